This design comes from an exercise in tuning for small area and a short achievable clock period on the open sky130 flow, not from production work. The RTL was checked by simulation tests, not by an equivalence proof against the original design. Order is by start time. A run may have started before the one above it ended, and the first run may already hold edits. Not every run is shown, and edits may drop behaviour that the tests do not exercise. Power figures rest on the tool's default switching activity, not on a simulated workload.

## design/flow/config.mk

```make
export PLATFORM = sky130hd
export DESIGN_NAME = sorted_priority_queue
export DESIGN_NICKNAME = sorted_priority_queue
export VERILOG_FILES = /design/flow/design.v
export SDC_FILE = /design/flow/constraint.sdc
export NUM_CORES = 4
export LEC_CHECK = 0
export CAP_MARGIN = 20
export CORE_MARGIN = 2
export CORE_UTILIZATION = 40
export SLEW_MARGIN = 20
```

## design/flow/constraint.sdc

```tcl
create_clock -name core_clock -period 3.2 [get_ports {i_clk}]
set_input_delay 0.6400 -clock core_clock [delete_from_list [all_inputs] [get_ports {i_clk}]]
set_output_delay 0.6400 -clock core_clock [all_outputs]
set_load 0.01 [all_outputs]
```

## design/flow/design.v

```verilog
package spq_pkg;
    localparam int VALUE_W = 32;
    localparam int PRIO_W  = 8;
    localparam int OCC_W   = 5;
    localparam int STAT_W  = 2;
    typedef enum logic {
        KIND_INSERT = 1'b0,
        KIND_REMOVE = 1'b1
    } t_kind;
    typedef enum logic [STAT_W-1:0] {
        ST_DONE  = 2'd0,
        ST_FULL  = 2'd1,
        ST_EMPTY = 2'd2
    } t_status;
    typedef struct packed {
        logic                      kind;
        logic signed [VALUE_W-1:0] item_value;
        logic        [PRIO_W-1:0]  item_priority;
    } t_cmd;
    typedef struct packed {
        logic        [STAT_W-1:0]  status;
        logic signed [VALUE_W-1:0] head_value;
        logic        [PRIO_W-1:0]  head_priority;
        logic        [OCC_W-1:0]   occupancy;
    } t_result;
    typedef struct packed {
        logic signed [VALUE_W-1:0] item_value;
        logic        [PRIO_W-1:0]  item_priority;
    } t_entry;
    typedef struct packed {
        logic ins_en;
        logic rem_en;
    } t_cell_ctl;
endpackage
module spq_cell #(
    parameter int ENTRY_W = 40,
    parameter int PRIO_W  = 8
) (
    input  logic               i_clk,
    input  logic               i_ins_en,
    input  logic               i_rem_en,
    input  logic               i_occ,
    input  logic [ENTRY_W-1:0] i_new,
    input  logic [ENTRY_W-1:0] i_left,
    input  logic [ENTRY_W-1:0] i_right,
    input  logic               i_left_flag,
    output logic               o_flag,
    output logic [ENTRY_W-1:0] o_entry
);
    logic [ENTRY_W-1:0] r_entry;
    logic [ENTRY_W-1:0] n_entry;
    assign o_flag  = !i_occ || (r_entry[PRIO_W-1:0] < i_new[PRIO_W-1:0]);
    assign o_entry = r_entry;
    always_comb begin
        n_entry = r_entry;
        if (i_rem_en) begin
            n_entry = i_right;
        end else if (i_ins_en && o_flag) begin
            if (i_left_flag) begin
                n_entry = i_left;
            end else begin
                n_entry = i_new;
            end
        end
    end
    always_ff @(posedge i_clk) begin
        r_entry <= n_entry;
    end
endmodule
module sorted_priority_queue #(
    parameter int DEPTH = 16
) (
    input  logic        i_clk,
    input  logic        i_rst_n,
    input  logic        start,
    output logic        busy,
    input  logic [40:0] i_cmd,
    output logic        o_strobe,
    output logic [46:0] o_result
);
    localparam int VALUE_W = spq_pkg::VALUE_W;
    localparam int PRIO_W  = spq_pkg::PRIO_W;
    localparam int OCC_W   = spq_pkg::OCC_W;
    localparam int STAT_W  = spq_pkg::STAT_W;
    localparam int ENTRY_W = VALUE_W + PRIO_W;
    localparam int CNT_W   = $clog2(DEPTH + 1);
    localparam logic [STAT_W-1:0] ST_DONE  = 2'd0;
    localparam logic [STAT_W-1:0] ST_FULL  = 2'd1;
    localparam logic [STAT_W-1:0] ST_EMPTY = 2'd2;
    logic [CNT_W-1:0] r_count;
    logic [CNT_W-1:0] n_count;
    logic             r_busy;
    logic             r_strobe;
    logic [46:0]      r_result;
    logic [STAT_W-1:0]  n_status;
    logic [VALUE_W-1:0] n_head_value;
    logic [PRIO_W-1:0]  n_head_priority;
    logic             w_accept;
    logic             w_full;
    logic             w_empty;
    logic             w_kind;
    logic             w_ins_en;
    logic             w_rem_en;
    logic [ENTRY_W-1:0]            w_new;
    logic [DEPTH-1:0][ENTRY_W-1:0] w_entry;
    logic [DEPTH-1:0]              w_flag;
    logic [DEPTH-1:0]              w_occ;
    logic [CNT_W+OCC_W-1:0]        w_occ_ext;
    assign busy     = r_busy;
    assign o_strobe = r_strobe;
    assign o_result = r_result;
    assign w_kind   = i_cmd[40];
    assign w_new    = i_cmd[ENTRY_W-1:0];
    assign w_accept = start && !r_busy;
    assign w_full   = (r_count == CNT_W'(DEPTH));
    assign w_empty  = (r_count == '0);
    assign w_ins_en = w_accept && (w_kind == spq_pkg::KIND_INSERT) && !w_full;
    assign w_rem_en = w_accept && (w_kind == spq_pkg::KIND_REMOVE) && !w_empty;
    for (genvar gi = 0; gi < DEPTH; gi++) begin : g_cell
        logic [ENTRY_W-1:0] w_left;
        logic [ENTRY_W-1:0] w_right;
        logic               w_lflag;
        assign w_occ[gi] = (r_count > CNT_W'(gi));
        if (gi == 0) begin : g_head
            assign w_left  = w_new;
            assign w_lflag = 1'b0;
        end else begin : g_body
            assign w_left  = w_entry[gi-1];
            assign w_lflag = w_flag[gi-1];
        end
        if (gi == DEPTH - 1) begin : g_tail
            assign w_right = '0;
        end else begin : g_inner
            assign w_right = w_entry[gi+1];
        end
        spq_cell #(
            .ENTRY_W (ENTRY_W),
            .PRIO_W  (PRIO_W)
        ) u_cell (
            .i_clk       (i_clk),
            .i_ins_en    (w_ins_en),
            .i_rem_en    (w_rem_en),
            .i_occ       (w_occ[gi]),
            .i_new       (w_new),
            .i_left      (w_left),
            .i_right     (w_right),
            .i_left_flag (w_lflag),
            .o_flag      (w_flag[gi]),
            .o_entry     (w_entry[gi])
        );
    end
    always_comb begin
        n_count = r_count;
        if (w_ins_en) begin
            n_count = r_count + CNT_W'(1);
        end else if (w_rem_en) begin
            n_count = r_count - CNT_W'(1);
        end
    end
    assign w_occ_ext = {{OCC_W{1'b0}}, n_count};
    always_comb begin
        n_status        = ST_DONE;
        n_head_value    = '0;
        n_head_priority = '0;
        if (w_kind == spq_pkg::KIND_INSERT) begin
            n_status = w_full ? ST_FULL : ST_DONE;
        end else if (w_empty) begin
            n_status = ST_EMPTY;
        end else begin
            n_status        = ST_DONE;
            n_head_value    = w_entry[0][ENTRY_W-1:PRIO_W];
            n_head_priority = w_entry[0][PRIO_W-1:0];
        end
    end
    always_ff @(posedge i_clk) begin
        if (!i_rst_n) begin
            r_count  <= '0;
            r_busy   <= 1'b1;
            r_strobe <= 1'b0;
        end else begin
            r_count  <= n_count;
            r_busy   <= 1'b0;
            r_strobe <= w_accept;
        end
    end
    always_ff @(posedge i_clk) begin
        if (w_accept) begin
            r_result <= {n_status, n_head_value, n_head_priority,
                         w_occ_ext[OCC_W-1:0]};
        end
    end
endmodule
```

## design/flow/run.sh

```bash
#!/bin/bash
# synth_recipe.tcl (not shown) runs the flow's synth.tcl, then flattens the netlist and writes it again
# the make line also repeats each setting of config.mk as NAME=value (left out here)
make -C /OpenROAD-flow-scripts/flow DESIGN_CONFIG=/design/flow/config.mk WORK_HOME=/design/flow/orfs CLKGATE_MAP_FILE= SYNTH_SCRIPT=/design/flow/synth_recipe.tcl finish
```

==> key figures, run 1 <==
Run status
  • Status: complete, no violations

Die
  • Rows: 113
  • Core area: 0.09473 sq mm
  • Chip Height: 312.8 um
  • Die width: 312.8 um
  • I/O pin cnt: 93
  • Die area: 0.09786 sq mm
  • Starting density of the core: 40.27%

Placement
  • Worst slack, placed: -0.4931 ns
  • Placer Congestion: 0.8661
  • Port Buffer Count: 92
  • DPL Wire Length: 83050 um

GRT
  • Largest net degree at the start of global routing: 72
  • Total gr overflow: 0
  • Vias in the first global route: 29.20k
  • Global-route wire length before repair: 186800 um
  • Antenna violations before repair: 0
  • GRT Overall Usage: 24.84%

Route
  • Top sig layer: met4
  • DRT iter0 DRCs: 3071
  • Antenna Violating Nets Remaining: 0
  • Via count: 29.95k
  • Post-Route WL: 124000 um
  • Routed len/inst: 24.95 um
  • First drt pass iteration count: 5
  • DRT met1 WL: 55180 um
  • Met3 Routed Length: 8067 um
  • Drt via density: 6.028
  • Met2 routed WL: 56300 um
  • DR DRC count: 0

Clock tree
  • Cts bufs inserted: 83
  • Root buffer selected by CTS: clkbuf_16
  • Skew-Pair Late Insertion Delay: 0.68 ns
  • CTS tree: built
  • Clock sinks: 694
  • Setup Fix Bufs, Post-CTS: 0
  • Clock Path Buffers: 3
  • Clock-pin slew on the worst setup and hold paths: 0.06 ns
  • CTS HTree Levels: 3
  • Post-CTS sizing: 0
  • Hold-fix buffers, CTS: 0

Worst setup path
  • WP data arrival: 3.47 ns
  • CP Class: in2reg
  • Worst Setup End Kind: flop
  • RR Startpoint: r_count[0]
  • Critical path's slowest cell: clkdlybuf4s50_1
  • Critical-path cell list: clkdlybuf4s50_1 > clkinvlp_4 > ha_1 > nand2_1 > o21ai_0 > a31oi_1 > o21ai_4 > buf_12 > nor2_1 > a221o_1
  • CP Max Fanout: 38
  • Max stage delay on crit path: 0.61 ns
  • Worst Setup SP: i_cmd[2]
  • CP required: 3.60 ns
  • CP Launch Type: primary input

Flow run
  • Max Cap Violations: 0

Layout
  • Most frequent cells in the layout: edfxtp_1 (647), nand2_1 (556), mux2i_1 (280)
  • Most common cell after layout, fill and taps aside: edfxtp_1
  • Share of cells above drive strength 1: 15.12%
  • Area Growth Syn to Fin: 19.47%
  • Antenna Cells: 0
  • Fillers: 8650
  • Nets: 3799
  • Final core utilization: 48.11%

Synth
  • Sequential fraction of the synthesis area: 53.40%
  • Library cells used by synthesis: 52
  • Post-Synthesis Cells: 3545
  • Most used DFF post-synth: edfxtp_1
  • Yosys reg bits: 694
  • Synthesized cell area: 0.03815 sq mm
  • Post-synthesis async set-or-reset flop share: 0%
  • Synth warnings: 2
  • Avg Cell Area, Syn: 10.76 sq um
  • EDFF count, synth: 647

Timing
  • Final worst path period share: 96.04%
  • Final min period: 3.073 ns
  • Slew Limit Fails: 0
  • Setup WS post-layout: 0.1267 ns
  • Slew @ Worst Pin: 0.8675 ns
  • Max Freq: 0.3254 GHz
  • Hold slack: 0.5323 ns
  • Final hold vios: 0
  • Worst Skew: 0.03249 ns
  • Endpoints failing setup: 0
  • Rel. slew slack: 42.05%
  • Fin Setup TNS: 0 ns
  • RSZ-0062 raised after global routing: no

Power and ir drop
  • Power Total: 26310 uW
  • Power Density: 577.2 mW/mm^2
  • P_leak: 0.01793 uW
  • Worst vdd ir: 0.0004158 V

Min path
  • Hold Crit Class: reg2reg
  • HP Start: g_cell[0].u_cell.r_entry[37]
-- kinds of logic after synthesis --
logic type,Yosys count,synth area share (%)
compound gates,1101,20.28
simple gates,921,10.18
flops,694,53.40
buf+inv,428,4.857
mux,280,7.347
fa+ha+maj,118,3.870
xor+xnor,3,0.06889
-- cell type report --
type | count | area, sq um | share of cell area [%]
tap | 1265 | 1583 | 3.473
clock buffer | 113 | 2270 | 4.980
multi-input combinational | 2423 | 16450 | 36.10
timing repair buffer | 379 | 4339 | 9.521
clock inverter | 38 | 322.8 | 0.7083
inverter | 56 | 240.2 | 0.5271
sequential | 694 | 20370 | 44.69
-- cell usage after synthesis (all sizes together) (3+ instances only) --
| cell type | n | area (sq um) |
|---|---|---|
| o21ai | 370 | 1852 |
| nand4 | 5 | 31.28 |
| a22oi | 42 | 315.3 |
| o22ai | 42 | 262.8 |
| mux2i | 280 | 2803 |
| and2 | 51 | 319.1 |
| o211ai | 4 | 30.03 |
| nand3 | 46 | 230.2 |
| xnor2 | 3 | 26.28 |
| and3 | 4 | 25.02 |
| a21o | 51 | 382.9 |
| a21oi | 234 | 1321 |
| buf | 147 | 798.3 |
| ha | 118 | 1476 |
| dfxtp | 47 | 940.9 |
| a211o | 5 | 43.79 |
| a221o | 241 | 2412 |
| inv | 56 | 210.2 |
| a211oi | 8 | 72.57 |
| clkbuf | 225 | 844.6 |
| nand2 | 566 | 2125 |
| o311a | 40 | 450.4 |
| a2111oi | 42 | 386.6 |
| edfxtp | 647 | 19430 |
| nor2b | 66 | 412.9 |
| nor3 | 10 | 55.05 |
| nor2 | 161 | 606.8 |
| nand2b | 8 | 50.05 |
| o21a | 9 | 67.56 |
-- critical path, delay by kind of cell --
kind / cells / cell delay [ns]
and+or+nand+nor: 2 / 0.11
adders and majority gates: 1 / 0.35
buffers and inverters: 3 / 1.14
AOI/OAI and AO/OA: 4 / 1.17
-- stage by stage --
stage | std cells | cell area [sq um]
after global placement | 4817 | 42980
after floorplan | 3545 | 38720
after detailed placement | 4817 | 42980
after global routing | 4968 | 45580
final | 4968 | 45580
after CTS | 4968 | 45580
-- power breakdown --
group | internal [uW] | switching, uW
Clock | 5170 | 4100
Combinational | 2210 | 3150
Sequential | 11100 | 541
-- metal layers --
metal | track usage (%) | vias up
met5 | 0 | -
met4 | 9.145 | 0
met3 | 3.407 | 251
met2 | 39.23 | 1193
met1 | 34.89 | 14958
li1 | - | 13544
-- state kept, by name, summed over array words and instances, names as in the netlist --
signal                 flops
g_cell.u_cell.r_entry    640
r_result                  47
r_count                    5
r_busy                     1
r_strobe                   1
-- final timing paths --
path / to / slack [ns] / cells past startpoint
hold / removal: r_result[42] / 0.53 / 1
setup reg to reg: g_cell[15].u_cell.r_entry[27] / 0.36 / 8
setup / recovery: g_cell[13].u_cell.r_entry[26] / 0.13 / 10
hold reg to reg: r_result[42] / 0.53 / 1
==> inputs of run 2 (changes only) <==
==> design/flow/design.v (replaced) <==
package spq_pkg;
    localparam int VALUE_W = 32;
    localparam int PRIO_W  = 8;
    localparam int OCC_W   = 5;
    localparam int STAT_W  = 2;
    typedef enum logic {
        KIND_INSERT = 1'b0,
        KIND_REMOVE = 1'b1
    } t_kind;
    typedef enum logic [STAT_W-1:0] {
        ST_DONE  = 2'd0,
        ST_FULL  = 2'd1,
        ST_EMPTY = 2'd2
    } t_status;
    typedef struct packed {
        logic                      kind;
        logic signed [VALUE_W-1:0] item_value;
        logic        [PRIO_W-1:0]  item_priority;
    } t_cmd;
    typedef struct packed {
        logic        [STAT_W-1:0]  status;
        logic signed [VALUE_W-1:0] head_value;
        logic        [PRIO_W-1:0]  head_priority;
        logic        [OCC_W-1:0]   occupancy;
    } t_result;
    typedef struct packed {
        logic signed [VALUE_W-1:0] item_value;
        logic        [PRIO_W-1:0]  item_priority;
    } t_entry;
    typedef struct packed {
        logic ins_en;
        logic rem_en;
    } t_cell_ctl;
endpackage
module spq_cell #(
    parameter int ENTRY_W = 40,
    parameter int PRIO_W  = 8,
    parameter bit INV     = 1'b0
) (
    input  logic               i_clk,
    input  logic               i_en,
    input  logic               i_sel_right,
    input  logic               i_sel_left,
    input  logic               i_sel_new,
    input  logic [ENTRY_W-1:0] i_new_x,
    input  logic [ENTRY_W-1:0] i_left,
    input  logic [ENTRY_W-1:0] i_right,
    output logic [ENTRY_W-1:0] o_entry
);
    logic [ENTRY_W-1:0] r_entry;
    logic [ENTRY_W-1:0] n_entry;
    assign o_entry = r_entry;
    assign n_entry = ~(({ENTRY_W{i_sel_right}} & i_right) |
                       ({ENTRY_W{i_sel_left}}  & i_left)  |
                       ({ENTRY_W{i_sel_new}}   & i_new_x));
    always_ff @(posedge i_clk) begin
        if (i_en) begin
            r_entry <= n_entry;
        end
    end
endmodule
module sorted_priority_queue #(
    parameter int DEPTH = 16
) (
    input  logic        i_clk,
    input  logic        i_rst_n,
    input  logic        start,
    output logic        busy,
    input  logic [40:0] i_cmd,
    output logic        o_strobe,
    output logic [46:0] o_result
);
    localparam int VALUE_W = spq_pkg::VALUE_W;
    localparam int PRIO_W  = spq_pkg::PRIO_W;
    localparam int OCC_W   = spq_pkg::OCC_W;
    localparam int STAT_W  = spq_pkg::STAT_W;
    localparam int ENTRY_W = VALUE_W + PRIO_W;
    localparam int CNT_W   = $clog2(DEPTH + 1);
    localparam logic [STAT_W-1:0] ST_DONE  = 2'd0;
    localparam logic [STAT_W-1:0] ST_FULL  = 2'd1;
    localparam logic [STAT_W-1:0] ST_EMPTY = 2'd2;
    logic [CNT_W-1:0]   r_count;
    logic               r_busy;
    logic               r_strobe;
    logic [STAT_W-1:0]  r_status;
    logic               r_head_en;    
    logic               r_ins_en;
    logic               r_rem_en;
    logic [ENTRY_W-1:0] r_new;
    logic [DEPTH-1:0]   r_occ;
    logic               w_accept;
    logic               w_kind;
    logic               w_full;
    logic               w_empty;
    logic [DEPTH-1:0][ENTRY_W-1:0] w_entry;
    logic [DEPTH-1:0]              w_flag;
    assign busy     = r_busy;
    assign o_strobe = r_strobe;
    assign o_result = {r_status,
                       ~w_entry[0] & {ENTRY_W{r_head_en}},
                       {{(OCC_W-CNT_W){1'b0}}, r_count}};
    assign w_kind   = i_cmd[40];
    assign w_accept = start && !r_busy;
    assign w_full   = (r_count == CNT_W'(DEPTH));
    assign w_empty  = (r_count == '0);
    always_ff @(posedge i_clk) begin
        if (!i_rst_n) begin
            r_count  <= '0;
            r_busy   <= 1'b1;
            r_strobe <= 1'b0;
            r_ins_en <= 1'b0;
            r_rem_en <= 1'b0;
        end else begin
            r_busy   <= 1'b0;
            r_strobe <= w_accept;
            r_ins_en <= w_accept && (w_kind == spq_pkg::KIND_INSERT) && !w_full;
            r_rem_en <= w_accept && (w_kind == spq_pkg::KIND_REMOVE) && !w_empty;
            if (w_accept && (w_kind == spq_pkg::KIND_INSERT) && !w_full) begin
                r_count <= r_count + CNT_W'(1);
            end else if (w_accept && (w_kind == spq_pkg::KIND_REMOVE) && !w_empty) begin
                r_count <= r_count - CNT_W'(1);
            end
        end
    end
    always_ff @(posedge i_clk) begin
        r_new     <= i_cmd[ENTRY_W-1:0];
        r_head_en <= (w_kind == spq_pkg::KIND_REMOVE) && !w_empty;
        if (w_kind == spq_pkg::KIND_INSERT) begin
            r_status <= w_full ? ST_FULL : ST_DONE;
        end else begin
            r_status <= w_empty ? ST_EMPTY : ST_DONE;
        end
    end
    always_ff @(posedge i_clk) begin
        if (!i_rst_n) begin
            r_occ <= '0;
        end else if (r_rem_en) begin
            r_occ <= {1'b0, r_occ[DEPTH-1:1]};
        end else if (r_ins_en) begin
            r_occ <= {r_occ[DEPTH-2:0], 1'b1};
        end
    end
    for (genvar gi = 0; gi < DEPTH; gi++) begin : g_cell
        localparam bit INV = ((gi % 2) == 0);
        logic [ENTRY_W-1:0] w_left;
        logic [ENTRY_W-1:0] w_right;
        logic [ENTRY_W-1:0] w_true;
        logic               w_lflag;
        assign w_true = w_entry[gi] ^ {ENTRY_W{INV}};
        assign w_flag[gi] = !r_occ[gi] ||
                            (w_true[PRIO_W-1:0] < r_new[PRIO_W-1:0]);
        if (gi == 0) begin : g_head
            assign w_left  = '0;
            assign w_lflag = 1'b0;
        end else begin : g_body
            assign w_left  = w_entry[gi-1];
            assign w_lflag = w_flag[gi-1];
        end
        if (gi == DEPTH - 1) begin : g_tail
            assign w_right = '0;
        end else begin : g_inner
            assign w_right = w_entry[gi+1];
        end
        spq_cell #(
            .ENTRY_W (ENTRY_W),
            .PRIO_W  (PRIO_W),
            .INV     (INV)
        ) u_cell (
            .i_clk       (i_clk),
            .i_en        (r_rem_en || (r_ins_en && w_flag[gi])),
            .i_sel_right (r_rem_en),
            .i_sel_left  (r_ins_en && w_lflag),
            .i_sel_new   (r_ins_en && !w_lflag),
            .i_new_x     (INV ? r_new : ~r_new),
            .i_left      (w_left),
            .i_right     (w_right),
            .o_entry     (w_entry[gi])
        );
    end
endmodule
--- a/design/flow/config.mk
+++ b/design/flow/config.mk
@@ -9,3 +9,4 @@
 export CORE_MARGIN = 2
 export CORE_UTILIZATION = 40
 export SLEW_MARGIN = 20
+export SYNTH_HIERARCHICAL = 1
==> run 2 against run 1 <==
  * Still clean
  * Wire length fell by 15%
  * Maximum frequency fell by 0.80%
  * Clock-buffer cell count rose by 2
  * Global-route usage barely moved
  * Clock skew fell by 0.0058 ns
  * Clock power fell by 6.8%
  * Total power fell by 20%
  * Register-to-register slack got worse by 0.26 ns
  * Sequential power fell by 9%
  * Via count fell by 20%
  * Worst setup slack got worse by 0.025 ns
  * Critical endpoint is now g_cell[2].u_cell.r_entry[13]
  * Largest power group unchanged
==> key figures, run 2 <==
Worst setup path
  • Critical-path cell list: inv_1 > buf_12 > ha_1 > a21oi_1 > o21ai_0 > a22o_1 > nor2_4 > buf_4 > a222oi_1 (was clkdlybuf4s50_1 > clkinvlp_4 > ha_1 > nand2_1 > o21ai_0 > a31oi_1 > o21ai_4 > buf_12 > nor2_1 > a221o_1)
  • Reg-to-reg endpoint: g_cell[2].u_cell.r_entry[13] (was g_cell[15].u_cell.r_entry[27])
  • Worst Setup End Kind: flop (unchanged)
  • Worst Setup SP: r_new[5] (was i_cmd[2])
  • Top delay family on crit path: simple AND/OR/NAND/NOR gates (was compound AO/OA/AOI/OAI gates)
  • CP required: 3.53 ns (was 3.60 ns)
  • Buf+Inv Stages, Crit Path: 3 (unchanged)
  • Flop2flop setup slack: 0.10 ns (was 0.36 ns)
  • CP Class: reg2reg (was in2reg)
  • RR Startpoint: r_new[5] (was r_count[0])
  • Max stage delay on crit path: 0.81 ns (was 0.61 ns)
  • Worst Setup EP: g_cell[2].u_cell.r_entry[13] (was g_cell[13].u_cell.r_entry[26])
  • WP depth: 9 (was 10)
  • CP Launch Type: flop (was primary input)
  • WP data arrival: 3.42 ns (was 3.47 ns)
  • CP Max Fanout: 23 (was 38)
  • Critical path's slowest cell: nor2_4 (was clkdlybuf4s50_1)
  • Worst R2R Path Depth: 9 (was 8)

Route
  • DR DRC count: 0 (unchanged)
  • Routed len/inst: 30.96 um (was 24.95 um)
  • Drt via density: 7.071 (was 6.028)
  • Post-Route WL: 105500 um (was 124000 um)
  • Via count: 24.10k (was 29.95k)
  • DRT iter0 DRCs: 6258 (was 3071)
  • Antenna Violating Nets Remaining: 0 (unchanged)
  • First drt pass iteration count: 14 (was 5)

Layout
  • Most frequent cells in the layout: a222oi_1 (640), edfxtp_1 (640), ha_1 (115) (was edfxtp_1 (647), nand2_1 (556), mux2i_1 (280))
  • Antenna Cells: 0 (unchanged)
  • Nets: 2455 (was 3799)
  • Share of cells above drive strength 1: 11.28% (was 15.12%)
  • Biggest regs: g_cell.u_cell.r_entry: 640 flops, r_new: 40 flops, r_occ: 16 flops (was g_cell.u_cell.r_entry: 640 flops, r_result: 47 flops, r_count: 5 flops)
  • Largest register FFs: 640 (unchanged)
  • Register area: 0.02059 sq mm (was 0.02037 sq mm)
  • Area Growth Syn to Fin: 17.97% (was 19.47%)
  • Biggest register: g_cell.u_cell.r_entry (unchanged)
  • Footprint of the multi-input gates: 0.01043 sq mm (was 0.01645 sq mm)
  • Final std cells w/o fill: 3409 (was 4968)
  • Fillers: 6784 (was 8650)

Flow run
  • Max Cap Violations: 0 (unchanged)

Placement
  • Placer Congestion: 0.8218 (was 0.8661)
  • Placed cell count: 3261 (was 4817)
  • Worst slack, placed: 0.1167 ns (was -0.4931 ns)
  • DPL Wire Length: 61480 um (was 83050 um)
  • Port Buffer Count: 92 (unchanged)

Clock tree
  • Clock Path Buffers: 3 (unchanged)
  • Cts bufs inserted: 79 (was 83)
  • Hold-fix buffers, CTS: 0 (unchanged)
  • Clock sinks: 708 (was 694)
  • Post-CTS sizing: 0 (unchanged)
  • Root buffer selected by CTS: clkbuf_16 (unchanged)
  • CTS HTree Levels: 3 (unchanged)
  • Skew-Pair Late Insertion Delay: 0.63 ns (was 0.68 ns)
  • CTS tree: built (unchanged)
  • Clock-pin slew on the worst setup and hold paths: 0.06 ns (about the same)
  • Setup Fix Bufs, Post-CTS: 0 (unchanged)

Synth
  • Adder-Cell Fraction of Synth Area: 4.578% (was 3.870%)
  • Mux share of post-synthesis cell area: 0.2513% (was 7.347%)
  • Post-synthesis xor/xnor area fraction: 0.1374% (was 0.06888%)
  • Post-Synthesis Cells: 2131 (was 3545)
  • Simple-Gate Fraction of Synth Area: 2.697% (was 10.18%)
  • Synthesized cell area: 0.03187 sq mm (was 0.03815 sq mm)
  • Most used DFF post-synth: edfxtp_1 (unchanged)
  • Commonest cells post-synth: a222oi_1 (640), edfxtp_1 (640), buf_2 (177), ha_1 (115), inv_1 (108) (was edfxtp_1 (647), nand2_1 (566), mux2i_1 (280), o21ai_0 (262), a221o_1 (241))
  • Combinational family with the most area after synthesis: compound AO/OA/AOI/OAI gates (unchanged)
  • Synth area leader: edfxtp_1 (unchanged)
  • Library cells used by synthesis: 37 (was 52)
  • Area contributors post-synth: edfxtp_1 (60%), a222oi_1 (20%), ha_1 (4.5%), dfxtp_1 (4.3%), buf_2 (2.8%) (was edfxtp_1 (51%), mux2i_1 (7.3%), a221o_1 (6.3%), nand2_1 (5.6%), ha_1 (3.9%))
  • Post-synthesis async set-or-reset flop share: 0% (unchanged)
  • Sequential fraction of the synthesis area: 64.58% (was 53.40%)
  • Share of the synthesized area in the top cell type: 60.31% (was 50.93%)
  • Compound-Gate Fraction of Synth Area: 23.28% (was 20.28%)
  • Yosys reg bits: 708 (was 694)
  • Synth warnings: 9 (was 2)
  • Avg Cell Area, Syn: 14.95 sq um (was 10.76 sq um)
  • EDFF count, synth: 640 (was 647)

Power and ir drop
  • Int Pwr: 16110 uW (was 18520 uW)
  • Power Total: 21170 uW (was 26310 uW)
  • Power Density: 563.0 mW/mm^2 (was 577.2 mW/mm^2)
  • Sw Pwr: 5051 uW (was 7786 uW)
  • Worst vdd ir: 0.0003561 V (was 0.0004158 V)
  • Clk pwr share: 40.8% (was 35.2%)
  • P_leak: 0.01143 uW (was 0.01793 uW)
  • Logic pwr share: 8.6% (was 20.4%)
  • Net Sw Frac: 23.86% (was 29.59%)
  • Flop pwr share: 50.6% (was 44.4%)

Timing
  • Final hold vios: 0 (unchanged)
  • Max Freq: 0.3228 GHz (was 0.3254 GHz)
  • Worst Skew: 0.02665 ns (was 0.03249 ns)
  • Slew Limit Fails: 0 (unchanged)
  • Final worst path period share: 96.82% (was 96.04%)
  • RSZ-0062 raised after global routing: no (unchanged)
  • Setup WS post-layout: 0.1018 ns (was 0.1267 ns)
  • Final min period: 3.098 ns (was 3.073 ns)
  • Fin Setup TNS: 0 ns (unchanged)
  • Rel. slew slack: 19.40% (was 42.05%)
  • Slew @ Worst Pin: 1.208 ns (was 0.8675 ns)
  • Endpoints failing setup: 0 (unchanged)

Run status
  • Status: complete, no violations (unchanged)

Die
  • Starting density of the core: 40.41% (was 40.27%)
  • Die width: 286.3 um (was 312.8 um)
  • Core area: 0.07887 sq mm (was 0.09473 sq mm)
  • Rows: 103 (was 113)
  • Die area: 0.08194 sq mm (was 0.09786 sq mm)
  • I/O pin cnt: 93 (unchanged)
  • Chip Height: 286.3 um (was 312.8 um)

GRT
  • Global-route wire length before repair: 155300 um (was 186800 um)
  • Met2 Use GR: 39.98% (was 39.23%)
  • Grt met1 use: 33.12% (was 34.89%)
  • GRT Overall Usage: 24.83% (was 24.84%)
  • Largest net degree at the start of global routing: 117 (was 72)
  • M3 GR Usage: 4.173% (was 3.407%)
  • Antenna violations before repair: 1 (was 0)
  • Total gr overflow: 0 (unchanged)
  • Busiest grt layer: met2 (unchanged)
  • Vias in the first global route: 24.06k (was 29.20k)

Min path
  • Hold Crit Class: in2reg (was reg2reg)
==> run 2: cell types whose count changed in the layout (fill, tap and decap cells not counted), moves of 123 or more <==
cell and delta:
mux2i_1 -272, nor2_1 -140, a221o_1 -241, nand2_1 -521
o21ai_0 -221, buf_4 -123, a222oi_1 +640
==> run 2: power by group through the flow <==
stage          clock (uW)  sequential [uW]  combinational, uW
2_1_floorplan           0            10800               1020
3_3_place_gp            0            10900               1720
3_5_place_dp            0            10900               1780
4_1_cts              8780            10700               1790
5_1_grt              9140            10700               1940
6_report             8640            10700               1810
==> run 2: cells by family after synthesis <==
group / count (synthesis)
other cells: 1
flops: 708
mux: 8
compound gates: 808
buf+inv: 319
simple gates: 166
fa+ha+maj: 116
xor+xnor: 5
==> run 2: how the worst min path moves through the flow <==
| stage | startpoint | end | slack, ns | cells after the start |
|---|---|---|---|---|
| 2_1_floorplan | r_occ[15] | r_occ[14] | 0.45 | 2 |
| 6_report | i_cmd[11] | r_new[11] | 0.45 | 1 |
| 3_3_place_gp | r_occ[15] | r_occ[14] | 0.49 | 2 |
| 3_5_place_dp | r_occ[15] | r_occ[14] | 0.49 | 2 |
| 5_1_grt | i_cmd[11] | r_new[11] | 0.44 | 1 |
| 4_1_cts | i_cmd[4] | r_new[4] | 0.43 | 1 |
==> run 2: per-layer routing <==
layer	part of all wire, %	routed length, um	vias up
met2	46	49060	1861
met3	13	13390	248
met4	4.5	4799	0
met5	0	0	-
li1	-	-	10010
met1	36	38290	11985
==> run 2: final cells by class <==
type | instances | area share (%)
Clock buffer | 115 | 5.841
Clock inverter | 30 | 0.5425
Inverter | 108 | 1.078
Multi-Input combinational cell | 1190 | 27.75
Sequential cell | 708 | 54.77
Tap cell | 1050 | 3.495
Timing Repair Buffer | 208 | 6.530
==> run 2: stage by stage <==
step | instance area (sq um) | utilization [%] | hold slack, ns
final | 37590 | 47.66 | 0.4519
after global routing | 37590 | 47.66 | 0.4425
after CTS | 37570 | 47.64 | 0.4276
after detailed placement | 35180 | 44.60 | 0.4887
after global placement | 35180 | 44.60 | 0.4852
after floorplan | 32210 | - | 0.4539
==> inputs of run 3 (changes only) <==
--- a/design/flow/design.v
+++ b/design/flow/design.v
@@ -87,22 +87,30 @@
     logic               r_ins_en;
     logic               r_rem_en;
     logic [ENTRY_W-1:0] r_new;
+    logic [DEPTH-1:0]   r_flag;       
     logic [DEPTH-1:0]   r_occ;
     logic               w_accept;
     logic               w_kind;
     logic               w_full;
     logic               w_empty;
+    logic [PRIO_W-1:0]  w_in_prio;
+    logic [DEPTH:0]     w_cmp;        
+    logic               w_cmp_new;    
+    logic [DEPTH-1:0]   n_flag;
+    logic [DEPTH-1:0]   w_sel_left;
+    logic [DEPTH-1:0]   w_sel_new;
+    logic [DEPTH-1:0]   w_en;
     logic [DEPTH-1:0][ENTRY_W-1:0] w_entry;
-    logic [DEPTH-1:0]              w_flag;
     assign busy     = r_busy;
     assign o_strobe = r_strobe;
     assign o_result = {r_status,
                        ~w_entry[0] & {ENTRY_W{r_head_en}},
                        {{(OCC_W-CNT_W){1'b0}}, r_count}};
-    assign w_kind   = i_cmd[40];
-    assign w_accept = start && !r_busy;
-    assign w_full   = (r_count == CNT_W'(DEPTH));
-    assign w_empty  = (r_count == '0);
+    assign w_kind    = i_cmd[40];
+    assign w_in_prio = i_cmd[PRIO_W-1:0];
+    assign w_accept  = start && !r_busy;
+    assign w_full    = (r_count == CNT_W'(DEPTH));
+    assign w_empty   = (r_count == '0);
     always_ff @(posedge i_clk) begin
         if (!i_rst_n) begin
             r_count  <= '0;
@@ -124,6 +132,7 @@
     end
     always_ff @(posedge i_clk) begin
         r_new     <= i_cmd[ENTRY_W-1:0];
+        r_flag    <= n_flag;
         r_head_en <= (w_kind == spq_pkg::KIND_REMOVE) && !w_empty;
         if (w_kind == spq_pkg::KIND_INSERT) begin
             r_status <= w_full ? ST_FULL : ST_DONE;
@@ -140,21 +149,37 @@
             r_occ <= {r_occ[DEPTH-2:0], 1'b1};
         end
     end
+    for (genvar gi = 0; gi < DEPTH; gi++) begin : g_ctl
+        if (gi == 0) begin : g_head
+            assign w_sel_left[gi] = 1'b0;
+            assign w_sel_new[gi]  = r_ins_en;
+        end else begin : g_body
+            assign w_sel_left[gi] = r_ins_en && r_flag[gi-1];
+            assign w_sel_new[gi]  = r_ins_en && !r_flag[gi-1];
+        end
+        assign w_en[gi] = r_rem_en || (r_ins_en && r_flag[gi]);
+    end
+    assign w_cmp_new   = (r_new[PRIO_W-1:0] < w_in_prio);
+    assign w_cmp[DEPTH] = 1'b1;
     for (genvar gi = 0; gi < DEPTH; gi++) begin : g_cell
         localparam bit INV = ((gi % 2) == 0);
         logic [ENTRY_W-1:0] w_left;
         logic [ENTRY_W-1:0] w_right;
-        logic [ENTRY_W-1:0] w_true;
-        logic               w_lflag;
-        assign w_true = w_entry[gi] ^ {ENTRY_W{INV}};
-        assign w_flag[gi] = !r_occ[gi] ||
-                            (w_true[PRIO_W-1:0] < r_new[PRIO_W-1:0]);
+        logic [PRIO_W-1:0]  w_prio;
+        assign w_prio     = w_entry[gi][PRIO_W-1:0] ^ {PRIO_W{INV}};
+        assign w_cmp[gi]  = !r_occ[gi] || (w_prio < w_in_prio);
+        if (gi == 0) begin : g_flag_head
+            assign n_flag[gi] = r_rem_en ? w_cmp[gi+1] :
+                                w_en[gi] ? w_cmp_new   : w_cmp[gi];
+        end else begin : g_flag_body
+            assign n_flag[gi] = r_rem_en       ? w_cmp[gi+1] :
+                                w_sel_left[gi] ? w_cmp[gi-1] :
+                                w_en[gi]       ? w_cmp_new   : w_cmp[gi];
+        end
         if (gi == 0) begin : g_head
-            assign w_left  = '0;
-            assign w_lflag = 1'b0;
+            assign w_left = '0;
         end else begin : g_body
-            assign w_left  = w_entry[gi-1];
-            assign w_lflag = w_flag[gi-1];
+            assign w_left = w_entry[gi-1];
         end
         if (gi == DEPTH - 1) begin : g_tail
             assign w_right = '0;
@@ -167,10 +192,10 @@
             .INV     (INV)
         ) u_cell (
             .i_clk       (i_clk),
-            .i_en        (r_rem_en || (r_ins_en && w_flag[gi])),
+            .i_en        (w_en[gi]),
             .i_sel_right (r_rem_en),
-            .i_sel_left  (r_ins_en && w_lflag),
-            .i_sel_new   (r_ins_en && !w_lflag),
+            .i_sel_left  (w_sel_left[gi]),
+            .i_sel_new   (w_sel_new[gi]),
             .i_new_x     (INV ? r_new : ~r_new),
             .i_left      (w_left),
             .i_right     (w_right),
--- a/design/flow/config.mk
+++ b/design/flow/config.mk
@@ -8,5 +8,6 @@
 export CAP_MARGIN = 20
 export CORE_MARGIN = 2
 export CORE_UTILIZATION = 40
+export SETUP_SLACK_MARGIN = 1.3
 export SLEW_MARGIN = 20
 export SYNTH_HIERARCHICAL = 1
==> run 3 against run 2 <==
  * Still clean on timing, DRC and antenna
  * Wire length up 13%
  * Sequential share of layout area is 3.5 points lower
  * Cell count up 6.9%
  * Global-route usage increased by 2.3 points
  * Clock-buffer cell count shrank 9
  * Sequential power about the same
  * Non-clock buffer count rose by 88
  * Die area rose by 3.3%
  * Total power increased by 8.6%
==> key figures, run 3 <==
Run status
  • Status: complete, no violations (unchanged)

Placement
  • DPL Wire Length: 66140 um (was 61480 um)
  • Port Buffer Count: 92 (unchanged)
  • Placer Congestion: 0.8628 (was 0.8218)

Synth
  • Synthesized cell area: 0.03294 sq mm (was 0.03187 sq mm)
  • EDFF count, synth: 640 (unchanged)
  • Library cells used by synthesis: 56 (was 37)
  • Post-synthesis async set-or-reset flop share: 0% (unchanged)
  • Area contributors post-synth: edfxtp_1 (58%), a222oi_1 (19%), dfxtp_1 (5.1%), ha_1 (4.6%), buf_2 (2.7%) (was edfxtp_1 (60%), a222oi_1 (20%), ha_1 (4.5%), dfxtp_1 (4.3%), buf_2 (2.8%))
  • Sequential fraction of the synthesis area: 63.44% (was 64.58%)
  • Most used DFF post-synth: edfxtp_1 (unchanged)
  • Post-Synthesis Cells: 2258 (was 2131)
  • Yosys reg bits: 724 (was 708)
  • Synth area leader: edfxtp_1 (unchanged)
  • Share of the synthesized area in the top cell type: 58.34% (was 60.31%)
  • Avg Cell Area, Syn: 14.59 sq um (was 14.95 sq um)
  • Synth warnings: 9 (unchanged)
  • Commonest cells post-synth: a222oi_1 (640), edfxtp_1 (640), buf_2 (179), inv_1 (131), ha_1 (122) (was a222oi_1 (640), edfxtp_1 (640), buf_2 (177), ha_1 (115), inv_1 (108))

Timing
  • Endpoints failing setup: 0 (unchanged)
  • Slew Limit Fails: 0 (unchanged)
  • Rel. slew slack: 27.29% (was 19.40%)
  • Fin Setup TNS: 0 ns (unchanged)
  • RSZ-0062 raised after global routing: yes (was no)
  • Worst Skew: 0.03024 ns (was 0.02665 ns)
  • Final min period: 2.459 ns (was 3.098 ns)
  • Final hold vios: 0 (unchanged)
  • Slew @ Worst Pin: 1.086 ns (was 1.208 ns)
  • Final worst path period share: 76.85% (was 96.82%)
  • Max Freq: 0.4066 GHz (was 0.3228 GHz)

Die
  • Rows: 105 (was 103)
  • Die width: 291.0 um (was 286.3 um)
  • Chip Height: 291.0 um (was 286.3 um)
  • Core area: 0.08185 sq mm (was 0.07887 sq mm)
  • Die area: 0.08467 sq mm (was 0.08194 sq mm)
  • Starting density of the core: 40.25% (was 40.41%)
  • I/O pin cnt: 93 (unchanged)

Clock tree
  • Cts bufs inserted: 79 (unchanged)
  • Clock-pin slew on the worst setup and hold paths: 0.07 ns (was 0.06 ns)
  • Root buffer selected by CTS: clkbuf_16 (unchanged)
  • Clock Path Buffers: 3 (unchanged)
  • CTS HTree Levels: 3 (unchanged)
  • Skew-Pair Late Insertion Delay: 0.64 ns (was 0.63 ns)
  • Clock sinks: 724 (was 708)
  • Hold-fix buffers, CTS: 0 (unchanged)
  • CTS tree: built (unchanged)

Power and ir drop
  • Logic pwr share: 11.6% (was 8.6%)
  • Sw Pwr: 5698 uW (was 5051 uW)
  • Flop pwr share: 48.0% (was 50.6%)
  • Worst vdd ir: 0.0004786 V (was 0.0003561 V)
  • Power Density: 563.1 mW/mm^2 (was 563.0 mW/mm^2)
  • Int Pwr: 17300 uW (was 16110 uW)
  • Net Sw Frac: 24.78% (was 23.86%)
  • P_leak: 0.01281 uW (was 0.01143 uW)
  • Clk pwr share: 40.4% (was 40.8%)

Worst setup path
  • Critical-path cell list: buf_12 > buf_12 > buf_12 > buf_16 > nor2b_1 > buf_2 (was inv_1 > buf_12 > ha_1 > a21oi_1 > o21ai_0 > a22o_1 > nor2_4 > buf_4 > a222oi_1)
  • CP required: 2.56 ns (was 3.53 ns)
  • WP data arrival: 1.82 ns (was 3.42 ns)
  • Max stage delay on crit path: 0.35 ns (was 0.81 ns)
  • CP Launch Type: flop (unchanged)
  • Critical path's slowest cell: dfxtp_4 (was nor2_4)
  • Worst Setup End Kind: primary output (was flop)
  • CP Class: reg2out (was reg2reg)
  • Most used cell, CP: buf_12
  • Top delay family on crit path: buffers and inverters (was simple AND/OR/NAND/NOR gates)
  • Worst Setup SP: r_head_en (was r_new[5])
  • RR Startpoint: r_count[2] (was r_new[5])
  • WP depth: 6 (was 9)
  • Worst R2R Path Depth: 9 (unchanged)
  • CP Max Fanout: 6 (was 23)
  • Buf+Inv Stages, Crit Path: 5 (was 3)

Route
  • DRT iter0 DRCs: 6186 (was 6258)
  • Post-Route WL: 119500 um (was 105500 um)
  • Via count: 26.21k (was 24.10k)
  • Routed len/inst: 32.80 um (was 30.96 um)
  • Antenna Violating Nets Remaining: 0 (unchanged)
  • DR DRC count: 0 (unchanged)
  • Drt via density: 7.192 (was 7.071)
  • First drt pass iteration count: 15 (was 14)

Min path
  • HP Start: i_cmd[3] (was i_cmd[11])
  • Hold depth: 1 (unchanged)
  • Hold Crit Class: in2reg (unchanged)

GRT
  • Vias in the first global route: 25.86k (was 24.06k)
  • Largest net degree at the start of global routing: 101 (was 117)
  • Global-route wire length before repair: 173400 um (was 155300 um)
  • GRT Overall Usage: 27.11% (was 24.83%)
  • Total gr overflow: 0 (unchanged)
  • Antenna violations before repair: 1 (unchanged)

Layout
  • Biggest regs: g_cell.u_cell.r_entry: 640 flops, r_new: 40 flops (was g_cell.u_cell.r_entry: 640 flops, r_new: 40 flops, r_occ: 16 flops)
  • Nets: 2677 (was 2455)
  • Fillers: 6932 (was 6784)
  • Final core utilization: 49.89% (was 47.66%)
  • Largest register FFs: 640 (unchanged)
  • Most frequent cells in the layout: a222oi_1 (640), edfxtp_1 (640), buf_4 (109) (was a222oi_1 (640), edfxtp_1 (640), ha_1 (115))
  • Share of cells above drive strength 1: 21.65% (was 11.28%)
  • Biggest register: g_cell.u_cell.r_entry (unchanged)
  • Area Growth Syn to Fin: 23.96% (was 17.97%)

Flow run
  • Max Cap Violations: 0 (unchanged)
==> run 3: layout make-up <==
class | instances | area, sq um | area share (%)
diodes | 1 | 2.502 | 0.006128
clock buffers | 106 | 2192 | 5.368
clock inverters | 38 | 409.1 | 1.002
inverters | 131 | 563.0 | 1.379
multi-input cells | 1276 | 11830 | 28.96
flip-flops and latches | 724 | 20940 | 51.27
well taps | 1070 | 1339 | 3.278
repair buffers | 296 | 3553 | 8.702
repair inverters | 2 | 15.01 | 0.03677
==> run 3: metal layers <==
| metal | vias up | track usage, % | routed length (um) |
|---|---|---|---|
| li1 | 10671 | - | - |
| met1 | 13120 | 34.59 | 43310 |
| met2 | 2098 | 44.14 | 56540 |
| met3 | 317 | 5.192 | 14240 |
| met4 | 2 | 13.77 | 5411 |
| met5 | - | 0 | 11 |
==> run 3: power by group through the flow <==
stage	sequential [uW]	combinational [uW]	clock, uW
after global routing	11000	2810	9780
after detailed placement	11200	1980	0
after floorplan	11100	1190	0
after global placement	11200	1930	0
after CTS	11000	2470	9410
final	11000	2680	9290
==> run 3: logic make-up (layout without fill, tap and decap cells) <==
kind of cell	count (synthesis)	count (layout)	synth area share, %
compound gates	815	815	22.99
flops	724	724	63.44
mux	18	18	0.5469
simple gates	228	232	3.551
xor+xnor	4	4	0.1064
fa+ha+maj	123	123	4.694
buf+inv	345	573	4.656
other cells	1	85	0.01138
==> run 3: final timing paths <==
check,endpoint,slack [ns]
hold / removal,r_new[3],0.15
setup / recovery,o_result[11],0.74
hold reg to reg,r_strobe,0.50
setup reg to reg,r_count[4],1.06
==> run 3: through the flow <==
stage                     power, uW  area, sq um  setup WS (ns)  hold WS [ns]  instances
final                         23000        40840         0.7406        0.1537       3644
after global routing          23630        40830         0.7208        0.1454       3643
after CTS                     22880        40070         0.7124        0.2248       3620
after detailed placement      13190        35940        0.08920        0.5449       3392
after global placement        13120        35940         0.1159        0.5216       3392
after floorplan               12270        33530         0.8633        0.4628       2341
==> run 3: timing repair <==
item                                     CTS  global route
setup buffers                             65            21
pin swaps                                 13            22
endpoints found under the setup margin  1312           297
cloned                                    19             2
resized for setup                        322           116
==> inputs of run 4 (changes only) <==
--- a/design/flow/design.v
+++ b/design/flow/design.v
@@ -83,7 +83,7 @@
     logic               r_busy;
     logic               r_strobe;
     logic [STAT_W-1:0]  r_status;
-    logic               r_head_en;    
+    logic [ENTRY_W-1:0] r_head;
     logic               r_ins_en;
     logic               r_rem_en;
     logic [ENTRY_W-1:0] r_new;
@@ -92,6 +92,10 @@
     logic               w_accept;
     logic               w_kind;
     logic               w_full;
+    logic               w_ins_acc;
+    logic               w_rem_acc;
+    logic [CNT_W-1:0]   w_cnt_inc;
+    logic [CNT_W-1:0]   w_cnt_dec;
     logic               w_empty;
     logic [PRIO_W-1:0]  w_in_prio;
     logic [DEPTH:0]     w_cmp;        
@@ -101,16 +105,30 @@
     logic [DEPTH-1:0]   w_sel_new;
     logic [DEPTH-1:0]   w_en;
     logic [DEPTH-1:0][ENTRY_W-1:0] w_entry;
+    logic               w_head_en;
+    logic [ENTRY_W-1:0] w_head_next;
     assign busy     = r_busy;
     assign o_strobe = r_strobe;
-    assign o_result = {r_status,
-                       ~w_entry[0] & {ENTRY_W{r_head_en}},
-                       {{(OCC_W-CNT_W){1'b0}}, r_count}};
+    assign o_result = {r_status, r_head, {{(OCC_W-CNT_W){1'b0}}, r_count}};
+    assign w_head_en   = (w_kind == spq_pkg::KIND_REMOVE) && !w_empty;
+    assign w_head_next = r_rem_en                ? w_entry[1] :
+                         (r_ins_en && r_flag[0]) ? r_new      : ~w_entry[0];
     assign w_kind    = i_cmd[40];
     assign w_in_prio = i_cmd[PRIO_W-1:0];
     assign w_accept  = start && !r_busy;
-    assign w_full    = (r_count == CNT_W'(DEPTH));
+    assign w_full    = r_count[CNT_W-1];
     assign w_empty   = (r_count == '0);
+    assign w_ins_acc = w_accept && (w_kind == spq_pkg::KIND_INSERT) && !w_full;
+    assign w_rem_acc = w_accept && (w_kind == spq_pkg::KIND_REMOVE) && !w_empty;
+    for (genvar gc = 0; gc < CNT_W; gc++) begin : g_cnt
+        if (gc == 0) begin : g_lsb
+            assign w_cnt_inc[gc] = !r_count[gc];
+            assign w_cnt_dec[gc] = !r_count[gc];
+        end else begin : g_msb
+            assign w_cnt_inc[gc] = r_count[gc] ^ (&r_count[gc-1:0]);
+            assign w_cnt_dec[gc] = r_count[gc] ^ !(|r_count[gc-1:0]);
+        end
+    end
     always_ff @(posedge i_clk) begin
         if (!i_rst_n) begin
             r_count  <= '0;
@@ -121,19 +139,19 @@
         end else begin
             r_busy   <= 1'b0;
             r_strobe <= w_accept;
-            r_ins_en <= w_accept && (w_kind == spq_pkg::KIND_INSERT) && !w_full;
-            r_rem_en <= w_accept && (w_kind == spq_pkg::KIND_REMOVE) && !w_empty;
-            if (w_accept && (w_kind == spq_pkg::KIND_INSERT) && !w_full) begin
-                r_count <= r_count + CNT_W'(1);
-            end else if (w_accept && (w_kind == spq_pkg::KIND_REMOVE) && !w_empty) begin
-                r_count <= r_count - CNT_W'(1);
+            r_ins_en <= w_ins_acc;
+            r_rem_en <= w_rem_acc;
+            if (w_ins_acc) begin
+                r_count <= w_cnt_inc;
+            end else if (w_rem_acc) begin
+                r_count <= w_cnt_dec;
             end
         end
     end
     always_ff @(posedge i_clk) begin
         r_new     <= i_cmd[ENTRY_W-1:0];
         r_flag    <= n_flag;
-        r_head_en <= (w_kind == spq_pkg::KIND_REMOVE) && !w_empty;
+        r_head    <= w_head_next & {ENTRY_W{w_head_en}};
         if (w_kind == spq_pkg::KIND_INSERT) begin
             r_status <= w_full ? ST_FULL : ST_DONE;
         end else begin
--- a/design/flow/config.mk
+++ b/design/flow/config.mk
@@ -8,6 +8,6 @@
 export CAP_MARGIN = 20
 export CORE_MARGIN = 2
 export CORE_UTILIZATION = 40
-export SETUP_SLACK_MARGIN = 1.3
+export SETUP_SLACK_MARGIN = 1.4
 export SLEW_MARGIN = 20
 export SYNTH_HIERARCHICAL = 1
==> run 4 against run 3 <==
  * Non-clock buffer count down 4
  * Total power up 0.59%
  * Via count up 6.4%
  * First-iteration DRC count up 28%
  * Die area up 3.8%
  * Register-to-register slack better by 0.097 ns
  * Utilization down 0.47 points
  * Still clean
==> key figures, run 4 <==
Run status
  • Status: complete, no violations (unchanged)

Synth
  • Synth warnings: 9 (unchanged)
  • Post-Synthesis Cells: 2413 (was 2258)
  • Synth area leader: edfxtp_1 (unchanged)
  • Library cells used by synthesis: 61 (was 56)
  • Share of the synthesized area in the top cell type: 56.20% (was 58.34%)
  • Commonest cells post-synth: a222oi_1 (640), edfxtp_1 (640), buf_2 (183), nor2_1 (130), dfxtp_1 (123) (was a222oi_1 (640), edfxtp_1 (640), buf_2 (179), inv_1 (131), ha_1 (122))
  • Synthesized cell area: 0.03420 sq mm (was 0.03294 sq mm)
  • Yosys reg bits: 763 (was 724)
  • Avg Cell Area, Syn: 14.17 sq um (was 14.59 sq um)
  • Area contributors post-synth: edfxtp_1 (56%), a222oi_1 (19%), dfxtp_1 (7.2%), ha_1 (4.4%), buf_2 (2.7%) (was edfxtp_1 (58%), a222oi_1 (19%), dfxtp_1 (5.1%), ha_1 (4.6%), buf_2 (2.7%))
  • Sequential fraction of the synthesis area: 63.40% (was 63.44%)
  • Post-synthesis async set-or-reset flop share: 0% (unchanged)
  • EDFF count, synth: 640 (unchanged)
  • Most used DFF post-synth: edfxtp_1 (unchanged)

Timing
  • Fin Setup TNS: 0 ns (unchanged)
  • Worst Skew: 0.03096 ns (was 0.03024 ns)
  • Slew @ Worst Pin: 0.7453 ns (was 1.086 ns)
  • Slew Limit Fails: 0 (unchanged)
  • Rel. slew slack: 50.26% (was 27.29%)
  • Final hold vios: 0 (unchanged)
  • Max Freq: 0.4895 GHz (was 0.4066 GHz)
  • RSZ-0062 raised after global routing: yes (unchanged)
  • Final worst path period share: 63.84% (was 76.85%)
  • Final min period: 2.043 ns (was 2.459 ns)
  • Endpoints failing setup: 0 (unchanged)

GRT
  • Global-route wire length before repair: 182000 um (was 173400 um)
  • Antenna violations before repair: 2 (was 1)
  • Vias in the first global route: 27.14k (was 25.86k)
  • GRT Overall Usage: 27.88% (was 27.11%)
  • Largest net degree at the start of global routing: 140 (was 101)
  • Total gr overflow: 0 (unchanged)

Worst setup path
  • CP Launch Type: flop (unchanged)
  • CP required: 3.76 ns (was 2.56 ns)
  • CP Max Fanout: 2 (was 6)
  • Worst Setup End Kind: flop (was primary output)
  • CP Class: reg2reg (was reg2out)
  • WP data arrival: 2.61 ns (was 1.82 ns)

Route
  • Via count: 27.88k (was 26.21k)
  • DRT iter0 DRCs: 7930 (was 6186)
  • Post-Route WL: 131400 um (was 119500 um)
  • First drt pass iteration count: 15 (unchanged)
  • Antenna Violating Nets Remaining: 0 (unchanged)
  • DR DRC count: 0 (unchanged)
  • Drt via density: 7.208 (was 7.192)
  • Routed len/inst: 33.97 um (was 32.80 um)

Power and ir drop
  • Worst vdd ir: 0.0003399 V (was 0.0004786 V)
  • Power Density: 550.6 mW/mm^2 (was 563.1 mW/mm^2)
  • P_leak: 0.01346 uW (was 0.01281 uW)
  • Power Total: 23130 uW (was 23000 uW)

Die
  • Die width: 296.4 um (was 291.0 um)
  • Rows: 107 (was 105)
  • Starting density of the core: 40.23% (was 40.25%)
  • Die area: 0.08785 sq mm (was 0.08467 sq mm)
  • I/O pin cnt: 93 (unchanged)
  • Chip Height: 296.4 um (was 291.0 um)
  • Core area: 0.08501 sq mm (was 0.08185 sq mm)

Layout
  • Largest register FFs: 640 (unchanged)
  • Share of cells above drive strength 1: 19.21% (was 21.65%)
  • Biggest register: g_cell.u_cell.r_entry (unchanged)
  • Biggest regs: g_cell.u_cell.r_entry: 640 flops, r_head: 40 flops, r_new: 40 flops (was g_cell.u_cell.r_entry: 640 flops, r_new: 40 flops)
  • Area Growth Syn to Fin: 22.85% (was 23.96%)
  • Final core utilization: 49.42% (was 49.89%)
  • Nets: 2818 (was 2677)
  • Most frequent cells in the layout: a222oi_1 (640), edfxtp_1 (640), nor2_1 (121) (was a222oi_1 (640), edfxtp_1 (640), buf_4 (109))
  • Fillers: 7105 (was 6932)

Placement
  • Port Buffer Count: 92 (unchanged)
  • DPL Wire Length: 65630 um (was 66140 um)
  • Placer Congestion: 0.8366 (was 0.8628)

Clock tree
  • Clock Path Buffers: 3 (unchanged)
  • CTS HTree Levels: 3 (unchanged)
  • Clock sinks: 763 (was 724)
  • Clock-pin slew on the worst setup and hold paths: 0.06 ns (was 0.07 ns)
  • Cts bufs inserted: 84 (was 79)
  • Root buffer selected by CTS: clkbuf_16 (unchanged)
  • Skew-Pair Late Insertion Delay: 0.66 ns (was 0.64 ns)
  • CTS tree: built (unchanged)

Flow run
  • Max Cap Violations: 0 (unchanged)

Min path
  • Hold Crit Class: in2reg (unchanged)
run 4: cell count changes in the layout (fill, tap and decap cells not counted), sizes merged, moves of 10 or more:
cell,delta
nor2,+89
a211oi,+41
dfxtp,+39
a21oi,+32
nor2b,-32
clkbuf,+18
clkinvlp,-14
clkdlybuf4s15,-13
o22ai,-10
run 4: cells by family after synthesis:
logic type               count (synthesis)  synth area share (%)
other                                    1               0.01097
XOR/XNOR                                 5                0.1281
buffers and inverters                  356                 4.599
adder cells (fa/ha/maj)                119                 4.354
AND/OR/NAND/NOR                        258                 3.454
flip-flops                             763                 63.40
multiplexers                            14                0.4171
AO/OA/AOI/OAI                          897                 23.64
run 4: per-layer routing:
metal	global-route usage [%]	share of wire (%)	vias to the layer above
met5	0.3880	0.069	-
met4	13.12	5.3	4
met3	5.880	14	394
met2	43.12	44	2541
met1	37.52	36	13711
li1	-	-	11231
run 4: power breakdown:
| group | leakage (uW) | switching [uW] | internal [uW] |
|---|---|---|---|
| Combinational | 0.00599 | 1270 | 766 |
| Clock | 0.00133 | 4110 | 5610 |
| Sequential | 0.00615 | 255 | 11100 |
| Total | 0.0135 | 5630 | 17500 |
run 4: cell type report:
class                   instances  area, sq um  share of cell area (%)
flip-flops and latches        763        21710                   51.67
multi-input cells            1392        12230                   29.12
repair buffers                292         3377                   8.038
clock buffers                 117         2380                   5.664
well taps                    1144         1431                   3.407
inverters                     122        526.8                   1.254
clock inverters                37        352.8                  0.8398
diodes                          1        2.502                0.005956
run 4: worst paths after layout:
path / startpoint / cells past startpoint / slack (ns) / to
worst max-delay path: g_cell[1].u_cell.r_entry[1] / 7 / 1.16 / r_flag[2]
worst min-delay path: i_cmd[2] / 1 / 0.1 / r_new[2]
worst max register to register: g_cell[1].u_cell.r_entry[1] / 7 / 1.16 / r_flag[2]
worst min register to register: r_occ[15] / 2 / 0.55 / r_occ[15]
run 4: stage by stage:
stage          instances  setup slack [ns]  hold slack [ns]  cell area (sq um)
5_1_grt             3867             1.094          0.07493              42010
6_report            3868             1.157          0.09793              42010
3_3_place_gp        3581           0.07184           0.5143              36980
2_1_floorplan       2496            0.7785           0.4649              34710
3_5_place_dp        3581           0.05423           0.5299              36980
4_1_cts             3808             1.164          0.06964              40820
run 4: what timing repair did:
item	CTS	global route
endpoints found under the setup margin	1378	926
hold buffers	0	0
setup buffers	57	40
resized for setup	374	100
gates cloned	16	19
pin swaps	53	45
run 4: worst max-delay path: stages, from the launching register on:
cell	delay [ns]
edfxtp_1	0.46
ha_2	0.23
nor4_4	0.25
o21ai_1	0.10
a31o_2	0.23
a211o_1	0.31
nor2b_4	0.14
o311ai_2	0.22
==> inputs of run 5 (changes only) <==
--- a/design/flow/design.v
+++ b/design/flow/design.v
@@ -83,7 +83,7 @@
     logic               r_busy;
     logic               r_strobe;
     logic [STAT_W-1:0]  r_status;
-    logic [ENTRY_W-1:0] r_head;
+    logic [3:0]         r_head_off;
     logic               r_ins_en;
     logic               r_rem_en;
     logic [ENTRY_W-1:0] r_new;
@@ -105,14 +105,13 @@
     logic [DEPTH-1:0]   w_sel_new;
     logic [DEPTH-1:0]   w_en;
     logic [DEPTH-1:0][ENTRY_W-1:0] w_entry;
-    logic               w_head_en;
-    logic [ENTRY_W-1:0] w_head_next;
+    logic [ENTRY_W-1:0] w_head;
     assign busy     = r_busy;
     assign o_strobe = r_strobe;
-    assign o_result = {r_status, r_head, {{(OCC_W-CNT_W){1'b0}}, r_count}};
-    assign w_head_en   = (w_kind == spq_pkg::KIND_REMOVE) && !w_empty;
-    assign w_head_next = r_rem_en                ? w_entry[1] :
-                         (r_ins_en && r_flag[0]) ? r_new      : ~w_entry[0];
+    for (genvar gb = 0; gb < ENTRY_W; gb++) begin : g_head_out
+        assign w_head[gb] = ~(w_entry[0][gb] | r_head_off[gb / 10]);
+    end
+    assign o_result = {r_status, w_head, {{(OCC_W-CNT_W){1'b0}}, r_count}};
     assign w_kind    = i_cmd[40];
     assign w_in_prio = i_cmd[PRIO_W-1:0];
     assign w_accept  = start && !r_busy;
@@ -151,7 +150,10 @@
     always_ff @(posedge i_clk) begin
         r_new     <= i_cmd[ENTRY_W-1:0];
         r_flag    <= n_flag;
-        r_head    <= w_head_next & {ENTRY_W{w_head_en}};
+        r_head_off[0] <= !((w_kind == spq_pkg::KIND_REMOVE) && !w_empty);
+        r_head_off[1] <= !w_rem_acc;
+        r_head_off[2] <= !(start && (w_kind == spq_pkg::KIND_REMOVE) && !w_empty);
+        r_head_off[3] <= !(i_rst_n && (w_kind == spq_pkg::KIND_REMOVE) && !w_empty);
         if (w_kind == spq_pkg::KIND_INSERT) begin
             r_status <= w_full ? ST_FULL : ST_DONE;
         end else begin
==> run 5 against run 4 <==
  * Still clean on timing, DRC and antenna
  * Critical endpoint is now o_result[13]
  * Largest cell class unchanged
  * Utilization grew 1.1 points
  * Non-clock buffer count up 51
  * Wire length shrank 4.9%
  * Total power fell by 6.7%
  * Register-to-register slack improved by 0.17 ns
  * Clock-buffer cell count decreased by 26
  * Cell count is 4.4% lower
  * Via count fell by 4.5%
==> key figures, run 5 <==
Route
  • Post-Route WL: 125000 um (was 131400 um)
  • First drt pass iteration count: 15 (unchanged)
  • DRT iter0 DRCs: 7044 (was 7930)
  • Drt via density: 7.204 (was 7.208)
  • Routed len/inst: 33.81 um (was 33.97 um)
  • Antenna Violating Nets Remaining: 0 (unchanged)
  • Via count: 26.64k (was 27.88k)
  • DR DRC count: 0 (unchanged)

Synth
  • Yosys reg bits: 727 (was 763)
  • Post-Synthesis Cells: 2265 (was 2413)
  • Avg Cell Area, Syn: 14.50 sq um (was 14.17 sq um)
  • Synth warnings: 9 (unchanged)
  • Area contributors post-synth: edfxtp_1 (59%), a222oi_1 (20%), dfxtp_1 (5.3%), ha_1 (4.5%), buf_2 (2.7%) (was edfxtp_1 (56%), a222oi_1 (19%), dfxtp_1 (7.2%), ha_1 (4.4%), buf_2 (2.7%))
  • Most used DFF post-synth: edfxtp_1 (unchanged)
  • Sequential fraction of the synthesis area: 63.81% (was 63.40%)
  • EDFF count, synth: 640 (unchanged)
  • Synth area leader: edfxtp_1 (unchanged)
  • Post-synthesis async set-or-reset flop share: 0% (unchanged)
  • Library cells used by synthesis: 58 (was 61)
  • Synthesized cell area: 0.03285 sq mm (was 0.03420 sq mm)
  • Commonest cells post-synth: a222oi_1 (640), edfxtp_1 (640), buf_2 (180), inv_1 (133), ha_1 (119) (was a222oi_1 (640), edfxtp_1 (640), buf_2 (183), nor2_1 (130), dfxtp_1 (123))
  • Share of the synthesized area in the top cell type: 58.51% (was 56.20%)

Layout
  • Register area: 0.02100 sq mm (was 0.02171 sq mm)
  • Fillers: 6769 (was 7105)
  • Footprint of the multi-input gates: 0.01183 sq mm (was 0.01223 sq mm)
  • Biggest register: g_cell.u_cell.r_entry (unchanged)
  • Most frequent cells in the layout: a222oi_1 (640), edfxtp_1 (640), buf_4 (145) (was a222oi_1 (640), edfxtp_1 (640), nor2_1 (121))
  • Nets: 2726 (was 2818)
  • Biggest regs: g_cell.u_cell.r_entry: 640 flops, r_new: 40 flops (was g_cell.u_cell.r_entry: 640 flops, r_head: 40 flops, r_new: 40 flops)
  • Area Growth Syn to Fin: 25.60% (was 22.85%)
  • Largest register FFs: 640 (unchanged)
  • Share of cells above drive strength 1: 23.76% (was 19.21%)

Worst setup path
  • CP Max Fanout: 6 (was 2)
  • CP required: 2.56 ns (was 3.76 ns)
  • CP Launch Type: flop (unchanged)
  • Worst Setup End Kind: primary output (was flop)
  • WP data arrival: 1.44 ns (was 2.61 ns)
  • CP Class: reg2out (was reg2reg)

Power and ir drop
  • Power Total: 21570 uW (was 23130 uW)
  • Power Density: 522.9 mW/mm^2 (was 550.6 mW/mm^2)
  • Worst vdd ir: 0.0003710 V (was 0.0003399 V)
  • P_leak: 0.01310 uW (was 0.01346 uW)

Timing
  • Final worst path period share: 65.12% (was 63.84%)
  • Rel. slew slack: 41.54% (was 50.26%)
  • Fin Setup TNS: 0 ns (unchanged)
  • Slew @ Worst Pin: 0.8759 ns (was 0.7453 ns)
  • RSZ-0062 raised after global routing: yes (unchanged)
  • Slew Limit Fails: 0 (unchanged)
  • Endpoints failing setup: 0 (unchanged)
  • Hold slack: 0.1037 ns (was 0.09793 ns)
  • Final hold vios: 0 (unchanged)
  • Worst Skew: 0.01979 ns (was 0.03096 ns)
  • Final min period: 2.084 ns (was 2.043 ns)
  • Max Freq: 0.4799 GHz (was 0.4895 GHz)

Clock tree
  • CTS tree: built (unchanged)
  • Root buffer selected by CTS: clkbuf_16 (unchanged)
  • Clock Path Buffers: 3 (unchanged)
  • Skew-Pair Late Insertion Delay: 0.65 ns (was 0.66 ns)
  • Clock-pin slew on the worst setup and hold paths: 0.06 ns (about the same)
  • Cts bufs inserted: 79 (was 84)
  • CTS HTree Levels: 3 (unchanged)
  • Clock sinks: 727 (was 763)

GRT
  • Global-route wire length before repair: 179700 um (was 182000 um)
  • Largest net degree at the start of global routing: 97 (was 140)
  • Vias in the first global route: 26.49k (was 27.14k)
  • Total gr overflow: 0 (unchanged)
  • GRT Overall Usage: 28.37% (was 27.88%)
  • Antenna violations before repair: 2 (unchanged)

Die
  • Die width: 290.6 um (was 296.4 um)
  • Rows: 105 (was 107)
  • Die area: 0.08443 sq mm (was 0.08785 sq mm)
  • Chip Height: 290.6 um (was 296.4 um)
  • Core area: 0.08172 sq mm (was 0.08501 sq mm)
  • I/O pin cnt: 93 (unchanged)
  • Starting density of the core: 40.20% (was 40.23%)

Placement
  • DPL Wire Length: 71220 um (was 65630 um)
  • Placer Congestion: 0.9364 (was 0.8366)
  • Port Buffer Count: 92 (unchanged)

Flow run
  • Max Cap Violations: 0 (unchanged)

Min path
  • Hold Crit Class: in2reg (unchanged)

Run status
  • Status: complete, no violations (unchanged)
## run 5: cell count changes after synthesis, moves of 9 or more
cell      delta
a211oi_1    -44
dfxtp_1     -36
a21oi_1     -32
inv_1       +11
o22ai_1      +9
nand2_1     +19
clkbuf_1    -13
nor2_1      -47
## run 5: through the flow
stage	setup slack (ns)	util (%)	cells	area, sq um
after floorplan	0.9375	-	2348	33520
after global placement	0.1529	43.97	3390	35930
after detailed placement	0.1208	43.97	3390	35930
after CTS	1.084	49.65	3664	40570
after global routing	1.094	50.49	3696	41250
final	1.116	50.49	3697	41260
## run 5: logic make-up (layout without fill, tap and decap cells)
group	Yosys count	after routing	synth area share, %
other	1	85	0.01142
AND/OR/NAND/NOR	235	243	3.280
AO/OA/AOI/OAI	819	819	23.22
adder cells (fa/ha/maj)	119	119	4.533
flip-flops	727	727	63.81
buffers and inverters	350	620	4.719
multiplexers	12	12	0.3695
XOR/XNOR	2	2	0.05334
## run 5: cell type report
class / instances / area share [%]
antenna: 1 / 0.006065
clock buffer: 91 / 4.925
clock inverter: 53 / 1.516
inverter: 133 / 1.404
multi-input combinational: 1279 / 28.68
sequential: 727 / 50.89
tap: 1070 / 3.245
timing repair buffer: 343 / 9.332
## run 5: worst paths after layout
check,end,slack (ns),cells past startpoint,startpoint
worst max-delay path,o_result[13],1.12,3,r_head_off[0]
worst max register to register,r_flag[4],1.33,7,g_cell[4].u_cell.r_entry[6]
worst min register to register,r_ins_en,0.54,2,r_count[4]
worst min-delay path,r_new[3],0.10,1,i_cmd[3]
## run 5: where the power goes
group | internal (uW) | switching (uW)
clock network | 5430 | 4040
registers | 10500 | 193
logic | 552 | 879
total | 16500 | 5110
## run 5: what timing repair did
item	in CTS	in global routing
cloned	14	3
hold buffers	0	0
pin swaps	55	55
endpoints found under the setup margin	1335	479
setup buffers	116	29
resized for setup	424	96
endpoints found under the hold margin	0	0
## run 5: per-layer routing
| metal | track usage [%] | vias up | part of all wire, % |
|---|---|---|---|
| li1 | - | 10787 | - |
| met1 | 37.86 | 13083 | 36 |
| met2 | 43.71 | 2399 | 45 |
| met3 | 6.401 | 366 | 14 |
| met4 | 13.99 | 0 | 5.2 |
| met5 | 0 | - | 0 |
## run 5: worst max-delay path, cell delays in order (launching register included)
cell     delay, ns
dfxtp_4       0.38
buf_12        0.15
nor2_4        0.15
buf_6         0.13
==> inputs of run 6 (changes only) <==
--- a/design/flow/design.v
+++ b/design/flow/design.v
@@ -35,7 +35,9 @@
 module spq_cell #(
     parameter int ENTRY_W = 40,
     parameter int PRIO_W  = 8,
-    parameter bit INV     = 1'b0
+    parameter bit INV       = 1'b0,
+    parameter bit HAS_LEFT  = 1'b1,
+    parameter bit HAS_RIGHT = 1'b1
 ) (
     input  logic               i_clk,
     input  logic               i_en,
@@ -50,9 +52,9 @@
     logic [ENTRY_W-1:0] r_entry;
     logic [ENTRY_W-1:0] n_entry;
     assign o_entry = r_entry;
-    assign n_entry = ~(({ENTRY_W{i_sel_right}} & i_right) |
-                       ({ENTRY_W{i_sel_left}}  & i_left)  |
-                       ({ENTRY_W{i_sel_new}}   & i_new_x));
+    assign n_entry = ~(({ENTRY_W{i_sel_right && HAS_RIGHT}} & i_right) |
+                       ({ENTRY_W{i_sel_left && HAS_LEFT}}   & i_left)  |
+                       ({ENTRY_W{i_sel_new}}                & i_new_x));
     always_ff @(posedge i_clk) begin
         if (i_en) begin
             r_entry <= n_entry;
@@ -209,7 +211,9 @@
         spq_cell #(
             .ENTRY_W (ENTRY_W),
             .PRIO_W  (PRIO_W),
-            .INV     (INV)
+            .INV       (INV),
+            .HAS_LEFT  (gi != 0),
+            .HAS_RIGHT (gi != DEPTH - 1)
         ) u_cell (
             .i_clk       (i_clk),
             .i_en        (w_en[gi]),
==> run 6 against run 5 <==
  * Utilization rose by 0.66 points
  * Worst setup slack lost 0.065 ns
  * Clock skew rose by 0.011 ns
  * Clock power grew 3.3%
  * Sequential share of layout area about the same
  * Die area shrank 0.55%
  * Worst hold slack better by 0.022 ns
  * Synthesized cell count fell by 0.40%
  * Wire length grew 0.18%
  * Total power up 1.2%
  * Sequential power about the same
  * Critical endpoint is now o_result[24]
  * Largest cell class unchanged
  * Largest power group unchanged
==> key figures, run 6 <==
Synth
  • Synth warnings: 11 (was 9)
  • Post-Synthesis Cells: 2256 (was 2265)
  • Synthesized cell area: 0.03267 sq mm (was 0.03285 sq mm)
  • Avg Cell Area, Syn: 14.48 sq um (was 14.50 sq um)

Timing
  • Final hold vios: 0 (unchanged)
  • Slew Limit Fails: 0 (unchanged)
  • Final min period: 2.149 ns (was 2.084 ns)
  • RSZ-0062 raised after global routing: yes (unchanged)
  • Final worst path period share: 67.14% (was 65.12%)
  • Rel. slew slack: 38.30% (was 41.54%)
  • Max Freq: 0.4654 GHz (was 0.4799 GHz)
  • Endpoints failing setup: 0 (unchanged)
  • Worst Skew: 0.03109 ns (was 0.01979 ns)
  • Fin Setup TNS: 0 ns (unchanged)
  • Slew @ Worst Pin: 0.9245 ns (was 0.8759 ns)

Clock tree
  • CTS HTree Levels: 3 (unchanged)
  • Root buffer selected by CTS: clkbuf_16 (unchanged)
  • Clock sinks: 727 (unchanged)
  • CTS tree: built (unchanged)
  • Clock-pin slew on the worst setup and hold paths: 0.06 ns (about the same)
  • Clock Path Buffers: 3 (unchanged)
  • Skew-Pair Late Insertion Delay: 0.65 ns (about the same)
  • Cts bufs inserted: 80 (was 79)

Worst setup path
  • CP required: 2.56 ns (about the same)
  • Critical-path cell list: buf_12 > nor2_4 > buf_6 (unchanged)
  • Worst Setup SP: r_head_off[1] (was r_head_off[0])
  • Critical path's slowest cell: dfxtp_4 (unchanged)
  • Top delay family on crit path: flip-flops (unchanged)
  • WP data arrival: 1.51 ns (was 1.44 ns)
  • WP depth: 3 (unchanged)
  • Worst R2R Path Depth: 8 (was 7)
  • CP Max Fanout: 5 (was 6)
  • Worst Setup EP: o_result[24] (was o_result[13])
  • Worst Setup End Kind: primary output (unchanged)
  • Flop2flop setup slack: 1.29 ns (was 1.33 ns)
  • Reg-to-reg endpoint: g_cell[2].u_cell.r_entry[11] (was r_flag[4])
  • CP Launch Type: flop (unchanged)
  • Max stage delay on crit path: 0.38 ns (about the same)
  • Buf+Inv Stages, Crit Path: 2 (unchanged)
  • RR Startpoint: r_ins_en (was g_cell[4].u_cell.r_entry[6])
  • CP Class: reg2out (unchanged)

GRT
  • Largest net degree at the start of global routing: 144 (was 97)
  • Total gr overflow: 0 (unchanged)
  • GRT Overall Usage: 28.00% (was 28.37%)
  • Global-route wire length before repair: 174300 um (was 179700 um)
  • Vias in the first global route: 25.44k (was 26.49k)
  • Antenna violations before repair: 4 (was 2)

Power and ir drop
  • P_leak: 0.01281 uW (was 0.01310 uW)
  • Sw Pwr: 5092 uW (was 5112 uW)
  • Flop pwr share: 48.9% (was 49.5%)
  • Clk pwr share: 44.8% (was 43.9%)
  • Worst vdd ir: 0.0003659 V (was 0.0003710 V)
  • Power Density: 529.3 mW/mm^2 (was 522.9 mW/mm^2)
  • Logic pwr share: 6.4% (was 6.6%)
  • Net Sw Frac: 23.31% (was 23.69%)
  • Int Pwr: 16750 uW (was 16460 uW)

Die
  • Chip Height: 289.8 um (was 290.6 um)
  • I/O pin cnt: 93 (unchanged)
  • Rows: 104 (was 105)
  • Die area: 0.08397 sq mm (was 0.08443 sq mm)
  • Die width: 289.8 um (was 290.6 um)
  • Core area: 0.08068 sq mm (was 0.08172 sq mm)
  • Starting density of the core: 40.49% (was 40.20%)

Run status
  • Status: complete, no violations (unchanged)

Placement
  • Placed cell count: 3282 (was 3390)
  • Placer Congestion: 0.9044 (was 0.9364)
  • Port Buffer Count: 92 (unchanged)
  • DPL Wire Length: 65300 um (was 71220 um)

Flow run
  • Max Cap Violations: 0 (unchanged)

Route
  • Routed len/inst: 34.75 um (was 33.81 um)
  • Antenna Violating Nets Remaining: 0 (unchanged)
  • DR DRC count: 0 (unchanged)
  • Drt via density: 7.245 (was 7.204)
  • Post-Route WL: 125200 um (was 125000 um)
  • Via count: 26.10k (was 26.64k)
  • First drt pass iteration count: 17 (was 15)
  • DRT iter0 DRCs: 6612 (was 7044)

Layout
  • Nets: 2637 (was 2726)
  • Most common cell after layout, fill and taps aside: edfxtp_1
  • Share of cells above drive strength 1: 25.33% (was 23.76%)
  • Area Growth Syn to Fin: 26.32% (was 25.60%)
  • Fillers: 6643 (was 6769)
  • Biggest regs: g_cell.u_cell.r_entry: 640 flops, r_new: 40 flops (unchanged)
  • Largest register FFs: 640 (unchanged)
  • Final std cells w/o fill: 3603 (was 3697)
  • Register area: 0.02101 sq mm (was 0.02100 sq mm)
  • Footprint of the multi-input gates: 0.01134 sq mm (was 0.01183 sq mm)
  • Most frequent cells in the layout: edfxtp_1 (640), a222oi_1 (560), buf_4 (120) (was a222oi_1 (640), edfxtp_1 (640), buf_4 (145))
  • Biggest register: g_cell.u_cell.r_entry (unchanged)

Min path
  • Hold Crit Class: in2reg (unchanged)
[run 6: cell types whose count changed in the layout (fill, tap and decap cells not counted), sizes merged, moves of 3 or more]
cell    delta
buf       -11
conb      -84
clkinv     -9
a222oi    -80
clkbuf    +24
a22oi     +80
nand2      -3
[run 6: cell type report]
type                       instances  area share, %
multi-input combinational       1191          27.49
tap                             1060          3.214
clock inverter                    46          1.286
timing repair buffer             341          10.30
antenna                            1       0.006064
clock buffer                     104          5.367
inverter                         133          1.422
sequential                       727          50.92
[run 6: power by group through the flow]
| stage | clock, uW | combinational, uW | sequential (uW) |
|---|---|---|---|
| final | 9780 | 1390 | 10700 |
| after global routing | 10200 | 1450 | 10700 |
| after CTS | 9870 | 1210 | 10700 |
| after detailed placement | 0 | 1060 | 10900 |
| after global placement | 0 | 1030 | 10900 |
| after floorplan | 0 | 628 | 10800 |
[run 6: repair_timing]
item | in CTS | in global routing
setup buffers | 94 | 45
endpoints found under the setup margin | 1299 | 415
hold buffers | 0 | 0
pin swaps | 68 | 75
resized for setup | 384 | 199
gates cloned | 17 | 14
[run 6: worst reg2reg max path: stages, from the launching register on]
cell and delay, ns:
dfxtp_4 0.42, buf_16 0.17, buf_12 0.13, buf_16 0.12, nor2b_4 0.12, buf_12 0.14
buf_12 0.15, buf_12 0.17, a222oi_1 0.28
[run 6: stage by stage]
| stage | worst slack (ns) | total power [uW] | util, % | cell area, sq um | hold WS, ns |
|---|---|---|---|---|---|
| 2_1_floorplan | 0.9375 | 11410 | - | 33020 | 0.4665 |
| 3_3_place_gp | 0.2526 | 11900 | 43.65 | 35220 | 0.5246 |
| 3_5_place_dp | 0.2028 | 11940 | 43.65 | 35220 | 0.5146 |
| 4_1_cts | 1.042 | 21740 | 49.22 | 39710 | 0.1161 |
| 5_1_grt | 1.021 | 22360 | 51.14 | 41260 | 0.1157 |
| 6_report | 1.051 | 21840 | 51.15 | 41260 | 0.1260 |
[run 6: layer usage]
layer | global-route usage [%] | wire length (um)
met1 | 37.40 | 44940
met2 | 44.20 | 57040
met3 | 5.683 | 17190
met4 | 12.53 | 6028
met5 | 0 | 0
[run 6: worst min-delay path by stage]
stage,startpoint,to,slack [ns],depth (start not counted)
after floorplan,r_occ[4],r_occ[3],0.47,2
after global placement,r_count[4],r_ins_en,0.52,1
after detailed placement,r_count[4],r_ins_en,0.51,1
after CTS,i_cmd[5],r_new[5],0.12,1
after global routing,i_cmd[5],r_new[5],0.12,1
final,i_cmd[5],r_new[5],0.13,1
==> inputs of run 7 (changes only) <==
--- a/design/flow/design.v
+++ b/design/flow/design.v
@@ -85,7 +85,7 @@
     logic               r_busy;
     logic               r_strobe;
     logic [STAT_W-1:0]  r_status;
-    logic [3:0]         r_head_off;
+    logic [ENTRY_W-1:0] r_head;
     logic               r_ins_en;
     logic               r_rem_en;
     logic [ENTRY_W-1:0] r_new;
@@ -107,13 +107,14 @@
     logic [DEPTH-1:0]   w_sel_new;
     logic [DEPTH-1:0]   w_en;
     logic [DEPTH-1:0][ENTRY_W-1:0] w_entry;
-    logic [ENTRY_W-1:0] w_head;
+    logic               w_head_en;
+    logic [ENTRY_W-1:0] w_head_next;
     assign busy     = r_busy;
     assign o_strobe = r_strobe;
-    for (genvar gb = 0; gb < ENTRY_W; gb++) begin : g_head_out
-        assign w_head[gb] = ~(w_entry[0][gb] | r_head_off[gb / 10]);
-    end
-    assign o_result = {r_status, w_head, {{(OCC_W-CNT_W){1'b0}}, r_count}};
+    assign o_result = {r_status, r_head, {{(OCC_W-CNT_W){1'b0}}, r_count}};
+    assign w_head_en   = (w_kind == spq_pkg::KIND_REMOVE) && !w_empty;
+    assign w_head_next = r_rem_en                ? w_entry[1] :
+                         (r_ins_en && r_flag[0]) ? r_new      : ~w_entry[0];
     assign w_kind    = i_cmd[40];
     assign w_in_prio = i_cmd[PRIO_W-1:0];
     assign w_accept  = start && !r_busy;
@@ -152,10 +153,7 @@
     always_ff @(posedge i_clk) begin
         r_new     <= i_cmd[ENTRY_W-1:0];
         r_flag    <= n_flag;
-        r_head_off[0] <= !((w_kind == spq_pkg::KIND_REMOVE) && !w_empty);
-        r_head_off[1] <= !w_rem_acc;
-        r_head_off[2] <= !(start && (w_kind == spq_pkg::KIND_REMOVE) && !w_empty);
-        r_head_off[3] <= !(i_rst_n && (w_kind == spq_pkg::KIND_REMOVE) && !w_empty);
+        r_head    <= w_head_next & {ENTRY_W{w_head_en}};
         if (w_kind == spq_pkg::KIND_INSERT) begin
             r_status <= w_full ? ST_FULL : ST_DONE;
         end else begin
@@ -190,13 +188,17 @@
         logic [PRIO_W-1:0]  w_prio;
         assign w_prio     = w_entry[gi][PRIO_W-1:0] ^ {PRIO_W{INV}};
         assign w_cmp[gi]  = !r_occ[gi] || (w_prio < w_in_prio);
+        logic w_keep;
+        assign w_keep = !w_en[gi];
         if (gi == 0) begin : g_flag_head
-            assign n_flag[gi] = r_rem_en ? w_cmp[gi+1] :
-                                w_en[gi] ? w_cmp_new   : w_cmp[gi];
+            assign n_flag[gi] = (r_rem_en      && w_cmp[gi+1]) ||
+                                (w_sel_new[gi] && r_flag[gi] && w_cmp_new) ||
+                                (w_keep        && w_cmp[gi]);
         end else begin : g_flag_body
-            assign n_flag[gi] = r_rem_en       ? w_cmp[gi+1] :
-                                w_sel_left[gi] ? w_cmp[gi-1] :
-                                w_en[gi]       ? w_cmp_new   : w_cmp[gi];
+            assign n_flag[gi] = (r_rem_en       && w_cmp[gi+1]) ||
+                                (w_sel_left[gi] && w_cmp[gi-1]) ||
+                                (w_sel_new[gi] && r_flag[gi] && w_cmp_new) ||
+                                (w_keep         && w_cmp[gi]);
         end
         if (gi == 0) begin : g_head
             assign w_left = '0;
==> run 7 against run 6 <==
  * Via count up 2.3%
  * Synthesized area up 3.9%
  * Register-to-register slack worse by 0.12 ns
  * Worst setup slack better by 0.12 ns
  * Sequential power up 7%
  * Design area down 1.3%
  * Highest routed layer is now met5
==> key figures, run 7 <==
Run status
  • Status: complete, no violations (unchanged)

Route
  • DRT iter0 DRCs: 6949 (was 6612)
  • Antenna Violating Nets Remaining: 0 (unchanged)
  • Drt via density: 7.154 (was 7.245)
  • DR DRC count: 0 (unchanged)
  • Via count: 26.71k (was 26.10k)
  • Routed len/inst: 32.49 um (was 34.75 um)
  • Post-Route WL: 121300 um (was 125200 um)
  • First drt pass iteration count: 17 (unchanged)

Layout
  • Register area: 0.02171 sq mm (was 0.02101 sq mm)
  • Fillers: 7242 (was 6643)
  • Biggest regs: g_cell.u_cell.r_entry: 640 flops, r_head: 40 flops, r_new: 40 flops (was g_cell.u_cell.r_entry: 640 flops, r_new: 40 flops)
  • Nets: 2696 (was 2637)
  • Footprint of the multi-input gates: 0.01149 sq mm (was 0.01134 sq mm)
  • Largest register FFs: 640 (unchanged)
  • Area Growth Syn to Fin: 19.99% (was 26.32%)
  • Most frequent cells in the layout: edfxtp_1 (640), a222oi_1 (561), nor2_1 (132) (was edfxtp_1 (640), a222oi_1 (560), buf_4 (120))
  • Antenna Cells: 0 (was 1)
  • Most common cell after layout, fill and taps aside: edfxtp_1 (unchanged)
  • Share of cells above drive strength 1: 19.77% (was 25.33%)
  • Biggest register: g_cell.u_cell.r_entry (unchanged)

Min path
  • Hold Crit Class: in2reg (unchanged)

Timing
  • Max Freq: 0.4934 GHz (was 0.4654 GHz)
  • Endpoints failing setup: 0 (unchanged)
  • Setup WS post-layout: 1.173 ns (was 1.051 ns)
  • Worst Skew: 0.02158 ns (was 0.03109 ns)
  • Fin Setup TNS: 0 ns (unchanged)
  • Final worst path period share: 63.33% (was 67.14%)
  • Final hold vios: 0 (unchanged)
  • Rel. slew slack: 36.99% (was 38.30%)
  • Hold slack: 0.1440 ns (was 0.1260 ns)
  • Slew Limit Fails: 0 (unchanged)
  • Final min period: 2.027 ns (was 2.149 ns)
  • Slew @ Worst Pin: 0.9441 ns (was 0.9245 ns)
  • RSZ-0062 raised after global routing: yes (unchanged)

Worst setup path
  • Worst Setup End Kind: flop (was primary output)
  • CP Class: reg2reg (was reg2out)
  • WP data arrival: 2.54 ns (was 1.51 ns)
  • CP required: 3.72 ns (was 2.56 ns)
  • CP Max Fanout: 8 (was 5)
  • CP Launch Type: flop (unchanged)

Synth
  • Synthesized cell area: 0.03395 sq mm (was 0.03267 sq mm)
  • Synth warnings: 11 (unchanged)
  • Avg Cell Area, Syn: 14.22 sq um (was 14.48 sq um)
  • Post-Synthesis Cells: 2387 (was 2256)

Placement
  • DPL Wire Length: 67740 um (was 65300 um)
  • Placer Congestion: 0.8735 (was 0.9044)
  • Worst slack, placed: 0.08482 ns (was 0.2028 ns)
  • Port Buffer Count: 92 (unchanged)

Clock tree
  • Root buffer selected by CTS: clkbuf_16 (unchanged)
  • Skew-Pair Late Insertion Delay: 0.65 ns (about the same)
  • CTS HTree Levels: 3 (unchanged)
  • CTS tree: built (unchanged)
  • Cts bufs inserted: 83 (was 80)
  • Clock-pin slew on the worst setup and hold paths: 0.06 ns (about the same)
  • Clock sinks: 763 (was 727)
  • Clock Path Buffers: 3 (unchanged)

Power and ir drop
  • Power Total: 22810 uW (was 21840 uW)
  • P_leak: 0.01262 uW (was 0.01281 uW)
  • Power Density: 559.8 mW/mm^2 (was 529.3 mW/mm^2)
  • Worst vdd ir: 0.0004009 V (was 0.0003659 V)

GRT
  • Largest net degree at the start of global routing: 131 (was 144)
  • Total gr overflow: 0 (unchanged)
  • Vias in the first global route: 26.25k (was 25.44k)
  • Global-route wire length before repair: 173200 um (was 174300 um)
  • GRT Overall Usage: 26.52% (was 28.00%)
  • Antenna violations before repair: 3 (was 4)

Die
  • Starting density of the core: 40.51% (was 40.49%)
  • Rows: 106 (was 104)
  • Core area: 0.08382 sq mm (was 0.08068 sq mm)
  • Chip Height: 295.3 um (was 289.8 um)
  • Die width: 295.3 um (was 289.8 um)
  • Die area: 0.08723 sq mm (was 0.08397 sq mm)
  • I/O pin cnt: 93 (unchanged)

Flow run
  • Max Cap Violations: 0 (unchanged)
[run 7: metal layers]
| layer | GRT usage, % | wire (um) | vias to the layer above |
|---|---|---|---|
| li1 | - | - | 10881 |
| met1 | 36.37 | 44820 | 13180 |
| met2 | 40.38 | 53280 | 2289 |
| met3 | 5.525 | 16990 | 352 |
| met4 | 12.37 | 6141 | 10 |
| met5 | 0 | 75 | - |
[run 7: worst max-delay path, stage by stage (launching register included)]
cell	delay, ns
dfxtp_2	0.32
buf_6	0.11
ha_4	0.24
o21a_1	0.12
nor2_2	0.05
nor4_4	0.31
a2111oi_4	0.06
buf_6	0.15
buf_12	0.15
and3_4	0.17
a211o_1	0.22
[run 7: power breakdown]
group          internal (uW)  switching (uW)
combinational            763            1240
sequential             11100             274
clock                   5320            4060
[run 7: path summary, 6_finish.rpt]
kind	endpoint	cells past startpoint	slack [ns]	startpoint
min	r_new[1]	1	0.14	i_cmd[1]
max	r_flag[10]	10	1.17	r_new[3]
max reg2reg	r_flag[10]	10	1.17	r_new[3]
min reg2reg	r_ins_en	1	0.47	r_count[4]
[run 7: final cells by class]
class                           instances  area share, %
Multi-Input combinational cell       1285          28.20
Tap cell                             1134          3.483
Sequential cell                       763          53.30
Clock inverter                         51          1.010
Inverter                              120          1.275
Timing Repair Buffer                  280          7.322
Clock buffer                          101          5.418
[run 7: through the flow]
stage,instances,area [sq um],utilization [%]
after global placement,3487,36580,43.64
after CTS,3704,40040,47.77
after floorplan,2387,34210,-
after global routing,3734,40740,48.60
final,3734,40740,48.60
after detailed placement,3487,36580,43.64
[run 7: timing repair]
| action | in CTS | in global routing |
|---|---|---|
| gates resized for setup | 311 | 100 |
| endpoints found under the setup margin | 1335 | 193 |
| setup buffers | 56 | 26 |
| endpoints found under the hold margin | 0 | 0 |
| gates cloned | 9 | 4 |
| pin swaps | 27 | 39 |
| hold buffers | 0 | 0 |
==> inputs of run 8 (changes only) <==
--- a/design/flow/design.v
+++ b/design/flow/design.v
@@ -179,7 +179,23 @@
         end
         assign w_en[gi] = r_rem_en || (r_ins_en && r_flag[gi]);
     end
-    assign w_cmp_new   = (r_new[PRIO_W-1:0] < w_in_prio);
+    function automatic logic f_lt(input logic [7:0] a, input logic [7:0] b);
+        logic [7:0] lt1, eq1;
+        logic [3:0] lt2, eq2;
+        logic [1:0] lt4, eq4;
+        lt1 = ~a & b;
+        eq1 = ~(a ^ b);
+        for (int k = 0; k < 4; k++) begin
+            lt2[k] = lt1[2*k+1] | (eq1[2*k+1] & lt1[2*k]);
+            eq2[k] = eq1[2*k+1] & eq1[2*k];
+        end
+        for (int k = 0; k < 2; k++) begin
+            lt4[k] = lt2[2*k+1] | (eq2[2*k+1] & lt2[2*k]);
+            eq4[k] = eq2[2*k+1] & eq2[2*k];
+        end
+        f_lt = lt4[1] | (eq4[1] & lt4[0]);
+    endfunction
+    assign w_cmp_new   = f_lt(r_new[PRIO_W-1:0], w_in_prio);
     assign w_cmp[DEPTH] = 1'b1;
     for (genvar gi = 0; gi < DEPTH; gi++) begin : g_cell
         localparam bit INV = ((gi % 2) == 0);
@@ -187,7 +203,7 @@
         logic [ENTRY_W-1:0] w_right;
         logic [PRIO_W-1:0]  w_prio;
         assign w_prio     = w_entry[gi][PRIO_W-1:0] ^ {PRIO_W{INV}};
-        assign w_cmp[gi]  = !r_occ[gi] || (w_prio < w_in_prio);
+        assign w_cmp[gi]  = !r_occ[gi] || f_lt(w_prio, w_in_prio);
         logic w_keep;
         assign w_keep = !w_en[gi];
         if (gi == 0) begin : g_flag_head
==> run 8 against run 7 <==
  * Wire length rose by 12%
  * Clock skew rose by 0.0030 ns
  * Sequential cell count did not move
  * Non-clock buffer count rose by 60
  * Register-to-register slack improved by 0.11 ns
  * Largest power group unchanged
==> key figures, run 8 <==
Synth
  • Avg Cell Area, Syn: 14.06 sq um (was 14.22 sq um)
  • Synthesized cell area: 0.03423 sq mm (was 0.03395 sq mm)
  • Post-Synthesis Cells: 2434 (was 2387)
  • Synth warnings: 11 (unchanged)

Layout
  • Final std cells w/o fill: 3858 (was 3734)
  • Area Growth Syn to Fin: 24.14% (was 19.99%)
  • Largest register FFs: 640 (unchanged)
  • Share of cells above drive strength 1: 23.30% (was 19.77%)
  • Final core utilization: 49.99% (was 48.60%)
  • Biggest register: g_cell.u_cell.r_entry (unchanged)
  • Most common cell after layout, fill and taps aside: edfxtp_1 (unchanged)
  • Most frequent cells in the layout: edfxtp_1 (640), a222oi_1 (561), buf_4 (142) (was edfxtp_1 (640), a222oi_1 (561), nor2_1 (132))
  • Biggest regs: g_cell.u_cell.r_entry: 640 flops, r_head: 40 flops, r_new: 40 flops (unchanged)
  • Nets: 2804 (was 2696)

Clock tree
  • Cts bufs inserted: 85 (was 83)
  • CTS tree: built (unchanged)
  • Clock sinks: 763 (unchanged)
  • Clock Path Buffers: 3 (unchanged)
  • Skew-Pair Late Insertion Delay: 0.66 ns (was 0.65 ns)
  • CTS HTree Levels: 3 (unchanged)
  • Hold-fix buffers, CTS: 0 (unchanged)
  • Root buffer selected by CTS: clkbuf_16 (unchanged)
  • Clock-pin slew on the worst setup and hold paths: 0.06 ns (about the same)

GRT
  • Largest net degree at the start of global routing: 112 (was 131)
  • Global-route wire length before repair: 189300 um (was 173200 um)
  • Antenna violations before repair: 3 (unchanged)
  • Vias in the first global route: 27.20k (was 26.25k)
  • GRT Overall Usage: 29.45% (was 26.52%)
  • Total gr overflow: 0 (unchanged)

Power and ir drop
  • Sw Pwr: 5502 uW (was 5575 uW)
  • Flop pwr share: 48.4% (was 50.1%)
  • Power Density: 542.5 mW/mm^2 (was 559.8 mW/mm^2)
  • Logic pwr share: 7.2% (was 8.8%)
  • Int Pwr: 17550 uW (was 17230 uW)
  • Clk pwr share: 44.4% (was 41.1%)
  • P_leak: 0.01331 uW (was 0.01262 uW)
  • Net Sw Frac: 23.87% (was 24.44%)
  • Worst vdd ir: 0.0003747 V (was 0.0004009 V)

Die
  • Starting density of the core: 40.27% (was 40.51%)
  • Rows: 107 (was 106)
  • Die area: 0.08794 sq mm (was 0.08723 sq mm)
  • I/O pin cnt: 93 (unchanged)
  • Core area: 0.08501 sq mm (was 0.08382 sq mm)
  • Chip Height: 296.5 um (was 295.3 um)
  • Die width: 296.5 um (was 295.3 um)

Worst setup path
  • CP required: 3.75 ns (was 3.72 ns)
  • Reg-to-reg endpoint: r_head[8] (was r_flag[10])
  • Flop2flop setup slack: 1.29 ns (was 1.17 ns)
  • CP Max Fanout: 8 (unchanged)
  • Worst R2R Path Depth: 7 (was 10)
  • Worst Setup End Kind: flop (unchanged)
  • CP Class: in2reg (was reg2reg)
  • RR Startpoint: r_count[4] (was r_new[3])
  • CP Launch Type: primary input (was flop)
  • WP data arrival: 2.47 ns (was 2.54 ns)
  • Worst Setup SP: i_cmd[6] (was r_new[3])
  • Worst Setup EP: r_flag[2] (was r_flag[10])

Timing
  • Slew @ Worst Pin: 0.8318 ns (was 0.9441 ns)
  • RSZ-0062 raised after global routing: yes (unchanged)
  • Setup WS post-layout: 1.285 ns (was 1.173 ns)
  • Worst Skew: 0.02454 ns (was 0.02158 ns)
  • Final min period: 1.915 ns (was 2.027 ns)
  • Final worst path period share: 59.84% (was 63.33%)
  • Max Freq: 0.5222 GHz (was 0.4934 GHz)
  • Slew Limit Fails: 0 (unchanged)
  • Final hold vios: 0 (unchanged)
  • Endpoints failing setup: 0 (unchanged)
  • Rel. slew slack: 44.49% (was 36.99%)
  • Fin Setup TNS: 0 ns (unchanged)

Run status
  • Status: complete, no violations (unchanged)

Placement
  • Worst slack, placed: 0.3587 ns (was 0.08482 ns)
  • Port Buffer Count: 92 (unchanged)
  • Placer Congestion: 0.9217 (was 0.8735)
  • Placed cell count: 3545 (was 3487)
  • DPL Wire Length: 71580 um (was 67740 um)

Route
  • Via count: 28.21k (was 26.71k)
  • Routed len/inst: 35.29 um (was 32.49 um)
  • DR DRC count: 0 (unchanged)
  • Drt via density: 7.312 (was 7.154)
  • Antenna Violating Nets Remaining: 0 (unchanged)
  • First drt pass iteration count: 13 (was 17)
  • DRT iter0 DRCs: 6816 (was 6949)
  • Post-Route WL: 136100 um (was 121300 um)

Min path
  • HP Start: i_cmd[15] (was i_cmd[1])
  • Hold Crit Class: in2reg (unchanged)

Flow run
  • Max Cap Violations: 0 (unchanged)
[run 8: through the flow]
stage          hold slack [ns]  area (sq um)  power, uW
4_1_cts                 0.3978         41600      22970
3_5_place_dp            0.5328         37220      12660
3_3_place_gp            0.5044         37220      12620
5_1_grt                 0.4043         42490      23620
6_report                0.4229         42500      23050
2_1_floorplan           0.4755         34730      11990
[run 8: final cells by class]
cell class                      count  area (sq um)
Fill cell                        7127         42520
Sequential cell                   763         21720
Multi-Input combinational cell   1319         12130
Timing Repair Buffer              340          3805
Clock buffer                      113          2323
Tap cell                         1144          1431
Clock inverter                     46         550.5
Inverter                          132         533.0
Antenna cell                        1         2.502
[run 8: worst min path at each step]
stage / end / depth (start not counted) / slack [ns]
after floorplan: r_occ[14] / 2 / 0.48
after global placement: r_occ[0] / 2 / 0.50
after detailed placement: r_occ[0] / 2 / 0.53
after CTS: r_new[36] / 1 / 0.40
after global routing: r_new[36] / 1 / 0.40
final: r_new[15] / 1 / 0.42
[run 8: metal layers]
layer,share of wire (%),vias up,GRT usage [%]
met1,36,14042,39.73
li1,-,11188,-
met3,14,396,6.866
met2,44,2584,45.12
met4,4.9,0,13.55
met5,0,-,0
[run 8: what timing repair did]
action / CTS / global route
pin swaps: 32 / 55
setup buffers: 105 / 24
resized for setup: 323 / 117
gates cloned: 15 / 9
setup endpoints to repair: 1393 / 188
[run 8: power groups by stage]
stage / logic, uW / clock network, uW / registers (uW)
floorplan: 700 / 0 / 11300
global placement: 1260 / 0 / 11400
detailed placement: 1290 / 0 / 11400
CTS: 1500 / 10300 / 11100
global route: 1730 / 10700 / 11200
finish: 1660 / 10200 / 11200
[run 8: worst max-delay path, stage by stage]
cell	delay, ns
clkdlybuf4s15_2	0.24
bufbuf_16	0.31
ha_1	0.31
nand2_1	0.07
o21ai_0	0.09
nor3b_1	0.21
buf_4	0.17
o21ai_0	0.11
a211o_1	0.30
==> inputs of run 9 (changes only) <==
--- a/design/flow/config.mk
+++ b/design/flow/config.mk
@@ -8,6 +8,6 @@
 export CAP_MARGIN = 20
 export CORE_MARGIN = 2
 export CORE_UTILIZATION = 40
-export SETUP_SLACK_MARGIN = 1.4
+export SETUP_SLACK_MARGIN = 1.3
 export SLEW_MARGIN = 20
 export SYNTH_HIERARCHICAL = 1
==> run 9 against run 8 <==
  * Still clean on timing, DRC and antenna
  * Clock skew fell by 0.0036 ns
  * Die area is the same
  * Register-to-register slack worse by 0.07 ns
  * Sequential power about the same
  * Largest cell class unchanged
==> key figures, run 9 <==
Run status
  • Status: complete, no violations (unchanged)

Worst setup path
  • Buf+Inv Stages, Crit Path: 1 (was 3)
  • Flop2flop setup slack: 1.21 ns (was 1.29 ns)
  • CP Launch Type: flop (was primary input)
  • Max stage delay on crit path: 0.58 ns (was 0.31 ns)
  • CP required: 3.72 ns (was 3.75 ns)
  • Critical-path cell list: buf_16 > a211oi_1 > a21oi_1 > nor2_1 (was clkdlybuf4s15_2 > bufbuf_16 > ha_1 > nand2_1 > o21ai_0 > nor3b_1 > buf_4 > o21ai_0 > a211o_1)
  • CP Class: reg2reg (was in2reg)
  • Critical path's slowest cell: dfxtp_4 (was bufbuf_16)
  • Reg-to-reg endpoint: r_head[25] (was r_head[8])
  • WP data arrival: 2.50 ns (was 2.47 ns)
  • WP depth: 4 (was 9)
  • Top delay family on crit path: flip-flops (was buffers and inverters)
  • RR Startpoint: r_rem_en (was r_count[4])
  • Worst Setup End Kind: flop (unchanged)
  • CP Max Fanout: 202 (was 8)
  • Worst R2R Path Depth: 4 (was 7)

Die
  • Core area: 0.08501 sq mm (unchanged)
  • Die area: 0.08794 sq mm (unchanged)
  • I/O pin cnt: 93 (unchanged)
  • Starting density of the core: 40.27% (unchanged)
  • Rows: 107 (unchanged)
  • Chip Height: 296.5 um (unchanged)
  • Die width: 296.5 um (unchanged)

Min path
  • Hold depth: 2 (was 1)
  • HP Start: i_cmd[3] (was i_cmd[15])
  • Worst hold endpoint: r_new[3] (was r_new[15])
  • Hold Crit Class: in2reg (unchanged)

Timing
  • Endpoints failing setup: 0 (unchanged)
  • Slew Limit Fails: 0 (unchanged)
  • Setup WS post-layout: 1.215 ns (was 1.285 ns)
  • RSZ-0062 raised after global routing: yes (unchanged)
  • Final worst path period share: 62.04% (was 59.84%)
  • Slew @ Worst Pin: 0.9222 ns (was 0.8318 ns)
  • Final min period: 1.985 ns (was 1.915 ns)
  • Max Freq: 0.5037 GHz (was 0.5222 GHz)
  • Final hold vios: 0 (unchanged)
  • Hold slack: 0.4112 ns (was 0.4229 ns)
  • Rel. slew slack: 38.52% (was 44.49%)
  • Fin Setup TNS: 0 ns (unchanged)
  • Worst Skew: 0.02093 ns (was 0.02454 ns)

Clock tree
  • Clock sinks: 763 (unchanged)
  • Clock Path Buffers: 3 (unchanged)
  • Cts bufs inserted: 86 (was 85)
  • Root buffer selected by CTS: clkbuf_16 (unchanged)
  • Clock-pin slew on the worst setup and hold paths: 0.05 ns (was 0.06 ns)
  • CTS HTree Levels: 3 (unchanged)
  • Skew-Pair Late Insertion Delay: 0.65 ns (was 0.66 ns)
  • CTS tree: built (unchanged)

Layout
  • Most common cell after layout, fill and taps aside: edfxtp_1 (unchanged)
  • Area Growth Syn to Fin: 21.48% (was 24.14%)
  • Largest register FFs: 640 (unchanged)
  • Biggest register: g_cell.u_cell.r_entry (unchanged)
  • Fillers: 7292 (was 7127)
  • Biggest regs: g_cell.u_cell.r_entry: 640 flops, r_head: 40 flops, r_new: 40 flops (unchanged)
  • Final std cells w/o fill: 3829 (was 3858)
  • Share of cells above drive strength 1: 18.34% (was 23.30%)
  • Most frequent cells in the layout: edfxtp_1 (640), a222oi_1 (561), nor2_1 (127), buf_4 (127), inv_1 (115) (was edfxtp_1 (640), a222oi_1 (561), buf_4 (142))
  • Nets: 2774 (was 2804)

Power and ir drop
  • Logic pwr share: 6.5% (was 7.2%)
  • P_leak: 0.01303 uW (was 0.01331 uW)
  • Flop pwr share: 49.4% (was 48.4%)
  • Net Sw Frac: 23.17% (was 23.87%)
  • Worst vdd ir: 0.0003347 V (was 0.0003747 V)
  • Clk pwr share: 44.1% (was 44.4%)
  • Int Pwr: 17350 uW (was 17550 uW)
  • Sw Pwr: 5234 uW (was 5502 uW)
  • Power Density: 543.2 mW/mm^2 (was 542.5 mW/mm^2)

Route
  • Via count: 27.21k (was 28.21k)
  • Antenna Violating Nets Remaining: 0 (unchanged)
  • DRT iter0 DRCs: 6309 (was 6816)
  • Post-Route WL: 127300 um (was 136100 um)
  • Routed len/inst: 33.26 um (was 35.29 um)
  • Drt via density: 7.105 (was 7.312)
  • First drt pass iteration count: 17 (was 13)
  • DR DRC count: 0 (unchanged)

Placement
  • Worst slack, placed: 0.2963 ns (was 0.3587 ns)
  • Port Buffer Count: 92 (unchanged)
  • DPL Wire Length: 73170 um (was 71580 um)
  • Placer Congestion: 0.9654 (was 0.9217)
  • Placed cell count: 3552 (was 3545)

GRT
  • Largest net degree at the start of global routing: 203 (was 112)
  • Antenna violations before repair: 2 (was 3)
  • Global-route wire length before repair: 183200 um (was 189300 um)
  • Vias in the first global route: 26.97k (was 27.20k)
  • Total gr overflow: 0 (unchanged)
  • GRT Overall Usage: 28.28% (was 29.45%)

Flow run
  • Max Cap Violations: 0 (unchanged)

Synth
  • Synthesized cell area: 0.03423 sq mm (unchanged)
  • Avg Cell Area, Syn: 14.06 sq um (unchanged)
  • Post-Synthesis Cells: 2434 (unchanged)
  • Synth warnings: 11 (unchanged)
run 9: cell count changes in the layout (fill, tap and decap cells not counted), sizes merged:
cell / delta
clkdlybuf4s15: +17
nand2: -2
buf: -73
diode: +1
bufinv: -7
clkbuf: +18
o21ai: +1
and2: +1
clkinv: -10
dlygate4sd2: +26
or2: -1
run 9: stage by stage:
step                      cell area, sq um  utilization, %  power [uW]
after detailed placement             36950           43.46       12620
final                                41590           48.92       22590
after global routing                 41580           48.91       23180
after global placement               36950           43.46       12590
after CTS                            40850           48.06       22610
after floorplan                      34370               -       11970
run 9: how the worst max path moves through the flow:
stage | start | endpoint | slack, ns
after floorplan | r_ins_en | r_flag[2] | 1.23
after global placement | i_cmd[3] | r_flag[2] | 0.28
after detailed placement | i_cmd[2] | r_flag[13] | 0.30
after CTS | g_cell[2].u_cell.r_entry[5] | r_flag[2] | 1.29
after global routing | g_cell[2].u_cell.r_entry[1] | r_flag[2] | 1.18
final | r_rem_en | r_head[25] | 1.21
run 9: layout make-up:
type	count	area [sq um]	area share (%)
antenna	2	5.005	0.01203
clock buffer	131	2597	6.246
clock inverter	29	247.7	0.5957
inverter	132	535.5	1.288
multi-input combinational	1318	11560	27.80
sequential	763	21710	52.22
tap	1144	1431	3.442
timing repair buffer	310	3492	8.397
run 9: power groups by stage:
stage / clock network [uW] / logic [uW] / registers (uW)
global route: 10500 / 1550 / 11200
global placement: 0 / 1230 / 11400
CTS: 10100 / 1380 / 11100
detailed placement: 0 / 1260 / 11400
floorplan: 0 / 679 / 11300
finish: 9970 / 1460 / 11200
run 9: what timing repair did:
| action | CTS | global route |
|---|---|---|
| endpoints found under the setup margin | 1109 | 482 |
| pin swaps | 24 | 39 |
| gates cloned | 7 | 4 |
| endpoints found under the hold margin | 0 | 0 |
| setup buffers | 68 | 36 |
| hold buffers | 0 | 0 |
| resized for setup | 183 | 78 |
run 9: metal layers:
metal	vias up	GRT usage [%]	share of wire, %
met5	-	0	0
li1	11105	-	-
met1	13501	38.12	37
met4	0	11.99	4.0
met2	2295	43.80	45
met3	305	6.635	14
run 9: worst register-to-register path, delay by kind of cell, from the launching register on:
| kind | cells | cell delay [ns] |
|---|---|---|
| AO/OA/AOI/OAI | 2 | 0.72 |
| buffers and inverters | 1 | 0.50 |
| AND/OR/NAND/NOR | 1 | 0.08 |
| flip-flops | 1 | 0.58 |

-- re-timing with driven ports --
No port has a modelled driver above. Below, the same layouts with a new extraction and two added sets of constraints.
Step 1 (the two cells are an assumption about what drives the block):
set clk [get_ports {i_clk}]
set_driving_cell -lib_cell sky130_fd_sc_hd__clkbuf_16 $clk
set_driving_cell -lib_cell sky130_fd_sc_hd__buf_2 [delete_from_list [all_inputs] $clk]
Step 2 moves the port delays by t, midway between the first and last clock arrival at a register: inputs arrive t later, outputs are due t later. That takes back most of the time a late clock gives input paths.
a / b / c = ideal / step 1 / step 2; a / b = the first two.
| run | t, ns | setup WS [ns] | hold slack, ns | worst setup path at the end | latest minus earliest clock arrival (ns) |
|---|---|---|---|---|---|
| run 1 | 0.730 | 0.127 / 0.173 / -0.557 | 0.532 / 0.532 / 0.532 | input to register | 0.033 / 0.034 |
| run 2 | 0.681 | 0.102 / 0.102 / 0.102 | 0.452 / 0.417 / 0.494 | register to register | 0.027 / 0.027 |
| run 3 | 0.688 | 0.741 / 0.677 / 0.443 | 0.154 / 0.119 / 0.496 | input to register | 0.032 / 0.032 |
| run 4 | 0.705 | 1.157 / 1.157 / 0.520 | 0.098 / 0.076 / 0.549 | input to register | 0.032 / 0.032 |
| run 5 | 0.703 | 1.116 / 1.053 / 0.645 | 0.104 / 0.098 / 0.541 | input to register | 0.031 / 0.031 |
| run 6 | 0.700 | 1.051 / 0.986 / 0.699 | 0.126 / 0.090 / 0.472 | input to register | 0.032 / 0.032 |
| run 7 | 0.698 | 1.173 / 1.173 / 0.548 | 0.144 / 0.111 / 0.465 | input to register | 0.024 / 0.024 |
| run 8 | 0.714 | 1.285 / 1.290 / 0.615 | 0.423 / 0.385 / 0.536 | input to register | 0.029 / 0.029 |
| run 9 | 0.698 | 1.215 / 1.215 / 0.633 | 0.411 / 0.376 / 0.537 | input to register | 0.022 / 0.022 |
Met with ideal ports but missed after step 2: setup timing in run 1. The setup slack of run 1, which loses most, moves by +0.046 ns with the drivers and by -0.684 ns with both steps.
